From an optimization exercise on the open Yosys and OpenROAD flow, aimed at small area and a short achievable clock period; shortcuts taken in it are not production practice.
The RTL was checked by simulation tests, not by an equivalence proof against the original design.
Runs are listed by start time; runs that overlapped did not see each other's results, and the first one shown may already differ from the original design.
The series may have gaps, and a smaller design here may also do less where the tests do not look.
No activity file was given, so power comes from the tool's default toggle rates.

## flow/design.v

```verilog
package nlb_pkg;
  typedef logic [42-1:0] line_addr_t;
  typedef logic [512-1:0] line_data_t;
  typedef logic [16-1:0] tid_t;
  typedef logic [31:0] count_t;
  typedef logic [16-1:0] csr_addr_t;
  typedef logic [64-1:0] csr_data_t;
  typedef enum logic [2:0]
  {
    LPBK1 = 3'd0,
    READ = 3'd1,
    WRITE = 3'd2
  } test_mode_e;
  typedef enum logic [1:0]
  {
    IDLE,
    RUN,
    DONE
  } engine_state_e;
  typedef struct packed {
    line_addr_t src_addr;
    line_addr_t dst_addr;
    count_t num_lines;
    test_mode_e mode;
  } test_cfg_t;
  typedef struct packed {
    line_addr_t addr;
    tid_t tid;
  } mem_req_t;
  typedef struct packed {
    logic done;
    count_t num_reads;
    count_t num_writes;
  } test_status_t;
endpackage
module nlb_csr
(
  input  logic                  Clk_400,
  input  logic                  rst,
  input  logic                  mmio_wr,
  input  logic                  mmio_rd,
  input  nlb_pkg::csr_addr_t    mmio_addr,
  input  nlb_pkg::csr_data_t    mmio_wdata,
  input  nlb_pkg::test_status_t status,
  input  logic                  busy,
  output nlb_pkg::csr_data_t    mmio_rdata,
  output logic                  mmio_rvalid,
  output nlb_pkg::test_cfg_t    cfg,
  output logic                  go,
  output logic                  force_cmp,
  output logic                  test_rst
);
  nlb_pkg::csr_data_t scratch;
  logic [2:0] ctl;
  logic ctl_wr;
  logic cfg_wr;
  assign ctl_wr = mmio_wr && (mmio_addr == 16'h0138);
  assign cfg_wr = mmio_wr && !busy;
  assign test_rst = !ctl[0];
  always_ff @(posedge Clk_400)
  begin
    if (rst)
    begin
      scratch <= '0;
      ctl <= '0;
      cfg <= '0;
    end
    else
    begin
      if (mmio_wr && (mmio_addr == 16'h0100))
        scratch <= mmio_wdata;
      if (ctl_wr)
        ctl <= mmio_wdata[2:0];
      if (cfg_wr)
      begin
        case (mmio_addr)
          16'h0120:
            cfg.src_addr <= mmio_wdata[42-1:0];
          16'h0128:
            cfg.dst_addr <= mmio_wdata[42-1:0];
          16'h0130:
            cfg.num_lines <= mmio_wdata[31:0];
          16'h0140:
            cfg.mode <= nlb_pkg::test_mode_e'(mmio_wdata[4:2]);
          default:
            ;
        endcase
      end
    end
  end
  always_ff @(posedge Clk_400)
  begin
    if (rst)
    begin
      go <= 1'b0;
      force_cmp <= 1'b0;
      mmio_rvalid <= 1'b0;
    end
    else
    begin
      go <= ctl_wr && mmio_wdata[1] && !busy;
      force_cmp <= ctl_wr && mmio_wdata[2];
      mmio_rvalid <= mmio_rd;
    end
  end
  always_ff @(posedge Clk_400)
  begin
    if (mmio_rd)
    begin
      case (mmio_addr)
        16'h0100:
          mmio_rdata <= scratch;
        16'h0120:
          mmio_rdata <= nlb_pkg::csr_data_t'(cfg.src_addr);
        16'h0128:
          mmio_rdata <= nlb_pkg::csr_data_t'(cfg.dst_addr);
        16'h0130:
          mmio_rdata <= nlb_pkg::csr_data_t'(cfg.num_lines);
        16'h0138:
          mmio_rdata <= nlb_pkg::csr_data_t'(ctl);
        16'h0140:
          mmio_rdata <= nlb_pkg::csr_data_t'({cfg.mode, 2'b00});
        16'h0160:
          mmio_rdata <= nlb_pkg::csr_data_t'(status.done);
        16'h0168:
          mmio_rdata <= nlb_pkg::csr_data_t'(status.num_reads);
        16'h0170:
          mmio_rdata <= nlb_pkg::csr_data_t'(status.num_writes);
        default:
          mmio_rdata <= '0;
      endcase
    end
  end
endmodule
module nlb_test_engine
(
  input  logic                              Clk_400,
  input  logic                              rst,
  input  logic                              test_rst,
  input  nlb_pkg::test_cfg_t                cfg,
  input  logic                              go,
  input  logic                              force_cmp,
  input  logic                              rd_almfull,
  input  logic                              rd_rsp_valid,
  input  nlb_pkg::tid_t                     rd_rsp_tid,
  input  logic [$clog2(8):0]  fifo_count,
  input  nlb_pkg::count_t                   wr_count,
  input  nlb_pkg::count_t                   wr_rsp_count,
  output nlb_pkg::mem_req_t                 rd_req,
  output logic                              rd_req_valid,
  output logic                              fifo_push,
  output logic                              write_go,
  output logic                              busy,
  output nlb_pkg::test_status_t             status
);
  nlb_pkg::engine_state_e state;
  nlb_pkg::engine_state_e state_nxt;
  nlb_pkg::count_t rd_idx;
  nlb_pkg::count_t rd_rsp_cnt;
  nlb_pkg::count_t in_flight;
  logic reads_on;
  logic buf_room;
  logic rsp_take;
  logic all_done;
  assign reads_on = (cfg.mode == nlb_pkg::READ) || (cfg.mode == nlb_pkg::LPBK1);
  assign in_flight = (rd_idx - rd_rsp_cnt) + nlb_pkg::count_t'(fifo_count);
  assign buf_room = (cfg.mode != nlb_pkg::LPBK1) || (in_flight < 8);
  assign rd_req_valid = (state == nlb_pkg::RUN) && reads_on && buf_room
                      && (rd_idx < cfg.num_lines) && !rd_almfull;
  assign rd_req.addr = cfg.src_addr + nlb_pkg::line_addr_t'(rd_idx);
  assign rd_req.tid = nlb_pkg::tid_t'(rd_idx);
  assign rsp_take = rd_rsp_valid && (state == nlb_pkg::RUN)
                  && (nlb_pkg::count_t'(rd_rsp_tid) < cfg.num_lines);
  assign fifo_push = rsp_take && (cfg.mode == nlb_pkg::LPBK1);
  assign all_done = (cfg.mode == nlb_pkg::READ) ? (rd_rsp_cnt == cfg.num_lines)
                                                : (wr_rsp_count == cfg.num_lines);
  always_comb
  begin
    state_nxt = state;
    case (state)
      nlb_pkg::IDLE:
        if (go)
          state_nxt = nlb_pkg::RUN;
      nlb_pkg::RUN:
        if (all_done || force_cmp)
          state_nxt = nlb_pkg::DONE;
      default:
        state_nxt = nlb_pkg::DONE;
    endcase
  end
  always_ff @(posedge Clk_400)
  begin
    if (rst || test_rst)
    begin
      state <= nlb_pkg::IDLE;
      rd_idx <= '0;
      rd_rsp_cnt <= '0;
    end
    else
    begin
      state <= state_nxt;
      if (rd_req_valid)
        rd_idx <= rd_idx + 1'b1;
      if (rsp_take)
        rd_rsp_cnt <= rd_rsp_cnt + 1'b1;
    end
  end
  assign write_go = (state == nlb_pkg::RUN) && (cfg.mode != nlb_pkg::READ);
  assign busy = (state != nlb_pkg::IDLE);
  assign status.done = (state == nlb_pkg::DONE);
  assign status.num_reads = rd_rsp_cnt;
  assign status.num_writes = wr_count;
endmodule
module nlb_line_fifo
(
  input  logic                              Clk_400,
  input  logic                              rst,
  input  logic                              test_rst,
  input  logic                              push,
  input  nlb_pkg::tid_t                     push_tid,
  input  nlb_pkg::line_data_t               push_data,
  input  logic                              pop,
  output logic                              not_empty,
  output nlb_pkg::tid_t                     head_tid,
  output nlb_pkg::line_data_t               head_data,
  output logic [$clog2(8):0]  count
);
  localparam int PTR_W = $clog2(8);
  nlb_pkg::line_data_t data_mem [8];
  nlb_pkg::tid_t tid_mem [8];
  logic [PTR_W-1:0] wr_ptr;
  logic [PTR_W-1:0] rd_ptr;
  always_ff @(posedge Clk_400)
  begin
    if (push)
    begin
      data_mem[wr_ptr] <= push_data;
      tid_mem[wr_ptr] <= push_tid;
    end
  end
  always_ff @(posedge Clk_400)
  begin
    if (rst || test_rst)
    begin
      wr_ptr <= '0;
      rd_ptr <= '0;
      count <= '0;
    end
    else
    begin
      if (push)
        wr_ptr <= wr_ptr + 1'b1;
      if (pop)
        rd_ptr <= rd_ptr + 1'b1;
      case ({push, pop})
        2'b10:
          count <= count + 1'b1;
        2'b01:
          count <= count - 1'b1;
        default:
          ;
      endcase
    end
  end
  assign not_empty = (count != '0);
  assign head_tid = tid_mem[rd_ptr];
  assign head_data = data_mem[rd_ptr];
endmodule
module nlb_requestor
(
  input  logic                Clk_400,
  input  logic                rst,
  input  logic                test_rst,
  input  nlb_pkg::test_cfg_t  cfg,
  input  logic                write_go,
  input  logic                wr_almfull,
  input  logic                wr_rsp_valid,
  input  logic                fifo_not_empty,
  input  nlb_pkg::tid_t       fifo_tid,
  input  nlb_pkg::line_data_t fifo_data,
  output logic                fifo_pop,
  output nlb_pkg::mem_req_t   wr_req,
  output logic                wr_req_valid,
  output nlb_pkg::line_data_t wr_data,
  output nlb_pkg::count_t     wr_count,
  output nlb_pkg::count_t     wr_rsp_count
);
  localparam int WORDS = 512 / 32;
  logic gen_mode;
  logic copy_mode;
  nlb_pkg::count_t line_idx;
  assign gen_mode = write_go && (cfg.mode == nlb_pkg::WRITE);
  assign copy_mode = write_go && (cfg.mode == nlb_pkg::LPBK1);
  assign line_idx = copy_mode ? nlb_pkg::count_t'(fifo_tid) : wr_count;
  assign fifo_pop = copy_mode && fifo_not_empty && !wr_almfull;
  assign wr_req_valid = fifo_pop
                      || (gen_mode && (wr_count < cfg.num_lines) && !wr_almfull);
  assign wr_req.addr = cfg.dst_addr + nlb_pkg::line_addr_t'(line_idx);
  assign wr_req.tid = nlb_pkg::tid_t'(line_idx);
  assign wr_data = copy_mode ? fifo_data : {WORDS{wr_count}};
  always_ff @(posedge Clk_400)
  begin
    if (rst || test_rst)
    begin
      wr_count <= '0;
      wr_rsp_count <= '0;
    end
    else
    begin
      if (wr_req_valid)
        wr_count <= wr_count + 1'b1;
      if (wr_rsp_valid)
        wr_rsp_count <= wr_rsp_count + 1'b1;
    end
  end
endmodule
module nlb_lpbk
(
  input  logic                Clk_400,
  input  logic                rst,
  input  logic                mmio_wr,
  input  logic                mmio_rd,
  input  nlb_pkg::csr_addr_t  mmio_addr,
  input  nlb_pkg::csr_data_t  mmio_wdata,
  output nlb_pkg::csr_data_t  mmio_rdata,
  output logic                mmio_rvalid,
  output logic                rd_req_valid,
  output nlb_pkg::mem_req_t   rd_req,
  input  logic                rd_almfull,
  input  logic                rd_rsp_valid,
  input  nlb_pkg::tid_t       rd_rsp_tid,
  input  nlb_pkg::line_data_t rd_rsp_data,
  output logic                wr_req_valid,
  output nlb_pkg::mem_req_t   wr_req,
  output nlb_pkg::line_data_t wr_data,
  input  logic                wr_almfull,
  input  logic                wr_rsp_valid
);
  nlb_pkg::test_cfg_t cfg;
  nlb_pkg::test_status_t status;
  logic go;
  logic force_cmp;
  logic test_rst;
  logic busy;
  logic fifo_push;
  logic fifo_pop;
  logic fifo_not_empty;
  nlb_pkg::tid_t fifo_tid;
  nlb_pkg::line_data_t fifo_data;
  logic [$clog2(8):0] fifo_count;
  logic write_go;
  nlb_pkg::count_t wr_count;
  nlb_pkg::count_t wr_rsp_count;
  nlb_csr nlb_csr_inst
  (
    .Clk_400(Clk_400),
    .rst(rst),
    .mmio_wr(mmio_wr),
    .mmio_rd(mmio_rd),
    .mmio_addr(mmio_addr),
    .mmio_wdata(mmio_wdata),
    .status(status),
    .busy(busy),
    .mmio_rdata(mmio_rdata),
    .mmio_rvalid(mmio_rvalid),
    .cfg(cfg),
    .go(go),
    .force_cmp(force_cmp),
    .test_rst(test_rst)
  );
  nlb_test_engine nlb_test_engine_inst
  (
    .Clk_400(Clk_400),
    .rst(rst),
    .test_rst(test_rst),
    .cfg(cfg),
    .go(go),
    .force_cmp(force_cmp),
    .rd_almfull(rd_almfull),
    .rd_rsp_valid(rd_rsp_valid),
    .rd_rsp_tid(rd_rsp_tid),
    .fifo_count(fifo_count),
    .wr_count(wr_count),
    .wr_rsp_count(wr_rsp_count),
    .rd_req(rd_req),
    .rd_req_valid(rd_req_valid),
    .fifo_push(fifo_push),
    .write_go(write_go),
    .busy(busy),
    .status(status)
  );
  nlb_line_fifo nlb_line_fifo_inst
  (
    .Clk_400(Clk_400),
    .rst(rst),
    .test_rst(test_rst),
    .push(fifo_push),
    .push_tid(rd_rsp_tid),
    .push_data(rd_rsp_data),
    .pop(fifo_pop),
    .not_empty(fifo_not_empty),
    .head_tid(fifo_tid),
    .head_data(fifo_data),
    .count(fifo_count)
  );
  nlb_requestor nlb_requestor_inst
  (
    .Clk_400(Clk_400),
    .rst(rst),
    .test_rst(test_rst),
    .cfg(cfg),
    .write_go(write_go),
    .wr_almfull(wr_almfull),
    .wr_rsp_valid(wr_rsp_valid),
    .fifo_not_empty(fifo_not_empty),
    .fifo_tid(fifo_tid),
    .fifo_data(fifo_data),
    .fifo_pop(fifo_pop),
    .wr_req(wr_req),
    .wr_req_valid(wr_req_valid),
    .wr_data(wr_data),
    .wr_count(wr_count),
    .wr_rsp_count(wr_rsp_count)
  );
endmodule
```

## flow/run.sh

```bash
#!/bin/bash
# synth_recipe.tcl (not shown) runs the flow's synth.tcl, then flattens the netlist and writes it again
# the make line also repeats each setting of config.mk as NAME=value (left out here)
make -C /OpenROAD-flow-scripts/flow DESIGN_CONFIG=/design/flow/config.mk WORK_HOME=/design/flow/orfs CLKGATE_MAP_FILE= SYNTH_SCRIPT=/design/flow/synth_recipe.tcl finish
```

## flow/config.mk

```make
export PLATFORM = sky130hd
export DESIGN_NAME = nlb_lpbk
export DESIGN_NICKNAME = nlb_lpbk
export VERILOG_FILES = /design/flow/design.v
export SDC_FILE = /design/flow/constraint.sdc
export NUM_CORES = 4
export LEC_CHECK = 0
export CAP_MARGIN = 20
export CORE_MARGIN = 2
export CORE_UTILIZATION = 40
export SLEW_MARGIN = 20
```

## flow/constraint.sdc

```tcl
create_clock -name core_clock -period 8.0 [get_ports {Clk_400}]
set_input_delay 1.6000 -clock core_clock [delete_from_list [all_inputs] [get_ports {Clk_400}]]
set_output_delay 1.6000 -clock core_clock [all_outputs]
set_load 0.01 [all_outputs]
```

==> results of run 1 <==
per-layer routing:
layer | part of all wire | global-route usage
met2 | 0.48 | 0.417
met5 | 0.0011 | 0
met4 | 0.057 | 0.128
met1 | 0.38 | 0.331
met3 | 0.080 | 0.0505
worst reg2reg max path: stages (launching register included):
cell and delay (ns):
dfxtp_1 0.67, ha_1 0.35, ha_1 0.56, a21oi_1 0.13
o21ai_0 0.63, a21oi_1 0.15, o221a_2 0.33, a211oi_1 0.30
nand4_1 0.15, nor4_2 0.39, nand4_2 0.15, buf_4 0.32
a2111oi_0 0.91, mux2i_1 0.26
cell families (layout without fill, tap and decap cells):
| kind of cell | Yosys count | after routing | synth area share |
|---|---|---|---|
| muxes | 1673 | 1673 | 0.161 |
| xor gates and xnor gates | 154 | 154 | 0.00725 |
| AOI/OAI and AO/OA | 1337 | 1337 | 0.0428 |
| adders and majority gates | 214 | 214 | 0.0146 |
| and+or+nand+nor | 1252 | 1252 | 0.0320 |
| DFF | 4620 | 4620 | 0.728 |
| other | 0 | 111 | 0 |
| buffers and inverters | 702 | 2621 | 0.0147 |
registers in the layout, indices dropped and copies added (netlist names), named ones only:
name / cells
nlb_csr_inst.mmio_rdata: 64
nlb_line_fifo_inst.tid_mem: 128
nlb_test_engine_inst.rd_idx: 32
nlb_line_fifo_inst.data_mem: 4096
nlb_csr_inst.mmio_rvalid: 1
nlb_csr_inst.go: 1
nlb_line_fifo_inst.count: 4
nlb_test_engine_inst.rd_rsp_cnt: 32
nlb_csr_inst.force_cmp: 1
nlb_test_engine_inst.state: 2
nlb_csr_inst.cfg: 119
nlb_csr_inst.ctl: 3
nlb_line_fifo_inst.wr_ptr: 3
nlb_requestor_inst.wr_rsp_count: 32
nlb_requestor_inst.wr_count: 32
nlb_line_fifo_inst.rd_ptr: 3
nlb_csr_inst.scratch: 64
worst max path at each step:
stage	to	slack (ns)
5_1_grt	wr_req[53]	0.02
3_3_place_gp	wr_req[49]	0.17
6_report	wr_req[57]	0.27
4_1_cts	wr_req[57]	0.05
3_5_place_dp	wr_req[57]	0.22
2_1_floorplan	nlb_line_fifo_inst.data_mem[0][0]	-8.55
per-stage QoR:
stage          cells  setup slack, ns  area, sq um   util  hold slack, ns
2_1_floorplan   9952            -8.55       186000      -           0.422
3_3_place_gp   17144            0.171       208000  0.449           0.438
3_5_place_dp   17153            0.220       209000  0.450           0.443
4_1_cts        18038           0.0456       224000  0.484           0.453
5_1_grt        18089           0.0231       225000  0.484           0.468
6_report       18156            0.267       225000  0.485           0.452
layout by cell type (no fill, tap or decap), drive strengths merged, types with 111 or more instances in the layout:
cell and n:
nor2 187, mux2i 617, nand2 552, edfxtp 4288, clkbuf 561, clkdlybuf4s50 1308
clkinv 238, ha 208, dfxtp 332, diode 111, nand3 127, buf 303
a21oi 874, mux4 1056, inv 146
final cells by class:
type / instances / area share
timing repair buffer: 1611 / 0.0744
tap: 6174 / 0.0344
antenna: 111 / 0.00124
inverter: 131 / 0.00219
sequential: 4620 / 0.603
clock inverter: 318 / 0.0150
clock buffer: 561 / 0.0546
multi-input combinational: 4630 / 0.216
timing repair:
item / in CTS / in global routing
setup endpoints to repair: 25 / 15
pin swaps: 4 / 1
setup buffers: 6 / 6
gates resized for setup: 9 / 9
==> results.cfg, run 1 <==
[status]
outcome = timing/DRC/antenna clean

[yosys]
synthDistinctLibCells = 83
synthArstFlopShare = 0
syn_area_sq_mm = 0.186
synth_nets = 10782
synth_seq_area_share = 0.728
yosysTopAreaCellShare = 0.692
yosysMostFrequentCell = edfxtp_1
syn_area_per_cell_sq_um = 18.7
synth-seq-cells = 4620
ys_top_cells_by_area = edfxtp_1, mux4_2, dfxtp_1
ys_top_cells_by_count = edfxtp_1, mux4_2, a21oi_1
synthCells = 9952
synth_flop_cell = edfxtp_1
synth_edf_count = 4288
yosysWarnings = 4
synth_top_area_cell = edfxtp_1

[route]
vias = 105753
drt-initial-drc-count = 12226
drc = 0
viasPerCell = 5.82
dr.pass1.iters = 8
ant_nets = 0
finalWirelength_um = 623000
wl_per_cell_um = 34.3

[clock_network]
cts_tree = done
cts_buffers = 471
clock_path_buffers = 4
clkLatencyLatePin_ns = 1.05
hold_buffers = 0
root_buffer = clkbuf_16
clk_pin_slew_ns = 0.06
htree_levels = 5
clock-sinks = 4620

[sta]
final.min_clock_period_ns = 7.73
tightest_slew_ns = 1.17
grt_setup_unrepaired = no
max_slew_margin = 0.219
setup_viol = 0
clock_skew_ns = 0.124
period_share = 0.967
setup_tns_ns = 0
slew_violations = 0
final-hold-violation-count = 0
fmax_ghz = 0.129

[final_layout]
synthToLayoutAreaGrowth_pct = 20.7
fillCellCount = 38111
final_nets = 12295
multi_input_comb_area_sq_mm = 0.0484
layout-drive-gt1-share = 0.182
regArea_sq_mm = 0.135

[floorplan]
die_x_um = 686
dieArea_sq_mm = 0.471
dieHeight_um = 686
pin_count = 1311
rows = 250
core_area_sq_mm = 0.464
start_util = 0.401

[global_route]
grt_util_all_layers = 0.257
grt_pass1_vias = 103796
antenna_found_initial = 221
grt_overflow = 0
grt_pass1_wl_um = 847000
grt_max_degree = 119

[setup_path]
path_delay_family = compound AO/OA/AOI/OAI gates
critPathMaxStageDelay_ns = 0.57
path_buf_inv = 4
cp-end-kind = primary output
crit_arrival_ns = 6.13
cp.required_ns = 6.40
r2r_start = nlb_test_engine_inst.rd_idx[21]
path_cells = nor3b_2 -> nor3b_4 -> buf_12 -> buf_6 -> nor2_1 -> ha_1 -> a2111o_1 -> a221oi_1 -> o21ai_2 -> a221oi_1 -> buf_4 -> o21a_1 -> a31oi_1 -> o21ai_2 -> a211oi_1 -> xor2_1 -> clkdlybuf4s50_1
ff2ff_path_depth = 13
reg2reg_slack_ns = 2.67
cp.depth = 17
cp-start-kind = flip-flop
crit_start = nlb_test_engine_inst.state[0]
path_max_fanout = 61
reg2reg_to = nlb_test_engine_inst.rd_idx[31]
critical_path_class = reg2out
crit_path_top_delay_cell = clkdlybuf4s50_1

[job]
cap_violations = 0

[placement]
portBuffers = 1310
hpwl_um = 407000
routabilityCongestion = 0.945

[min_path]
min_from = nlb_csr_inst.scratch[43]
min_to = nlb_csr_inst.scratch[43]
holdCritPathClass = reg2reg
hold_depth = 2
Power of run 1 is not shown: the default activity estimate is doubtful for this run.
==> run 2: changes to the inputs <==
==> flow/design.v (replaced) <==
package nlb_pkg;
  typedef logic [42-1:0] line_addr_t;
  typedef logic [512-1:0] line_data_t;
  typedef logic [16-1:0] tid_t;
  typedef logic [31:0] count_t;
  typedef logic [16-1:0] csr_addr_t;
  typedef logic [64-1:0] csr_data_t;
  typedef enum logic [2:0]
  {
    LPBK1 = 3'd0,
    READ = 3'd1,
    WRITE = 3'd2
  } test_mode_e;
  typedef enum logic [1:0]
  {
    IDLE,
    RUN,
    DONE
  } engine_state_e;
  typedef struct packed {
    line_addr_t src_addr;
    line_addr_t dst_addr;
    count_t num_lines;
    test_mode_e mode;
  } test_cfg_t;
  typedef struct packed {
    line_addr_t addr;
    tid_t tid;
  } mem_req_t;
  typedef struct packed {
    logic done;
    count_t num_reads;
    count_t num_writes;
  } test_status_t;
endpackage
module nlb_lpbk
(
  input  logic                Clk_400,
  input  logic                rst,
  input  logic                mmio_wr,
  input  logic                mmio_rd,
  input  nlb_pkg::csr_addr_t  mmio_addr,
  input  nlb_pkg::csr_data_t  mmio_wdata,
  output nlb_pkg::csr_data_t  mmio_rdata,
  output logic                mmio_rvalid,
  output logic                rd_req_valid,
  output nlb_pkg::mem_req_t   rd_req,
  input  logic                rd_almfull,
  input  logic                rd_rsp_valid,
  input  nlb_pkg::tid_t       rd_rsp_tid,
  input  nlb_pkg::line_data_t rd_rsp_data,
  output logic                wr_req_valid,
  output nlb_pkg::mem_req_t   wr_req,
  output nlb_pkg::line_data_t wr_data,
  input  logic                wr_almfull,
  input  logic                wr_rsp_valid
);
  localparam int AW = 42;
  localparam int DW = 512;
  localparam int RN = 8 - 1;
  localparam int CW = $clog2(8) + 1;
  localparam int EW = 16 + DW;
  logic [63:0] scratch;
  logic [2:0] ctl;
  logic [AW-1:0] src;
  logic [AW-1:0] dst;
  logic [31:0] num_lines;
  logic [2:0] mode;
  logic go;
  logic force_cmp;
  logic run;
  logic done;
  logic busy;
  logic clr;
  assign busy = run | done;
  assign clr = rst | !ctl[0];
  logic ctl_wr;
  logic cfg_wr;
  assign ctl_wr = mmio_wr && (mmio_addr == 16'h0138);
  assign cfg_wr = mmio_wr && !busy;
  logic [AW-1:0] src_n;
  logic [AW-1:0] dst_n;
  logic [31:0] num_lines_n;
  logic [2:0] mode_n;
  always_comb
  begin
    src_n = src;
    dst_n = dst;
    num_lines_n = num_lines;
    mode_n = mode;
    if (rst)
    begin
      src_n = '0;
      dst_n = '0;
      num_lines_n = '0;
      mode_n = '0;
    end
    else if (cfg_wr)
    begin
      if (mmio_addr == 16'h0120)
        src_n = mmio_wdata[AW-1:0];
      if (mmio_addr == 16'h0128)
        dst_n = mmio_wdata[AW-1:0];
      if (mmio_addr == 16'h0130)
        num_lines_n = mmio_wdata[31:0];
      if (mmio_addr == 16'h0140)
        mode_n = mmio_wdata[4:2];
    end
  end
  always_ff @(posedge Clk_400)
  begin
    src <= src_n;
    dst <= dst_n;
    num_lines <= num_lines_n;
    mode <= mode_n;
  end
  always_ff @(posedge Clk_400)
  begin
    if (rst)
    begin
      scratch <= '0;
      ctl <= '0;
      go <= 1'b0;
      force_cmp <= 1'b0;
      mmio_rvalid <= 1'b0;
    end
    else
    begin
      if (mmio_wr && (mmio_addr == 16'h0100))
        scratch <= mmio_wdata;
      if (ctl_wr)
        ctl <= mmio_wdata[2:0];
      go <= ctl_wr && mmio_wdata[1] && !busy;
      force_cmp <= ctl_wr && mmio_wdata[2];
      mmio_rvalid <= mmio_rd;
    end
  end
  logic lpbk_m;
  logic read_m;
  logic write_m;
  logic lpbk_n;
  logic read_n;
  logic write_n;
  assign lpbk_m = (mode == 3'd0);
  assign read_m = (mode == 3'd1);
  assign write_m = (mode == 3'd2);
  assign lpbk_n = (mode_n == 3'd0);
  assign read_n = (mode_n == 3'd1);
  assign write_n = (mode_n == 3'd2);
  logic [15:0] rd_idx;
  logic [AW-1:0] rd_addr;
  logic [15:0] rd_rsp_cnt;
  logic [15:0] wr_count;
  logic [15:0] wr_rsp_cnt;
  logic [3:0] in_flight;
  logic [CW-1:0] cnt;
  logic rd_ok;
  logic wr_ok;
  logic rd_ok_lp;
  logic rd_ok_rm;
  logic wr_ok_lp;
  logic wr_ok_wm;
  logic rd_go;
  logic wr_go;
  logic gen;
  logic rsp_take;
  logic push;
  logic pop;
  logic all_done;
  logic run_n;
  logic done_n;
  logic [15:0] rd_idx_n;
  logic [15:0] wr_count_n;
  logic [3:0] in_flight_n;
  logic [CW-1:0] cnt_n;
  assign rd_req_valid = rd_ok && !rd_almfull;
  assign wr_req_valid = wr_ok && !wr_almfull;
  assign rsp_take = rd_rsp_valid && run && ({16'b0, rd_rsp_tid} < num_lines);
  assign push = rsp_take && lpbk_m;
  assign pop = wr_ok_lp && !wr_almfull;
  assign gen = wr_ok_wm && !wr_almfull;
  assign wr_go = pop || gen;
  assign rd_go = (rd_ok_lp || rd_ok_rm) && !rd_almfull;
  assign all_done = read_m ? ({16'b0, rd_rsp_cnt} == num_lines)
                           : ({16'b0, wr_rsp_cnt} == num_lines);
  logic [15:0] rd_idx_p1;
  logic [15:0] wr_count_p1;
  assign rd_idx_p1 = rd_idx + 1'b1;
  assign wr_count_p1 = wr_count + 1'b1;
  always_comb
  begin
    run_n = run && !(all_done || force_cmp);
    done_n = done || (run && (all_done || force_cmp));
    if (!busy)
    begin
      run_n = go;
      done_n = 1'b0;
    end
    rd_idx_n = rd_go ? rd_idx_p1 : rd_idx;
    wr_count_n = wr_go ? wr_count_p1 : wr_count;
    case ({rd_go, pop})
      2'b10:
        in_flight_n = in_flight + 1'b1;
      2'b01:
        in_flight_n = in_flight - 1'b1;
      default:
        in_flight_n = in_flight;
    endcase
    case ({push, pop})
      2'b10:
        cnt_n = cnt + 1'b1;
      2'b01:
        cnt_n = cnt - 1'b1;
      default:
        cnt_n = cnt;
    endcase
    if (clr)
    begin
      run_n = 1'b0;
      done_n = 1'b0;
      rd_idx_n = '0;
      wr_count_n = '0;
      in_flight_n = '0;
      cnt_n = '0;
    end
  end
  always_ff @(posedge Clk_400)
  begin
    run <= run_n;
    done <= done_n;
    rd_idx <= rd_idx_n;
    wr_count <= wr_count_n;
    in_flight <= in_flight_n;
    cnt <= cnt_n;
    rd_ok <= rd_ok_lp_n || rd_ok_rm_n;
    wr_ok <= wr_ok_lp_n || wr_ok_wm_n;
    rd_ok_lp <= rd_ok_lp_n;
    rd_ok_rm <= rd_ok_rm_n;
    wr_ok_lp <= wr_ok_lp_n;
    wr_ok_wm <= wr_ok_wm_n;
  end
  logic rd_more0;
  logic rd_more1;
  logic wr_more0;
  logic wr_more1;
  logic nl_nz_n;
  logic buf_ne_n;
  logic rd_ok_lp_n;
  logic rd_ok_rm_n;
  logic wr_ok_lp_n;
  logic wr_ok_wm_n;
  assign rd_more0 = ({16'b0, rd_idx} < num_lines);
  assign rd_more1 = ({15'b0, {1'b0, rd_idx} + 17'd1} < num_lines);
  assign wr_more0 = ({16'b0, wr_count} < num_lines);
  assign wr_more1 = ({15'b0, {1'b0, wr_count} + 17'd1} < num_lines);
  assign nl_nz_n = (num_lines_n != '0);
  assign buf_ne_n = push || (cnt > CW'(1)) || ((cnt == CW'(1)) && !pop);
  always_comb
  begin
    if (clr)
    begin
      rd_ok_lp_n = 1'b0;
      rd_ok_rm_n = 1'b0;
      wr_ok_lp_n = 1'b0;
      wr_ok_wm_n = 1'b0;
    end
    else if (!busy)
    begin
      rd_ok_lp_n = go && lpbk_n && nl_nz_n;
      rd_ok_rm_n = go && read_n && nl_nz_n;
      wr_ok_lp_n = 1'b0;
      wr_ok_wm_n = go && write_n && nl_nz_n;
    end
    else
    begin
      rd_ok_lp_n = run_n && lpbk_m && !in_flight_n[3] && (rd_go ? rd_more1 : rd_more0);
      rd_ok_rm_n = run_n && read_m && (rd_go ? rd_more1 : rd_more0);
      wr_ok_lp_n = run_n && lpbk_m && buf_ne_n;
      wr_ok_wm_n = run_n && write_m && (gen ? wr_more1 : wr_more0);
    end
  end
  always_ff @(posedge Clk_400)
  begin
    if (clr)
    begin
      rd_rsp_cnt <= '0;
      wr_rsp_cnt <= '0;
    end
    else
    begin
      if (rsp_take)
        rd_rsp_cnt <= rd_rsp_cnt + 1'b1;
      if (wr_rsp_valid)
        wr_rsp_cnt <= wr_rsp_cnt + 1'b1;
    end
  end
  always_ff @(posedge Clk_400)
  begin
    if (clr || !busy)
      rd_addr <= src_n;
    else if (rd_go)
      rd_addr <= rd_addr + 1'b1;
  end
  assign rd_req.addr = rd_addr;
  assign rd_req.tid = rd_idx;
  logic [RN-1:0] wr_ptr;
  logic [RN-1:0] rd_ptr;
  logic [RN-1:0] wr_sel;
  logic [RN-1:0] rd_sel;
  logic [RN-1:0] wr_ptr_n;
  logic [RN-1:0] rd_ptr_n;
  logic in_sel;
  logic pat_sel;
  logic head_free;
  logic ram_push;
  logic ram_pop;
  assign ram_push = push && !((cnt == CW'(0)) || ((cnt == CW'(1)) && pop));
  assign ram_pop = pop && (cnt >= CW'(2));
  assign wr_ptr_n = clr ? RN'(1) : ram_push ? {wr_ptr[RN-2:0], wr_ptr[RN-1]} : wr_ptr;
  assign rd_ptr_n = clr ? RN'(1) : ram_pop ? {rd_ptr[RN-2:0], rd_ptr[RN-1]} : rd_ptr;
  always_ff @(posedge Clk_400)
  begin
    wr_ptr <= wr_ptr_n;
    rd_ptr <= rd_ptr_n;
    wr_sel <= (cnt_n == CW'(8)) ? '0 : wr_ptr_n;
    rd_sel <= (cnt_n >= CW'(2)) ? rd_ptr_n : '0;
    in_sel <= lpbk_n && (cnt_n <= CW'(1));
    pat_sel <= write_n;
    head_free <= (cnt_n == '0);
  end
  logic [EW-1:0] ram [RN];
  for (genvar i = 0; i < RN; i++)
  begin : g_ram
    always_ff @(posedge Clk_400)
    begin
      if (wr_sel[i])
        ram[i] <= {rd_rsp_tid, rd_rsp_data};
    end
  end
  logic [EW-1:0] head_d;
  logic [15:0] pat;
  assign pat = pat_sel ? wr_count_n : 16'b0;
  logic [15:0] lp_tid;
  always_comb
  begin
    lp_tid = in_sel ? rd_rsp_tid : '0;
    for (int i = 0; i < RN; i++)
      lp_tid = lp_tid | (ram[i][DW +: 16] & {16{rd_sel[i]}});
  end
  always_comb
  begin
    head_d = in_sel ? {rd_rsp_tid, rd_rsp_data} : '0;
    for (int i = 0; i < RN; i++)
      head_d = head_d | (ram[i] & {EW{rd_sel[i]}});
    head_d[DW +: 16] = head_d[DW +: 16] | pat;
    for (int k = 0; k < DW / 32; k++)
      head_d[32*k +: 16] = head_d[32*k +: 16] | pat;
  end
  logic [DW-1:0] h_data;
  logic [15:0] h_tid;
  logic [AW-1:0] h_addr;
  always_ff @(posedge Clk_400)
  begin
    if (pop || head_free)
    begin
      h_data <= head_d[DW-1:0];
      h_tid <= head_d[DW +: 16];
      if (!busy)
        h_addr <= dst_n;
      else if (pat_sel)
        h_addr <= gen ? h_addr + 1'b1 : h_addr;
      else
        h_addr <= dst + AW'(lp_tid);
    end
  end
  assign wr_data = h_data;
  assign wr_req.tid = h_tid;
  assign wr_req.addr = h_addr;
  always_ff @(posedge Clk_400)
  begin
    case (mmio_addr)
      16'h0100:
        mmio_rdata <= scratch;
      16'h0120:
        mmio_rdata <= 64'(src);
      16'h0128:
        mmio_rdata <= 64'(dst);
      16'h0130:
        mmio_rdata <= 64'(num_lines);
      16'h0138:
        mmio_rdata <= 64'(ctl);
      16'h0140:
        mmio_rdata <= 64'({mode, 2'b00});
      16'h0160:
        mmio_rdata <= 64'(done);
      16'h0168:
        mmio_rdata <= 64'(rd_rsp_cnt);
      16'h0170:
        mmio_rdata <= 64'(wr_count);
      default:
        mmio_rdata <= '0;
    endcase
  end
endmodule
==> flow/flow/run.sh (new file) <==
#!/bin/bash
# The standard layout (standard.sh), with two changes to what it builds:
# - ports are buffered with buf_1 instead of the delay cell buffer_ports picks;
#   the resizer still sizes them up where timing needs it
# - clock tree synthesis inserts no dummy loads and clusters up to 25 sinks per leaf buffer
set -euo pipefail
export BUFFER_PORTS_ARGS="-buffer_cell sky130_fd_sc_hd__buf_1"
export CTS_ARGS="-sink_clustering_enable -repair_clock_nets -dont_use_dummy_load -sink_clustering_size 25 -sink_clustering_max_diameter 120"
bash standard.sh > make.log 2>&1
==> flow/standard.sh (new file) <==
#!/bin/bash
# synth_recipe.tcl (not shown) runs the flow's synth.tcl, then flattens the netlist and writes it again
# the make line also repeats each setting of config.mk as NAME=value (left out here)
make -C /OpenROAD-flow-scripts/flow DESIGN_CONFIG=/design/flow/config.mk WORK_HOME=/design/flow/orfs CLKGATE_MAP_FILE= SYNTH_SCRIPT=/design/flow/synth_recipe.tcl "${@:-finish}"
--- a/flow/config.mk
+++ b/flow/config.mk
@@ -9,3 +9,4 @@
 export CORE_MARGIN = 2
-export CORE_UTILIZATION = 40
+export CORE_UTILIZATION = 50
+export SETUP_SLACK_MARGIN = 4.4
 export SLEW_MARGIN = 20
removed: flow/run.sh
==> results.cfg, run 2 <==
[min_path]
min_to = mmio_rdata[35]
hold_depth = 2
holdCritPathClass = reg2reg
min_from = scratch[35]

[global_route]
grt_overflow = 0
antenna_found_initial = 221
grt_pass1_wl_um = 747000
grt_pass1_vias = 97091
grt_util_all_layers = 0.298
grt_max_degree = 153

[clock_network]
clkLatencyLatePin_ns = 0.99
htree_levels = 4
cts_buffers = 212
clk_pin_slew_ns = 0.10
root_buffer = clkbuf_16
cts_tree = done
clock_path_buffers = 4
clock-sinks = 4672

[sta]
final-hold-violation-count = 0
max_slew_margin = 0.169
setup_tns_ns = 0
slew_violations = 0
setup_viol = 0
final.min_clock_period_ns = 3.63
clock_skew_ns = 0.144
grt_setup_unrepaired = yes
fmax_ghz = 0.275
tightest_slew_ns = 1.25
period_share = 0.454

[yosys]
synth_flop_cell = edfxtp_1
syn_area_sq_mm = 0.172
synth_nets = 10853
yosysMostFrequentCell = edfxtp_1
yosysWarnings = 2
synth_edf_count = 4308
synthArstFlopShare = 0
syn_area_per_cell_sq_um = 17.0
synth_seq_area_share = 0.795
synthCells = 10127
ys_top_cells_by_area = edfxtp_1, a22oi_1, dfxtp_1
yosysTopAreaCellShare = 0.752
ys_top_cells_by_count = edfxtp_1, a22oi_1, nand4_1
synth-seq-cells = 4672
synth_top_area_cell = edfxtp_1
synthDistinctLibCells = 85

[placement]
hpwl_um = 314000
routabilityCongestion = 0.922
placed_area_sq_mm = 0.182
portBuffers = 1310

[pwr]
vdd_drop_max_mv = 0.187
powerDensity_mw_per_mm2 = 211
leakagePower_uw = 0.0581

[job]
cap_violations = 0

[route]
finalWirelength_um = 540000
vias = 103512
viasPerCell = 6.51
ant_nets = 0
wl_per_cell_um = 33.9
drc = 0
drt-initial-drc-count = 12746
dr.pass1.iters = 7

[setup_path]
cp.required_ns = 8.86
crit_arrival_ns = 4.49
r2r_start = num_lines[2]
reg2reg_to = wr_sel[1]
critical_path_class = in2reg
reg2reg_slack_ns = 4.43
path_max_fanout = 7
ff2ff_path_depth = 19
cp-start-kind = primary input
cp-end-kind = flip-flop

[final_layout]
layout-drive-gt1-share = 0.0590
final_cell_mix = edfxtp_1, a22oi_1, buf_1
final_common_cell = edfxtp_1
synthToLayoutAreaGrowth_pct = 10.1
final_util = 0.552
top_register = ram
top_regs = ram: 3696 flops, h_data: 512 flops
largest_reg_flops = 3696
fin_area_sq_mm = 0.189
final_nets = 11958

[floorplan]
rows = 215
die_x_um = 590
dieArea_sq_mm = 0.349
dieHeight_um = 590
start_util = 0.502
core_area_sq_mm = 0.343
pin_count = 1311

[status]
outcome = timing/DRC/antenna clean
==> run 2: changes by cell type in the layout (fill, tap and decap cells not counted), moves of 529 or more <==
| cell | delta |
|---|---|
| buf_1 | +1291 |
| clkdlybuf4s50_1 | -1308 |
| a22oi_1 | +1592 |
| mux4_2 | -1056 |
| a21oi_1 | -607 |
| mux2i_1 | -577 |
| nand4_1 | +529 |
==> run 2: cells by family after synthesis <==
logic type      synth area share
flops                      0.795
compound gates             0.119
simple gates              0.0509
buf+inv                   0.0158
xor+xnor                 0.00881
fa+ha+maj                0.00809
mux                      0.00266
==> run 2: repair_timing <==
action                                  CTS  global route
resized for setup                       128           142
setup buffers                            34            17
pin swaps                                11            35
hold buffers                              0             0
gates cloned                              3             0
endpoints found under the setup margin  623           250
==> run 2: where the power goes <==
| part | switching [uW] | leakage, uW | internal [uW] |
|---|---|---|---|
| Clock | 7170 | 0.00261 | 4740 |
| Sequential | 128 | 0.0436 | 26900 |
| Combinational | 700 | 0.0118 | 283 |
| Total | 8000 | 0.0581 | 31900 |
==> run 2: through the flow <==
stage | setup WS [ns] | instances | total power, uW | hold WS [ns]
5_1_grt | 4.29 | 15853 | 40900 | 0.477
6_report | 4.37 | 15897 | 39900 | 0.451
3_5_place_dp | 2.27 | 15520 | 28500 | 0.439
2_1_floorplan | 0.986 | 10127 | 27800 | 0.415
4_1_cts | 4.37 | 15769 | 40000 | 0.453
3_3_place_gp | 2.29 | 15520 | 28400 | 0.438
==> run 2: metal layers <==
metal,track usage,share of wire
met2,0.454,0.46
met3,0.0830,0.10
met1,0.396,0.38
met5,0,0.0018
met4,0.145,0.053
==> run 2: worst max path at each step <==
stage / startpoint / end / slack, ns / cells after the start
after floorplan: wr_almfull / h_addr[0] / 0.99 / 3
after global placement: rd_rsp_tid[2] / in_sel / 2.29 / 17
after detailed placement: rd_rsp_tid[0] / h_addr[26] / 2.27 / 13
after CTS: wr_almfull / wr_req_valid / 4.37 / 4
after global routing: rd_rsp_tid[2] / wr_sel[2] / 4.29 / 19
final: rd_rsp_tid[2] / wr_sel[1] / 4.37 / 19
==> run 2: area by class of cell <==
cell class	instances	area, sq um
Fill cell	27259	153000
Inverter	65	300
Multi-Input combinational cell	4751	33400
Sequential cell	4672	137000
Timing Repair Buffer	1529	7520
Clock buffer	212	5310
Timing Repair inverter	1	5.00
Tap cell	4557	5700
Antenna cell	110	275
==> run 2: worst max-delay path: stages <==
cell	delay, ns
buf_12	0.11
ha_4	0.21
a21oi_2	0.12
o21ai_2	0.07
a41oi_2	0.18
a21oi_4	0.10
o41ai_4	0.34
buf_4	0.20
nand3_4	0.09
inv_2	0.10
ha_4	0.21
buf_4	0.14
inv_2	0.08
a21oi_1	0.06
a311o_1	0.30
o21ai_2	0.13
nor3_2	0.08
nand2b_4	0.19
a21oi_1	0.15
==> run 3: changes to the inputs <==
--- a/flow/design.v
+++ b/flow/design.v
@@ -156,4 +156,4 @@
   logic [CW-1:0] cnt;
-  logic rd_ok;
-  logic wr_ok;
+  logic rd_blk;
+  logic wr_blk;
   logic rd_ok_lp;
@@ -175,4 +175,4 @@
   logic [CW-1:0] cnt_n;
-  assign rd_req_valid = rd_ok && !rd_almfull;
-  assign wr_req_valid = wr_ok && !wr_almfull;
+  assign rd_req_valid = !(rd_blk || rd_almfull);
+  assign wr_req_valid = !(wr_blk || wr_almfull);
   assign rsp_take = rd_rsp_valid && run && ({16'b0, rd_rsp_tid} < num_lines);
@@ -208,10 +208,2 @@
     endcase
-    case ({push, pop})
-      2'b10:
-        cnt_n = cnt + 1'b1;
-      2'b01:
-        cnt_n = cnt - 1'b1;
-      default:
-        cnt_n = cnt;
-    endcase
     if (clr)
@@ -223,3 +215,2 @@
       in_flight_n = '0;
-      cnt_n = '0;
     end
@@ -234,4 +225,4 @@
     cnt <= cnt_n;
-    rd_ok <= rd_ok_lp_n || rd_ok_rm_n;
-    wr_ok <= wr_ok_lp_n || wr_ok_wm_n;
+    rd_blk <= !(rd_ok_lp_n || rd_ok_rm_n);
+    wr_blk <= !(wr_ok_lp_n || wr_ok_wm_n);
     rd_ok_lp <= rd_ok_lp_n;
@@ -309,3 +300,2 @@
   logic [RN-1:0] rd_sel;
-  logic [RN-1:0] wr_ptr_n;
   logic [RN-1:0] rd_ptr_n;
@@ -316,15 +306,45 @@
   logic ram_pop;
-  assign ram_push = push && !((cnt == CW'(0)) || ((cnt == CW'(1)) && pop));
   assign ram_pop = pop && (cnt >= CW'(2));
-  assign wr_ptr_n = clr ? RN'(1) : ram_push ? {wr_ptr[RN-2:0], wr_ptr[RN-1]} : wr_ptr;
   assign rd_ptr_n = clr ? RN'(1) : ram_pop ? {rd_ptr[RN-2:0], rd_ptr[RN-1]} : rd_ptr;
+  logic [CW-1:0] cnt_c [2];
+  logic [RN-1:0] wr_ptr_c [2];
+  logic [RN-1:0] wr_sel_c [2];
+  logic [RN-1:0] rd_sel_c [2];
+  logic in_sel_c [2];
+  logic head_free_c [2];
+  always_comb
+  begin
+    for (int p = 0; p < 2; p++)
+    begin
+      case ({p == 1, pop})
+        2'b10:
+          cnt_c[p] = cnt + 1'b1;
+        2'b01:
+          cnt_c[p] = cnt - 1'b1;
+        default:
+          cnt_c[p] = cnt;
+      endcase
+      ram_push = (p == 1) && !((cnt == CW'(0)) || ((cnt == CW'(1)) && pop));
+      wr_ptr_c[p] = ram_push ? {wr_ptr[RN-2:0], wr_ptr[RN-1]} : wr_ptr;
+      if (clr)
+      begin
+        cnt_c[p] = '0;
+        wr_ptr_c[p] = RN'(1);
+      end
+      wr_sel_c[p] = (cnt_c[p] == CW'(8)) ? '0 : wr_ptr_c[p];
+      rd_sel_c[p] = (cnt_c[p] >= CW'(2)) ? rd_ptr_n : '0;
+      in_sel_c[p] = lpbk_n && (cnt_c[p] <= CW'(1));
+      head_free_c[p] = (cnt_c[p] == '0);
+    end
+  end
+  assign cnt_n = push ? cnt_c[1] : cnt_c[0];
   always_ff @(posedge Clk_400)
   begin
-    wr_ptr <= wr_ptr_n;
+    wr_ptr <= push ? wr_ptr_c[1] : wr_ptr_c[0];
     rd_ptr <= rd_ptr_n;
-    wr_sel <= (cnt_n == CW'(8)) ? '0 : wr_ptr_n;
-    rd_sel <= (cnt_n >= CW'(2)) ? rd_ptr_n : '0;
-    in_sel <= lpbk_n && (cnt_n <= CW'(1));
+    wr_sel <= push ? wr_sel_c[1] : wr_sel_c[0];
+    rd_sel <= push ? rd_sel_c[1] : rd_sel_c[0];
+    in_sel <= push ? in_sel_c[1] : in_sel_c[0];
     pat_sel <= write_n;
-    head_free <= (cnt_n == '0);
+    head_free <= push ? head_free_c[1] : head_free_c[0];
   end
@@ -342,8 +362,8 @@
   assign pat = pat_sel ? wr_count_n : 16'b0;
-  logic [15:0] lp_tid;
+  logic [15:0] ram_tid;
   always_comb
   begin
-    lp_tid = in_sel ? rd_rsp_tid : '0;
+    ram_tid = '0;
     for (int i = 0; i < RN; i++)
-      lp_tid = lp_tid | (ram[i][DW +: 16] & {16{rd_sel[i]}});
+      ram_tid = ram_tid | (ram[i][DW +: 16] & {16{rd_sel[i]}});
   end
@@ -372,3 +392,3 @@
       else
-        h_addr <= dst + AW'(lp_tid);
+        h_addr <= in_sel ? dst + AW'(rd_rsp_tid) : dst + AW'(ram_tid);
     end
--- a/flow/config.mk
+++ b/flow/config.mk
@@ -10,3 +10,3 @@
 export CORE_UTILIZATION = 50
-export SETUP_SLACK_MARGIN = 4.4
+export SETUP_SLACK_MARGIN = 4.5
 export SLEW_MARGIN = 20
==> results.cfg, run 3 <==
[clock_network]
clock-sinks = 4672
root_buffer = clkbuf_16
cts_buffers = 213
clk_pin_slew_ns = 0.10
htree_levels = 4
cts_tree = done
clock_path_buffers = 4
clkLatencyLatePin_ns = 0.97

[pwr]
powerDensity_mw_per_mm2 = 210
vdd_drop_max_mv = 0.191
p_comb_frac = 0.025
p_int_uw = 31900
seq_power_share = 0.676
power.switching_uw = 8000
leakagePower_uw = 0.0587
clkPwrFrac = 0.299
swShare = 0.200

[yosys]
synthDistinctLibCells = 81
synth-seq-cells = 4672
yosysTopAreaCellShare = 0.753
synth_flop_cell = edfxtp_1
syn_area_sq_mm = 0.172
yosysMostFrequentCell = edfxtp_1
synth_seq_area_share = 0.795
yosysWarnings = 8
ys_top_cells_by_count = edfxtp_1, a22oi_1, clkbuf_1
synth_nets = 10826
synth_edf_count = 4308
synthCells = 10100
ys_top_cells_by_area = edfxtp_1, a22oi_1, dfxtp_1
synth_top_area_cell = edfxtp_1
syn_area_per_cell_sq_um = 17.0
synthArstFlopShare = 0

[sta]
final.min_clock_period_ns = 3.66
period_share = 0.457
max_slew_margin = 0.264
grt_setup_unrepaired = yes
setup_viol = 0
final-hold-violation-count = 0
clock_skew_ns = 0.108
fmax_ghz = 0.273
tightest_slew_ns = 1.10
setup_tns_ns = 0
slew_violations = 0

[setup_path]
cp_common_cell = o31a_1
path_max_fanout = 4
cp.required_ns = 8.68
crit_path_top_delay_cell = fa_2
reg2reg_to = h_addr[30]
critPathMaxStageDelay_ns = 0.34
cp-end-kind = flip-flop
cp-start-kind = primary input
reg2reg_slack_ns = 4.44
crit_arrival_ns = 4.34
critical_path_class = in2reg
r2r_start = rd_sel[1]
ff2ff_path_depth = 16
path_cells = buf_8 -> a22oi_2 -> and4_1 -> a21oi_2 -> ha_2 -> inv_2 -> fa_2 -> nor2b_2 -> o31a_1 -> o31a_1 -> o311ai_4 -> buf_6 -> a211oi_4 -> buf_4 -> nand4_1 -> xor2_1 -> a21oi_1

[floorplan]
start_util = 0.502
dieArea_sq_mm = 0.349
dieHeight_um = 590
core_area_sq_mm = 0.343
rows = 215
pin_count = 1311
die_x_um = 590

[final_layout]
final_common_cell = edfxtp_1
final_cell_mix = edfxtp_1, a22oi_1, buf_1
largest_reg_flops = 3696
fin_area_sq_mm = 0.190
top_regs = ram: 3696 flops, h_data: 512 flops
top_register = ram
layout-drive-gt1-share = 0.0658
final_nets = 11992
synthToLayoutAreaGrowth_pct = 10.4

[route]
ant_nets = 0
drc = 0
wl_per_cell_um = 33.2
drt-initial-drc-count = 12792
dr.pass1.iters = 7
viasPerCell = 6.48
finalWirelength_um = 529000
vias = 103184

[global_route]
grt_max_degree = 148
grt_pass1_vias = 97270
grt_util_all_layers = 0.292
grt_pass1_wl_um = 738000
grt_overflow = 0
antenna_found_initial = 197

[job]
cap_violations = 0

[placement]
routabilityCongestion = 0.933
portBuffers = 1310
placed_area_sq_mm = 0.182
hpwl_um = 300000

[min_path]
min_to = scratch[56]
holdCritPathClass = reg2reg
hold_depth = 2
min_from = scratch[56]

[status]
outcome = timing/DRC/antenna clean
## run 3: worst max-delay path by stage
| stage | from | endpoint | slack, ns | depth (start not counted) |
|---|---|---|---|---|
| after floorplan | wr_almfull | h_addr[0] | 0.89 | 4 |
| after global placement | rd_rsp_tid[10] | h_addr[37] | 2.54 | 12 |
| after detailed placement | rd_rsp_tid[10] | h_addr[37] | 2.39 | 12 |
| after CTS | rd_rsp_tid[12] | h_addr[40] | 4.35 | 13 |
| after global routing | rd_rsp_tid[2] | h_addr[14] | 4.34 | 14 |
| final | rd_rsp_tid[0] | h_addr[30] | 4.34 | 17 |
## run 3: per-layer routing
metal  part of all wire  up-vias  track usage  wire [um]
li1                   -    43556            -          -
met1               0.39    53638        0.402     208000
met4              0.043      130        0.117      22500
met2               0.46     4989        0.442     241000
met3               0.11      871       0.0831      56500
met5             0.0015        -            0        806
## run 3: cell families after synthesis
| group | after synthesis | synth area share |
|---|---|---|
| mux | 84 | 0.00528 |
| fa+ha+maj | 111 | 0.00815 |
| xor+xnor | 209 | 0.0106 |
| flops | 4672 | 0.795 |
| compound gates | 2690 | 0.117 |
| buf+inv | 698 | 0.0154 |
| simple gates | 1636 | 0.0488 |
## run 3: power groups by stage
stage / Combinational (uW) / Clock, uW / Sequential (uW)
6_report: 986 / 11900 / 27000
5_1_grt: 1060 / 12900 / 27000
2_1_floorplan: 232 / 0 / 27600
4_1_cts: 959 / 12100 / 27000
3_5_place_dp: 939 / 0 / 27500
3_3_place_gp: 898 / 0 / 27500
## run 3: area by class of cell
cell class	instances	area, sq um
antenna	108	270
clock buffer	213	5330
fill	27021	153000
inverter	63	251
multi-input combinational	4731	33400
sequential	4672	137000
tap	4557	5700
timing repair buffer	1585	8040
## run 3: timing repair
action | 4_1_cts | 5_1_grt
resized for setup | 169 | 109
setup endpoints to repair | 589 | 204
setup buffers | 63 | 35
endpoints found under the hold margin | 0 | 0
hold buffers | 0 | 0
gates cloned | 0 | 1
pin swaps | 43 | 45
## run 3: stage by stage
step,total power (uW),setup WS [ns],utilization,hold WS [ns],cells
2_1_floorplan,27800,0.888,-,0.427,10100
3_3_place_gp,28400,2.54,0.531,0.433,15508
3_5_place_dp,28500,2.39,0.531,0.437,15508
4_1_cts,40100,4.35,0.551,0.453,15784
5_1_grt,40900,4.34,0.553,0.475,15878
6_report,39900,4.34,0.554,0.452,15929
## run 3: worst max-delay path, delay by kind of cell
kind                     cells  cell delay [ns]
AND/OR/NAND/NOR              3             0.43
AO/OA/AOI/OAI                7             1.12
XOR/XNOR                     1             0.18
buffers and inverters        4             0.46
adder cells (fa/ha/maj)      2             0.53
==> run 4: changes to the inputs <==
--- a/flow/config.mk
+++ b/flow/config.mk
@@ -10,3 +10,3 @@
 export CORE_UTILIZATION = 50
-export SETUP_SLACK_MARGIN = 4.5
+export SETUP_SLACK_MARGIN = 4.7
 export SLEW_MARGIN = 20
==> results.cfg, run 4 <==
[final_layout]
layout-drive-gt1-share = 0.0870
final_nets = 12079
largest_reg_flops = 3696
regArea_sq_mm = 0.137
fillCellCount = 26941
synthToLayoutAreaGrowth_pct = 11.2
multi_input_comb_area_sq_mm = 0.0337
final_cell_mix = edfxtp_1, a22oi_1, buf_1
final_common_cell = edfxtp_1
top_register = ram
top_regs = ram: 3696 flops, h_data: 512 flops

[placement]
portBuffers = 1310
hpwl_um = 300000
routabilityCongestion = 0.933

[route]
drt-initial-drc-count = 12975
wl_per_cell_um = 33.5
viasPerCell = 6.49
dr.pass1.iters = 6
vias = 103851
drc = 0
finalWirelength_um = 536000
ant_nets = 0

[floorplan]
dieHeight_um = 590
pin_count = 1311
dieArea_sq_mm = 0.349
core_area_sq_mm = 0.343
die_x_um = 590
start_util = 0.502
rows = 215

[clock_network]
root_buffer = clkbuf_16
clk_pin_slew_ns = 0.10
htree_levels = 4
cts_tree = done
clkLatencyLatePin_ns = 0.97
clock-sinks = 4672
cts_buffers = 213
clock_path_buffers = 4

[yosys]
yosysMostFrequentCell = edfxtp_1
synth_seq_area_share = 0.795
ys_top_cells_by_area = edfxtp_1, a22oi_1, dfxtp_1
synth_nets = 10826
synthArstFlopShare = 0
synthCells = 10100
yosysTopAreaCellShare = 0.753
synth_edf_count = 4308
synth_top_area_cell = edfxtp_1
syn_area_per_cell_sq_um = 17.0
synth-seq-cells = 4672
ys_top_cells_by_count = edfxtp_1, a22oi_1, clkbuf_1
yosysWarnings = 8
syn_area_sq_mm = 0.172
synth_flop_cell = edfxtp_1
synthDistinctLibCells = 81

[global_route]
grt_pass1_wl_um = 743000
grt_max_degree = 148
grt_pass1_vias = 97640
grt_util_all_layers = 0.295
grt_overflow = 0
antenna_found_initial = 196

[pwr]
power_uw = 39900
power.switching_uw = 8010
powerDensity_mw_per_mm2 = 209
seq_power_share = 0.676
p_comb_frac = 0.025
clkPwrFrac = 0.299
leakagePower_uw = 0.0596
vdd_drop_max_mv = 0.192
p_int_uw = 31900
swShare = 0.201

[sta]
grt_setup_unrepaired = yes
final.min_clock_period_ns = 3.69
slew_violations = 0
period_share = 0.461
tightest_slew_ns = 1.10
final-hold-violation-count = 0
clock_skew_ns = 0.111
setup_viol = 0
fmax_ghz = 0.271
max_slew_margin = 0.266
setup_tns_ns = 0

[setup_path]
critical_path_class = in2reg
cp-start-kind = primary input
ff2ff_path_depth = 16
crit_arrival_ns = 4.45
reg2reg_slack_ns = 4.41
path_max_fanout = 4
cp.required_ns = 8.77
cp-end-kind = flip-flop

[min_path]
holdCritPathClass = reg2reg
hold_depth = 2

[status]
outcome = timing/DRC/antenna clean

[job]
cap_violations = 0
[run 4: cell counts after synthesis]
Identical to the previous run, type by type.
[run 4: path summary, 6_finish.rpt]
check                                   start     endpoint
worst max-delay path            rd_rsp_tid[0]   h_addr[40]
worst min-delay path              scratch[44]  scratch[44]
worst max register to register      rd_sel[1]   h_addr[30]
worst min register to register    scratch[44]  scratch[44]
[run 4: cells by family (layout without fill, tap and decap cells)]
logic type | count (synthesis) | in the layout | synth area share
other cells | 0 | 101 | 0
simple gates | 1636 | 1639 | 0.0488
mux | 84 | 84 | 0.00528
buf+inv | 698 | 1946 | 0.0154
compound gates | 2690 | 2690 | 0.117
flops | 4672 | 4672 | 0.795
fa+ha+maj | 111 | 111 | 0.00815
xor+xnor | 209 | 209 | 0.0106
[run 4: repair_timing]
action | in CTS | in global routing
setup buffers | 118 | 57
pin swaps | 64 | 58
resized for setup | 379 | 146
gates cloned | 4 | 7
endpoints found under the setup margin | 905 | 273
hold buffers | 0 | 0
[run 4: layout make-up]
class	instances	share of cell area
timing repair buffer	1670	0.0479
tap	4557	0.0298
clock buffer	213	0.0279
antenna	101	0.00132
multi-input combinational	4733	0.176
inverter	63	0.00136
sequential	4672	0.715
[run 4: per-layer routing]
metal / vias to the layer above / global-route usage / share of wire
met5: - / 0 / 0.0015
met1: 53849 / 0.404 / 0.39
li1: 43737 / - / -
met2: 5239 / 0.445 / 0.46
met4: 124 / 0.122 / 0.044
met3: 902 / 0.0845 / 0.11
[run 4: through the flow]
stage | utilization | area [sq um] | cells | setup slack [ns] | hold WS, ns
6_report | 0.558 | 191000 | 16009 | 4.31 | 0.452
5_1_grt | 0.558 | 191000 | 15968 | 4.29 | 0.475
4_1_cts | 0.554 | 190000 | 15843 | 4.40 | 0.453
3_5_place_dp | 0.531 | 182000 | 15508 | 2.39 | 0.437
3_3_place_gp | 0.531 | 182000 | 15508 | 2.54 | 0.433
2_1_floorplan | - | 172000 | 10100 | 0.888 | 0.427
[run 4: power by group through the flow]
| stage | Clock, uW | Combinational, uW | Sequential (uW) |
|---|---|---|---|
| after global placement | 0 | 898 | 27500 |
| after detailed placement | 0 | 939 | 27500 |
| after global routing | 12900 | 1080 | 27000 |
| after floorplan | 0 | 232 | 27600 |
| final | 11900 | 1000 | 27000 |
| after CTS | 12100 | 974 | 27000 |
[run 4: critical path, stage by stage]
cell,delay [ns]
buf_8,0.10
a22oi_2,0.13
and4_1,0.23
a21oi_2,0.04
ha_2,0.18
inv_2,0.06
fa_2,0.22
nor2b_4,0.05
o31a_1,0.29
o31a_1,0.33
o311ai_4,0.30
buf_6,0.21
a211oi_4,0.09
buf_4,0.18
mux2_4,0.25
o211ai_1,0.18
==> run 5: changes to the inputs <==
--- a/flow/design.v
+++ b/flow/design.v
@@ -156,4 +156,4 @@
   logic [CW-1:0] cnt;
-  logic rd_blk;
-  logic wr_blk;
+  logic rd_ok;
+  logic wr_ok;
   logic rd_ok_lp;
@@ -175,4 +175,4 @@
   logic [CW-1:0] cnt_n;
-  assign rd_req_valid = !(rd_blk || rd_almfull);
-  assign wr_req_valid = !(wr_blk || wr_almfull);
+  assign rd_req_valid = rd_ok && !rd_almfull;
+  assign wr_req_valid = wr_ok && !wr_almfull;
   assign rsp_take = rd_rsp_valid && run && ({16'b0, rd_rsp_tid} < num_lines);
@@ -208,2 +208,10 @@
     endcase
+    case ({push, pop})
+      2'b10:
+        cnt_n = cnt + 1'b1;
+      2'b01:
+        cnt_n = cnt - 1'b1;
+      default:
+        cnt_n = cnt;
+    endcase
     if (clr)
@@ -215,2 +223,3 @@
       in_flight_n = '0;
+      cnt_n = '0;
     end
@@ -225,4 +234,4 @@
     cnt <= cnt_n;
-    rd_blk <= !(rd_ok_lp_n || rd_ok_rm_n);
-    wr_blk <= !(wr_ok_lp_n || wr_ok_wm_n);
+    rd_ok <= rd_ok_lp_n || rd_ok_rm_n;
+    wr_ok <= wr_ok_lp_n || wr_ok_wm_n;
     rd_ok_lp <= rd_ok_lp_n;
@@ -300,2 +309,3 @@
   logic [RN-1:0] rd_sel;
+  logic [RN-1:0] wr_ptr_n;
   logic [RN-1:0] rd_ptr_n;
@@ -306,45 +316,15 @@
   logic ram_pop;
+  assign ram_push = push && !((cnt == CW'(0)) || ((cnt == CW'(1)) && pop));
   assign ram_pop = pop && (cnt >= CW'(2));
+  assign wr_ptr_n = clr ? RN'(1) : ram_push ? {wr_ptr[RN-2:0], wr_ptr[RN-1]} : wr_ptr;
   assign rd_ptr_n = clr ? RN'(1) : ram_pop ? {rd_ptr[RN-2:0], rd_ptr[RN-1]} : rd_ptr;
-  logic [CW-1:0] cnt_c [2];
-  logic [RN-1:0] wr_ptr_c [2];
-  logic [RN-1:0] wr_sel_c [2];
-  logic [RN-1:0] rd_sel_c [2];
-  logic in_sel_c [2];
-  logic head_free_c [2];
-  always_comb
-  begin
-    for (int p = 0; p < 2; p++)
-    begin
-      case ({p == 1, pop})
-        2'b10:
-          cnt_c[p] = cnt + 1'b1;
-        2'b01:
-          cnt_c[p] = cnt - 1'b1;
-        default:
-          cnt_c[p] = cnt;
-      endcase
-      ram_push = (p == 1) && !((cnt == CW'(0)) || ((cnt == CW'(1)) && pop));
-      wr_ptr_c[p] = ram_push ? {wr_ptr[RN-2:0], wr_ptr[RN-1]} : wr_ptr;
-      if (clr)
-      begin
-        cnt_c[p] = '0;
-        wr_ptr_c[p] = RN'(1);
-      end
-      wr_sel_c[p] = (cnt_c[p] == CW'(8)) ? '0 : wr_ptr_c[p];
-      rd_sel_c[p] = (cnt_c[p] >= CW'(2)) ? rd_ptr_n : '0;
-      in_sel_c[p] = lpbk_n && (cnt_c[p] <= CW'(1));
-      head_free_c[p] = (cnt_c[p] == '0);
-    end
-  end
-  assign cnt_n = push ? cnt_c[1] : cnt_c[0];
   always_ff @(posedge Clk_400)
   begin
-    wr_ptr <= push ? wr_ptr_c[1] : wr_ptr_c[0];
+    wr_ptr <= wr_ptr_n;
     rd_ptr <= rd_ptr_n;
-    wr_sel <= push ? wr_sel_c[1] : wr_sel_c[0];
-    rd_sel <= push ? rd_sel_c[1] : rd_sel_c[0];
-    in_sel <= push ? in_sel_c[1] : in_sel_c[0];
+    wr_sel <= (cnt_n == CW'(8)) ? '0 : wr_ptr_n;
+    rd_sel <= (cnt_n >= CW'(2)) ? rd_ptr_n : '0;
+    in_sel <= lpbk_n && (cnt_n <= CW'(1)) && (run_n || done_n);
     pat_sel <= write_n;
-    head_free <= push ? head_free_c[1] : head_free_c[0];
+    head_free <= (cnt_n == '0);
   end
@@ -362,8 +342,8 @@
   assign pat = pat_sel ? wr_count_n : 16'b0;
-  logic [15:0] ram_tid;
+  logic [15:0] lp_tid;
   always_comb
   begin
-    ram_tid = '0;
+    lp_tid = in_sel ? rd_rsp_tid : '0;
     for (int i = 0; i < RN; i++)
-      ram_tid = ram_tid | (ram[i][DW +: 16] & {16{rd_sel[i]}});
+      lp_tid = lp_tid | (ram[i][DW +: 16] & {16{rd_sel[i]}});
   end
@@ -392,3 +372,3 @@
       else
-        h_addr <= in_sel ? dst + AW'(rd_rsp_tid) : dst + AW'(ram_tid);
+        h_addr <= dst + AW'(lp_tid);
     end
--- a/flow/config.mk
+++ b/flow/config.mk
@@ -10,3 +10,3 @@
 export CORE_UTILIZATION = 50
-export SETUP_SLACK_MARGIN = 4.7
+export SETUP_SLACK_MARGIN = 4.4
 export SLEW_MARGIN = 20
==> results.cfg, run 5 <==
[setup_path]
reg2reg_to = h_data[422]
crit_arrival_ns = 4.30
critPathMaxStageDelay_ns = 0.40
r2r_start = in_sel
path_max_fanout = 9
reg2reg_slack_ns = 4.39
cp-end-kind = flip-flop
cp.required_ns = 8.68
ff2ff_path_depth = 7
crit_path_top_delay_cell = ha_4
cp-start-kind = primary input
critical_path_class = in2reg
cp_common_cell = or3_1
path_cells = buf_2 -> a22oi_1 -> nand4_1 -> ha_4 -> nand2_1 -> or3_1 -> o21ba_4 -> and2_4 -> or3_1 -> xnor2_1 -> a21oi_1

[yosys]
synth_compound_area_frac = 0.118
synthMuxAreaShare = 0.00223
yosysTopAreaCellShare = 0.754
syn_area_sq_mm = 0.172
ys_top_cells_by_count = edfxtp_1, a22oi_1, clkbuf_1
synth_comb_area_leader = compound AO/OA/AOI/OAI gates
synth_seq_area_share = 0.796
synthSimpleGateAreaFrac = 0.0508
synth_nets = 10846
synthArstFlopShare = 0
yosysWarnings = 2
synth_top_area_cell = edfxtp_1
syn_area_per_cell_sq_um = 17.0
synth_edf_count = 4308
synth-xor-area-share = 0.00944
synthDistinctLibCells = 78
synth_fa_ha_area_frac = 0.00810
synth_flop_cell = edfxtp_1
synthCells = 10120
synth-seq-cells = 4672
ys_top_cells_by_area = edfxtp_1, a22oi_1, dfxtp_1
yosysMostFrequentCell = edfxtp_1

[clock_network]
clkLatencyLatePin_ns = 0.96
clock_path_buffers = 4
cts_tree = done
clk_pin_slew_ns = 0.11
hold_buffers = 0
root_buffer = clkbuf_16
htree_levels = 4
clock-sinks = 4672
cts_buffers = 211

[sta]
tightest_slew_ns = 1.14
clock_skew_ns = 0.103
holdWs_ns = 0.416
final.min_clock_period_ns = 3.62
setup_viol = 0
max_slew_margin = 0.239
slew_violations = 0
period_share = 0.453
fin_ws_ns = 4.38
fmax_ghz = 0.276
grt_setup_unrepaired = yes
final-hold-violation-count = 0

[pwr]
p_comb_frac = 0.011
seq_power_share = 0.684
p_int_uw = 31500
power.switching_uw = 7590
powerDensity_mw_per_mm2 = 207
leakagePower_uw = 0.0595
clkPwrFrac = 0.305
vdd_drop_max_mv = 0.169
swShare = 0.194

[min_path]
min_from = src[30]
min_to = mmio_rdata[30]
holdCritPathClass = reg2reg
hold_depth = 2

[global_route]
grt_pass1_wl_um = 754000
grt_util_all_layers = 0.301
antenna_found_initial = 235
grt_overflow = 0
grt_max_degree = 145
grt_pass1_vias = 98387

[floorplan]
die_x_um = 590
pin_count = 1311
dieArea_sq_mm = 0.348
rows = 215
dieHeight_um = 590
start_util = 0.501
core_area_sq_mm = 0.342

[placement]
routabilityCongestion = 0.940
hpwl_um = 319000
placed_area_sq_mm = 0.182
place_ws_ns = 2.45
portBuffers = 1310

[route]
drc = 0
ant_nets = 0
wl_per_cell_um = 34.1
viasPerCell = 6.55
drt-initial-drc-count = 12743
dr.pass1.iters = 10
vias = 104369
finalWirelength_um = 543000

[final_layout]
synthToLayoutAreaGrowth_pct = 10.1
top_register = ram
final_util = 0.552
final_nets = 11980
final_cell_mix = edfxtp_1, a22oi_1, buf_1
largest_reg_flops = 3696
final_common_cell = edfxtp_1
fin_area_sq_mm = 0.189
layout-drive-gt1-share = 0.0627
top_regs = ram: 3696 flops, h_data: 512 flops

[job]
cap_violations = 0

[status]
outcome = timing/DRC/antenna clean
-- run 5: changes by cell type after synthesis, moves of 13 or more --
cell and change:
mux2_2 -41, a22oi_1 -35, clkbuf_1 +26, or3_1 +16
nand3_1 -28, xor2_1 -34, a222oi_1 +27, nand2_1 +25
nor3_1 +16, buf_2 -14, o21ai_0 +46, and4_1 -13
nand2b_1 +14
-- run 5: repair_timing --
action | in CTS | in global routing
resized for setup | 118 | 144
setup buffers | 37 | 23
endpoints found under the hold margin | 0 | 0
endpoints found under the setup margin | 521 | 233
pin swaps | 15 | 42
cloned | 2 | 1
-- run 5: how the worst max path moves through the flow --
stage / end / cells after the start / start / slack, ns
after global placement: in_sel / 18 / rd_rsp_tid[1] / 2.35
after floorplan: h_addr[0] / 3 / wr_almfull / -1.31
after CTS: rd_sel[1] / 18 / rd_rsp_tid[1] / 4.36
final: h_addr[32] / 11 / rd_rsp_tid[12] / 4.38
after global routing: h_addr[32] / 13 / rd_sel[2] / 4.34
after detailed placement: in_sel / 18 / rd_rsp_tid[1] / 2.45
-- run 5: power by group through the flow --
stage	clock network (uW)	registers [uW]	logic (uW)
3_3_place_gp	0	27300	374
3_5_place_dp	0	27300	412
2_1_floorplan	0	27300	27.4
4_1_cts	12100	26700	417
5_1_grt	12900	26700	479
6_report	11900	26700	438
-- run 5: kinds of logic (layout without fill, tap and decap cells) --
kind of cell / after synthesis / after routing
compound gates: 2719 / 2719
buf+inv: 712 / 1843
fa+ha+maj: 110 / 110
xor+xnor: 185 / 185
flops: 4672 / 4672
other cells: 0 / 124
simple gates: 1684 / 1685
mux: 38 / 38
-- run 5: layout make-up --
type	count	area [sq um]
antenna	124	310
clock buffer	211	5280
fill	27047	153000
inverter	69	304
multi-input combinational	4737	33100
sequential	4672	137000
tap	4557	5700
timing repair buffer	1562	7480
timing repair inverter	1	5.00
-- run 5: worst max-delay path, delay by kind of cell --
family | cells | cell delay [ns]
AND/OR/NAND/NOR | 5 | 1.37
AO/OA/AOI/OAI | 3 | 0.55
adder cells (fa/ha/maj) | 1 | 0.40
XOR/XNOR | 1 | 0.19
buffers and inverters | 1 | 0.18
-- run 5: metal layers --
metal  vias up  global-route usage  wire [um]
met5         -                   0        828
met4       126               0.157      30800
met3      1098              0.0755      54200
met2      5550               0.464     253000
met1     53991               0.395     205000
li1      43604                   -          -
-- run 5: through the flow --
| step | power (uW) | setup TNS, ns | std cells |
|---|---|---|---|
| after global placement | 27600 | 0 | 15535 |
| after floorplan | 27300 | -55.02 | 10120 |
| after global routing | 40100 | 0 | 15883 |
| after detailed placement | 27700 | 0 | 15535 |
| after CTS | 39200 | 0 | 15785 |
| final | 39100 | 0 | 15933 |
==> run 6: changes to the inputs <==
--- a/flow/design.v
+++ b/flow/design.v
@@ -156,4 +156,4 @@
   logic [CW-1:0] cnt;
-  logic rd_ok;
-  logic wr_ok;
+  logic rd_blk;
+  logic wr_blk;
   logic rd_ok_lp;
@@ -175,4 +175,4 @@
   logic [CW-1:0] cnt_n;
-  assign rd_req_valid = rd_ok && !rd_almfull;
-  assign wr_req_valid = wr_ok && !wr_almfull;
+  assign rd_req_valid = !(rd_blk || rd_almfull);
+  assign wr_req_valid = !(wr_blk || wr_almfull);
   assign rsp_take = rd_rsp_valid && run && ({16'b0, rd_rsp_tid} < num_lines);
@@ -208,10 +208,2 @@
     endcase
-    case ({push, pop})
-      2'b10:
-        cnt_n = cnt + 1'b1;
-      2'b01:
-        cnt_n = cnt - 1'b1;
-      default:
-        cnt_n = cnt;
-    endcase
     if (clr)
@@ -223,3 +215,2 @@
       in_flight_n = '0;
-      cnt_n = '0;
     end
@@ -234,4 +225,4 @@
     cnt <= cnt_n;
-    rd_ok <= rd_ok_lp_n || rd_ok_rm_n;
-    wr_ok <= wr_ok_lp_n || wr_ok_wm_n;
+    rd_blk <= !(rd_ok_lp_n || rd_ok_rm_n);
+    wr_blk <= !(wr_ok_lp_n || wr_ok_wm_n);
     rd_ok_lp <= rd_ok_lp_n;
@@ -309,3 +300,2 @@
   logic [RN-1:0] rd_sel;
-  logic [RN-1:0] wr_ptr_n;
   logic [RN-1:0] rd_ptr_n;
@@ -316,15 +306,45 @@
   logic ram_pop;
-  assign ram_push = push && !((cnt == CW'(0)) || ((cnt == CW'(1)) && pop));
   assign ram_pop = pop && (cnt >= CW'(2));
-  assign wr_ptr_n = clr ? RN'(1) : ram_push ? {wr_ptr[RN-2:0], wr_ptr[RN-1]} : wr_ptr;
   assign rd_ptr_n = clr ? RN'(1) : ram_pop ? {rd_ptr[RN-2:0], rd_ptr[RN-1]} : rd_ptr;
+  logic [CW-1:0] cnt_c [2];
+  logic [RN-1:0] wr_ptr_c [2];
+  logic [RN-1:0] wr_sel_c [2];
+  logic [RN-1:0] rd_sel_c [2];
+  logic in_sel_c [2];
+  logic head_free_c [2];
+  always_comb
+  begin
+    for (int p = 0; p < 2; p++)
+    begin
+      case ({p == 1, pop})
+        2'b10:
+          cnt_c[p] = cnt + 1'b1;
+        2'b01:
+          cnt_c[p] = cnt - 1'b1;
+        default:
+          cnt_c[p] = cnt;
+      endcase
+      ram_push = (p == 1) && !((cnt == CW'(0)) || ((cnt == CW'(1)) && pop));
+      wr_ptr_c[p] = ram_push ? {wr_ptr[RN-2:0], wr_ptr[RN-1]} : wr_ptr;
+      if (clr)
+      begin
+        cnt_c[p] = '0;
+        wr_ptr_c[p] = RN'(1);
+      end
+      wr_sel_c[p] = (cnt_c[p] == CW'(8)) ? '0 : wr_ptr_c[p];
+      rd_sel_c[p] = (cnt_c[p] >= CW'(2)) ? rd_ptr_n : '0;
+      in_sel_c[p] = lpbk_n && (cnt_c[p] <= CW'(1)) && (run_n || done_n);
+      head_free_c[p] = (cnt_c[p] == '0);
+    end
+  end
+  assign cnt_n = push ? cnt_c[1] : cnt_c[0];
   always_ff @(posedge Clk_400)
   begin
-    wr_ptr <= wr_ptr_n;
+    wr_ptr <= push ? wr_ptr_c[1] : wr_ptr_c[0];
     rd_ptr <= rd_ptr_n;
-    wr_sel <= (cnt_n == CW'(8)) ? '0 : wr_ptr_n;
-    rd_sel <= (cnt_n >= CW'(2)) ? rd_ptr_n : '0;
-    in_sel <= lpbk_n && (cnt_n <= CW'(1)) && (run_n || done_n);
+    wr_sel <= push ? wr_sel_c[1] : wr_sel_c[0];
+    rd_sel <= push ? rd_sel_c[1] : rd_sel_c[0];
+    in_sel <= push ? in_sel_c[1] : in_sel_c[0];
     pat_sel <= write_n;
-    head_free <= (cnt_n == '0);
+    head_free <= push ? head_free_c[1] : head_free_c[0];
   end
@@ -342,8 +362,8 @@
   assign pat = pat_sel ? wr_count_n : 16'b0;
-  logic [15:0] lp_tid;
+  logic [15:0] ram_tid;
   always_comb
   begin
-    lp_tid = in_sel ? rd_rsp_tid : '0;
+    ram_tid = '0;
     for (int i = 0; i < RN; i++)
-      lp_tid = lp_tid | (ram[i][DW +: 16] & {16{rd_sel[i]}});
+      ram_tid = ram_tid | (ram[i][DW +: 16] & {16{rd_sel[i]}});
   end
@@ -358,2 +378,32 @@
   end
+  logic [AW-17:0] dst_hi_p1;
+  logic [15:0] lp_s [2];
+  logic lp_c [2];
+  logic [15:0] lp_g [5];
+  logic [15:0] lp_p [5];
+  logic [15:0] lp_t;
+  always_ff @(posedge Clk_400)
+    dst_hi_p1 <= dst[AW-1:16] + 1'b1;
+  always_comb
+  begin
+    for (int k = 0; k < 2; k++)
+    begin
+      lp_t = (k == 1) ? rd_rsp_tid : ram_tid;
+      lp_g[0] = dst[15:0] & lp_t;
+      lp_p[0] = dst[15:0] ^ lp_t;
+      for (int l = 0; l < 4; l++)
+      begin
+        lp_g[l + 1] = lp_g[l];
+        lp_p[l + 1] = lp_p[l];
+        for (int i = 0; i < 16; i++)
+          if (i >= (1 << l))
+          begin
+            lp_g[l + 1][i] = lp_g[l][i] | (lp_p[l][i] & lp_g[l][i - (1 << l)]);
+            lp_p[l + 1][i] = lp_p[l][i] & lp_p[l][i - (1 << l)];
+          end
+      end
+      lp_s[k] = lp_p[0] ^ {lp_g[4][14:0], 1'b0};
+      lp_c[k] = lp_g[4][15];
+    end
+  end
   logic [DW-1:0] h_data;
@@ -372,3 +422,4 @@
       else
-        h_addr <= dst + AW'(lp_tid);
+        h_addr <= in_sel ? {lp_c[1] ? dst_hi_p1 : dst[AW-1:16], lp_s[1]}
+                         : {lp_c[0] ? dst_hi_p1 : dst[AW-1:16], lp_s[0]};
     end
==> results.cfg, run 6 <==
[floorplan]
rows = 216
dieHeight_um = 593
die_x_um = 593
pin_count = 1311
dieArea_sq_mm = 0.351
core_area_sq_mm = 0.345
start_util = 0.502

[pwr]
vdd_drop_max_mv = 0.181
powerDensity_mw_per_mm2 = 206
leakagePower_uw = 0.0603

[route]
viasPerCell = 6.47
finalWirelength_um = 535000
vias = 104039
drt-initial-drc-count = 12221
dr.pass1.iters = 6
ant_nets = 0
wl_per_cell_um = 33.3
drc = 0

[yosys]
synth_nets = 11008
yosysWarnings = 12
synth_flop_cell = edfxtp_1
synth-seq-cells = 4698
synthDistinctLibCells = 79
synthArstFlopShare = 0
syn_area_sq_mm = 0.173
yosysTopAreaCellShare = 0.747
synth_edf_count = 4308
synth_seq_area_share = 0.792
synthCells = 10265
ys_top_cells_by_count = edfxtp_1, a22oi_1, nand2_1
syn_area_per_cell_sq_um = 16.9
ys_top_cells_by_area = edfxtp_1, a22oi_1, dfxtp_1
yosysMostFrequentCell = edfxtp_1
synth_top_area_cell = edfxtp_1

[min_path]
holdCritPathClass = reg2reg
hold_depth = 2

[clock_network]
clk_pin_slew_ns = 0.10
htree_levels = 4
cts_tree = done
clkLatencyLatePin_ns = 0.99
cts_buffers = 211
clock-sinks = 4698
clock_path_buffers = 4
root_buffer = clkbuf_16
hold_buffers = 0

[placement]
portBuffers = 1310
hpwl_um = 313000
placed_area_sq_mm = 0.184
routabilityCongestion = 0.917

[setup_path]
cp-start-kind = primary input
critPathMaxStageDelay_ns = 0.39
path_buf_inv = 4
ff2ff_path_depth = 14
critical_path_class = in2reg
path_cells = clkbuf_4 -> ha_1 -> inv_1 -> fa_1 -> nand2b_4 -> a21o_1 -> a211oi_2 -> nor2_1 -> o31a_1 -> nor3_4 -> buf_6 -> clkbuf_16 -> mux2i_1 -> a21oi_1
crit_arrival_ns = 4.47
crit_path_top_delay_cell = fa_1
cp-end-kind = flip-flop
cp.required_ns = 8.70
path_max_fanout = 10
cp.depth = 14
path_delay_family = compound AO/OA/AOI/OAI gates

[sta]
final.min_clock_period_ns = 3.78
setup_viol = 0
clock_skew_ns = 0.124
max_slew_margin = 0.225
final-hold-violation-count = 0
fmax_ghz = 0.265
period_share = 0.472
slew_violations = 0
grt_setup_unrepaired = yes
tightest_slew_ns = 1.16

[status]
outcome = timing/DRC/antenna clean

[final_layout]
final_util = 0.550
final_common_cell = edfxtp_1
multi_input_comb_area_sq_mm = 0.0338
fin_area_sq_mm = 0.190
largest_reg_flops = 3696
final_nets = 12134
layout-drive-gt1-share = 0.0517
final_cell_mix = edfxtp_1, a22oi_1, buf_1
synthToLayoutAreaGrowth_pct = 9.74
top_register = ram
regArea_sq_mm = 0.137
fillCellCount = 27446
top_regs = ram: 3696 flops, h_data: 512 flops

[global_route]
grt_overflow = 0
grt_util_all_layers = 0.293
grt_pass1_vias = 98395
grt_pass1_wl_um = 743000
antenna_found_initial = 222
grt_max_degree = 130

[job]
cap_violations = 0
## run 6: cell count changes after synthesis, sizes merged, moves of 31 or more
cell    delta
nand2     +36
nand3     +43
mux2i     +63
a21oi     +31
a22oi     -69
clkbuf    -43
buf       +33
## run 6: metrics by stage
step	hold slack (ns)	setup slack (ns)	total power (uW)	std cells	setup TNS, ns
finish	0.458	4.22	39200	16080	0
CTS	0.456	4.40	39400	15951	0
global route	0.474	4.20	40200	16038	0
floorplan	0.425	-1.26	27500	10265	-52.79
global placement	0.437	2.86	27800	15704	0
detailed placement	0.438	2.80	27900	15704	0
## run 6: where the power goes
part           internal (uW)  total, uW  switching [uW]
clock network           4720      11900            7210
logic                   87.4        465             377
registers              26800      26800            40.1
total                  31600      39200            7630
## run 6: cell type report
type | count | share of cell area
Sequential cell | 4698 | 0.722
Multi-Input combinational cell | 4883 | 0.178
Timing Repair Buffer | 1546 | 0.0401
Tap cell | 4578 | 0.0301
Clock buffer | 211 | 0.0278
Antenna cell | 113 | 0.00149
Inverter | 51 | 0.00103
## run 6: repair_timing
item	4_1_cts	5_1_grt
cloned	3	1
resized for setup	59	48
pin swaps	7	35
setup endpoints to repair	314	77
setup buffers	33	15
## run 6: path summary, 6_finish.rpt
kind                  to     startpoint  slack, ns
max           h_addr[17]  rd_rsp_tid[0]       4.22
min          scratch[51]    scratch[51]       0.46
max reg2reg   h_addr[17]      rd_sel[4]       4.32
min reg2reg  scratch[51]    scratch[51]       0.46
## run 6: kinds of logic after synthesis
logic type / synth area share
flops: 0.792
compound gates: 0.117
simple gates: 0.0499
buf+inv: 0.0152
xor+xnor: 0.0105
fa+ha+maj: 0.00930
mux: 0.00670
## run 6: tightest hold or removal path, cell delays in order (launching register included)
cell	delay (ns)
dfxtp_1	0.32
nand2_1	0.05
a21oi_1	0.05
## run 6: metal layers
layer | vias up | routed length, um | GRT usage
li1 | 44094 | - | -
met1 | 53799 | 203000 | 0.385
met2 | 5008 | 249000 | 0.455
met3 | 1014 | 52700 | 0.0768
met4 | 124 | 28500 | 0.146
met5 | - | 823 | 0

[static timing again, ports no longer ideal]
The flow's constraints put no driver on any port. The routed layouts listed below were extracted and timed again, unchanged, in two steps.
Step 1 assumes that a clkbuf_16 drives the clock port and a buf_2 every other input.
Step 2 also shifts input and output timing later by t, the mid clock arrival at the registers, as if the neighbouring blocks saw the same clock.
a / b / c = no drivers / after step 1 / after step 2; a / b = the first two.
run | t, ns | setup slack, ns | worst setup path after step 2 | slew at the worst register clock pin (ns) | cell pins on the clock port's net
run 1 | 1.097 | 0.267 / 0.152 / 1.016 | input to register | 0.08 / 0.08 | 1
run 2 | 1.012 | 4.369 / 4.337 / 3.402 | input to register | 0.12 / 0.12 | 1
run 3 | 1.021 | 4.342 / 4.373 / 3.352 | input to register | 0.11 / 0.11 | 1
run 4 | 1.013 | 4.314 / 4.351 / 3.338 | input to register | 0.11 / 0.11 | 1
run 5 | 1.039 | 4.378 / 4.344 / 3.391 | input to register | 0.12 / 0.12 | 1
run 6 | 1.040 | 4.225 / 4.122 / 3.081 | input to register | 0.11 / 0.11 | 1
After both steps every run listed still meets setup and hold. The setup slack of run 6, which loses most, moves by -0.103 ns with the drivers and by -1.144 ns with both steps.
